This design comes from an exercise in tuning for small area, a short achievable clock period and few clock cycles per item on the open sky130 flow, not from production work.
The RTL was checked by simulation tests, not by an equivalence proof against the original design.
The runs stand in the order in which they began. Some may have run side by side, so a run need not build on the results above it, and the first need not be the original design.
Some runs may be left out. An edit can pass the tests and still lose a function that they never use.

==> design/flow/run.sh <==
#!/bin/bash
# synth_recipe.tcl (not shown) runs the flow's synth.tcl, then flattens the netlist and writes it again
# the make line also repeats each setting of config.mk as NAME=value (left out here)
make -C /OpenROAD-flow-scripts/flow DESIGN_CONFIG=/design/flow/config.mk WORK_HOME=/design/flow/orfs CLKGATE_MAP_FILE= SYNTH_SCRIPT=/design/flow/synth_recipe.tcl finish
==> design/flow/design.v <==
package zmr_pkg;
  localparam int MAX_ROWS = 8;
  localparam int MAX_COLS = 8;
  localparam int DEPTH    = MAX_ROWS * MAX_COLS;
  localparam int AW       = $clog2(DEPTH);
  localparam int DW       = 32;
  localparam int RW       = $clog2(MAX_ROWS);
  localparam int CW       = $clog2(MAX_COLS);
  localparam int SZW      = 4;
  localparam int CNTW     = 7;
  typedef logic [AW-1:0]        addr_t;
  typedef logic signed [DW-1:0] data_t;
  typedef struct packed {
    logic [RW-1:0] rows_m1;
    logic [CW-1:0] cols_m1;
  } dim_t;
  typedef struct packed {
    logic  vld;
    addr_t addr;
    logic  last;
  } rd_req_t;
  typedef struct packed {
    data_t data;
    logic  last;
  } out_word_t;
  typedef enum logic [0:0] {
    CFG_ROW_COUNT = 1'b0,
    CFG_COL_COUNT = 1'b1
  } cfg_idx_t;
  function automatic logic [2:0] size_m1(input logic [SZW-1:0] v,
                                         input logic [SZW-1:0] lim);
    logic [SZW-1:0] t;
    t = v;
    if (v == '0) begin
      t = SZW'(1);
    end else if (v > lim) begin
      t = lim;
    end
    t = t - SZW'(1);
    size_m1 = t[2:0];
  endfunction
endpackage
module zmr_store (
  input  logic          clk,
  input  logic          we,
  input  zmr_pkg::addr_t waddr,
  input  zmr_pkg::data_t wdata,
  input  logic          re,
  input  zmr_pkg::addr_t raddr,
  output zmr_pkg::data_t rdata
);
  zmr_pkg::data_t mem [0:zmr_pkg::DEPTH-1];
  zmr_pkg::data_t rdata_r;
  always_ff @(posedge clk) begin
    if (we) begin
      mem[waddr] <= wdata;
    end
  end
  always_ff @(posedge clk) begin
    if (re) begin
      rdata_r <= mem[raddr];
    end
  end
  assign rdata = rdata_r;
endmodule
module zmr_scan (
  input  logic             clk,
  input  logic             rst_n,
  input  logic             start,
  input  zmr_pkg::dim_t    dim,
  input  logic             adv,
  output zmr_pkg::rd_req_t req
);
  logic          active_r, active_nxt;
  logic          up_r, up_nxt;
  logic [zmr_pkg::RW-1:0] r_r, r_nxt, tr_r, tr_nxt, br_r, br_nxt;
  logic [zmr_pkg::CW-1:0] c_r, c_nxt, tc_r, tc_nxt, bc_r, bc_nxt;
  logic          at_last, end_diag;
  zmr_pkg::addr_t         cols_ext;
  assign cols_ext = zmr_pkg::AW'(dim.cols_m1) + zmr_pkg::AW'(1);
  assign at_last  = (r_r == dim.rows_m1) && (c_r == dim.cols_m1);
  assign end_diag = up_r ? (r_r == tr_r) : (r_r == br_r);
  assign req.vld  = active_r;
  assign req.addr = zmr_pkg::AW'(r_r) * cols_ext + zmr_pkg::AW'(c_r);
  assign req.last = at_last;
  always_comb begin
    active_nxt = active_r;
    up_nxt     = up_r;
    r_nxt      = r_r;
    c_nxt      = c_r;
    tr_nxt     = tr_r;
    tc_nxt     = tc_r;
    br_nxt     = br_r;
    bc_nxt     = bc_r;
    if (start) begin
      active_nxt = 1'b1;
      up_nxt     = 1'b0;
      r_nxt      = '0;
      c_nxt      = '0;
      tr_nxt     = '0;
      tc_nxt     = '0;
      br_nxt     = '0;
      bc_nxt     = '0;
    end else if (active_r && adv) begin
      if (at_last) begin
        active_nxt = 1'b0;
      end else if (end_diag) begin
        if (tc_r != dim.cols_m1) begin
          tc_nxt = tc_r + zmr_pkg::CW'(1);
        end else begin
          tr_nxt = tr_r + zmr_pkg::RW'(1);
        end
        if (br_r != dim.rows_m1) begin
          br_nxt = br_r + zmr_pkg::RW'(1);
        end else begin
          bc_nxt = bc_r + zmr_pkg::CW'(1);
        end
        up_nxt = !up_r;
        if (!up_r) begin
          r_nxt = br_nxt;
          c_nxt = bc_nxt;
        end else begin
          r_nxt = tr_nxt;
          c_nxt = tc_nxt;
        end
      end else if (up_r) begin
        r_nxt = r_r - zmr_pkg::RW'(1);
        c_nxt = c_r + zmr_pkg::CW'(1);
      end else begin
        r_nxt = r_r + zmr_pkg::RW'(1);
        c_nxt = c_r - zmr_pkg::CW'(1);
      end
    end
  end
  always_ff @(posedge clk) begin
    if (!rst_n) begin
      active_r <= 1'b0;
    end else begin
      active_r <= active_nxt;
    end
  end
  always_ff @(posedge clk) begin
    up_r <= up_nxt;
    r_r  <= r_nxt;
    c_r  <= c_nxt;
    tr_r <= tr_nxt;
    tc_r <= tc_nxt;
    br_r <= br_nxt;
    bc_r <= bc_nxt;
  end
endmodule
module zmr_outq (
  input  logic               clk,
  input  logic               rst_n,
  input  logic               push,
  input  zmr_pkg::out_word_t push_word,
  input  logic               pop,
  output logic               head_vld,
  output zmr_pkg::out_word_t head_word,
  output logic [1:0]         count
);
  logic [1:0] cnt_r, cnt_nxt;
  zmr_pkg::out_word_t  s0_r, s0_nxt, s1_r, s1_nxt;
  always_comb begin
    cnt_nxt = cnt_r + 2'(push) - 2'(pop);
    s0_nxt  = s0_r;
    s1_nxt  = s1_r;
    if (pop) begin
      s0_nxt = s1_r;
    end
    if (push) begin
      if ((cnt_r - 2'(pop)) == 2'd0) begin
        s0_nxt = push_word;
      end else begin
        s1_nxt = push_word;
      end
    end
  end
  always_ff @(posedge clk) begin
    if (!rst_n) begin
      cnt_r <= 2'd0;
    end else begin
      cnt_r <= cnt_nxt;
    end
  end
  always_ff @(posedge clk) begin
    s0_r <= s0_nxt;
    s1_r <= s1_nxt;
  end
  assign head_vld  = (cnt_r != 2'd0);
  assign head_word = s0_r;
  assign count     = cnt_r;
endmodule
module zigzag_matrix_reorder_core (
  input  logic                 clk,
  input  logic                 rst_n,
  input  logic                 in_valid,
  output logic                 in_stall,
  input  logic signed [31:0]   in_element_in,
  output logic                 out_valid,
  input  logic                 out_stall,
  output logic signed [31:0]   out_element_out,
  output logic                 out_last_of_scan,
  input  logic                 cfg_we,
  input  logic [0:0]           cfg_index,
  input  logic [3:0]           cfg_wdata
);
  logic [zmr_pkg::SZW-1:0]  row_cnt_r, col_cnt_r;
  logic [zmr_pkg::CNTW-1:0] load_cnt_r, load_cnt_nxt;
  logic [zmr_pkg::CNTW-1:0] total, ld_base, ld_inc;
  zmr_pkg::dim_t            dim;
  logic            in_acc, load_done, issue, pop;
  logic            rd_vld_r, rd_last_r;
  logic [1:0]      q_count, q_after_pop;
  zmr_pkg::rd_req_t         req;
  zmr_pkg::data_t           rd_data;
  zmr_pkg::out_word_t       head_word, push_word;
  always_ff @(posedge clk) begin
    if (!rst_n) begin
      row_cnt_r <= zmr_pkg::SZW'(zmr_pkg::MAX_ROWS);
      col_cnt_r <= zmr_pkg::SZW'(zmr_pkg::MAX_COLS);
    end else if (cfg_we) begin
      unique case (cfg_index)
        zmr_pkg::CFG_ROW_COUNT: row_cnt_r <= cfg_wdata;
        zmr_pkg::CFG_COL_COUNT: col_cnt_r <= cfg_wdata;
        default: ;
      endcase
    end
  end
  assign dim.rows_m1 = zmr_pkg::size_m1(row_cnt_r, zmr_pkg::SZW'(zmr_pkg::MAX_ROWS));
  assign dim.cols_m1 = zmr_pkg::size_m1(col_cnt_r, zmr_pkg::SZW'(zmr_pkg::MAX_COLS));
  assign total = (zmr_pkg::CNTW'(dim.rows_m1) + zmr_pkg::CNTW'(1)) * (zmr_pkg::CNTW'(dim.cols_m1) + zmr_pkg::CNTW'(1));
  assign in_stall  = req.vld;
  assign in_acc    = in_valid && !in_stall;
  assign ld_base   = (load_cnt_r >= total) ? '0 : load_cnt_r;
  assign ld_inc    = ld_base + zmr_pkg::CNTW'(1);
  assign load_done = in_acc && (ld_inc == total);
  always_comb begin
    load_cnt_nxt = load_cnt_r;
    if (cfg_we) begin
      load_cnt_nxt = '0;
    end else if (in_acc) begin
      load_cnt_nxt = load_done ? '0 : ld_inc;
    end
  end
  always_ff @(posedge clk) begin
    if (!rst_n) begin
      load_cnt_r <= '0;
    end else begin
      load_cnt_r <= load_cnt_nxt;
    end
  end
  assign pop         = out_valid && !out_stall;
  assign q_after_pop = q_count - 2'(pop);
  assign issue       = req.vld && ((q_after_pop + 2'(rd_vld_r)) < 2'd2);
  always_ff @(posedge clk) begin
    if (!rst_n) begin
      rd_vld_r <= 1'b0;
    end else begin
      rd_vld_r <= issue;
    end
  end
  always_ff @(posedge clk) begin
    if (issue) begin
      rd_last_r <= req.last;
    end
  end
  zmr_store u_store (
    .clk   (clk),
    .we    (in_acc),
    .waddr (ld_base[zmr_pkg::AW-1:0]),
    .wdata (in_element_in),
    .re    (issue),
    .raddr (req.addr),
    .rdata (rd_data)
  );
  zmr_scan u_scan (
    .clk   (clk),
    .rst_n (rst_n),
    .start (load_done),
    .dim   (dim),
    .adv   (issue),
    .req   (req)
  );
  assign push_word.data = rd_data;
  assign push_word.last = rd_last_r;
  zmr_outq u_outq (
    .clk       (clk),
    .rst_n     (rst_n),
    .push      (rd_vld_r),
    .push_word (push_word),
    .pop       (pop),
    .head_vld  (out_valid),
    .head_word (head_word),
    .count     (q_count)
  );
  assign out_element_out  = head_word.data;
  assign out_last_of_scan = head_word.last;
endmodule
==> design/flow/config.mk <==
export PLATFORM = sky130hd
export DESIGN_NAME = zigzag_matrix_reorder_core
export DESIGN_NICKNAME = zigzag_matrix_reorder_core
export VERILOG_FILES = /design/flow/design.v
export SDC_FILE = /design/flow/constraint.sdc
export NUM_CORES = 4
export LEC_CHECK = 0
export CAP_MARGIN = 20
export CORE_MARGIN = 2
export CORE_UTILIZATION = 40
export SLEW_MARGIN = 20
==> design/flow/constraint.sdc <==
create_clock -name core_clock -period 7.0 [get_ports {clk}]
set_input_delay 1.4000 -clock core_clock [delete_from_list [all_inputs] [get_ports {clk}]]
set_output_delay 1.4000 -clock core_clock [all_outputs]
set_load 0.01 [all_outputs]
==> impl_metrics.tcl, run 1 <==
set metrics [dict create \
    status "timing/DRC/antenna clean" \
    synth-seq-cells 2185 \
    hold_violations 0 \
    die_area_sq_um 215000 \
    ant_nets 0 \
    dp_hpwl_um 124000 \
    start_kind "register" \
    clockBufferDepth 3 \
    crit_type "reg2reg" \
    synth_edf_count 2114 \
    ys_warn_count 4 \
    dr.pass1.iters 7 \
    netlist_area_sq_um 84600 \
    numCtsBuffers 219 \
    synthDistinctLibCells 55 \
    final_common_cell "edfxtp_1" \
    required_ns 7.72 \
    antenna_found_initial 31 \
    holdWs_ns 0.448 \
    drcViolationCount 0 \
    synth_top_cell_by_area "edfxtp_1" \
    die_h_um 464 \
    finalCritPeriodShare_pct 95.1 \
    crit_fanout 5 \
    synth_area_leaders "edfxtp_1 75%, mux4_2 18%, dfxtp_1 1.7%, nor2_1 0.64%, ha_1 0.53%" \
    hp-class "reg2reg" \
    synthArstFlopShare_pct 0 \
    worstMarginPinSlew_ns 1.07 \
    die_w_um 464 \
    arrival_ns 7.38 \
    clk_pin_slew_ns 0.06 \
    fin_crit_ns 6.66 \
    fin_util_pct 46.8 \
    synth_nets 3757 \
    io_buffers 76 \
    final_cell_mix "2,114 x edfxtp_1, 672 x mux4_2, 221 x clkbuf_16" \
    pre_cts_ws_ns 0.112 \
    finalWeightedCongestion 0.826 \
    viasPerCell 5.64 \
    endpoint_kind "register" \
    synth_cells 3669 \
    cts_sinks 2185 \
    cts_tree "done" \
    cp_slowest_cell "fa_1" \
    nets 4097 \
    setup_violations 0 \
    drt-total-wl_um 207000 \
    rows 168 \
    overflow 0 \
    htreeDepth 4 \
    grt_pass1_vias 39900 \
    maxCapViolations 0 \
    avgRoutedWirePerCell_um 29.5 \
    grt.total_usage_pct 19.2 \
    core_area_sq_um 210000 \
    avgSynthCellArea_sq_um 23.1 \
    drive_gt1_share_pct 32.1 \
    start_util_pct 40.3 \
    syn2layout_area_growth_pct 16.1 \
    netlist.area_leader.share_pct 75.1 \
    clock_skew_ns 0.0566 \
    grt_max_degree 99 \
    synthFlopType "edfxtp_1" \
    cts-root-buf "clkbuf_16" \
    setup_ws_ns 0.341 \
    ys_seq_area_share_pct 76.7 \
    grt_pass1_wl_um 296000 \
    io_pins 77 \
    cts_hold_buffers 0 \
    critPathMaxStageDelay_ns 0.59 \
    fin_cells 7009 \
    slew_violations 0 \
    via_count 39500 \
    clk_latency_ns 0.88 \
    dp_cells 6586 \
    first_iter_violations 4700 \
    cpMostUsedCell "nor2_1" \
    maxSlewHeadroom_pct 28.4 \
    clock.fmax_ghz 0.150 \
]
logic make-up (layout without fill, tap and decap cells):
logic type	Yosys count	in the layout	share of synthesized area (%)
flip-flops	2185	2185	76.7
multiplexers	684	684	18.0
AND/OR/NAND/NOR	372	372	1.94
buffers and inverters	220	746	1.07
AO/OA/AOI/OAI	116	116	0.891
adder cells (fa/ha/maj)	46	46	0.769
XOR/XNOR	46	46	0.541
other	0	9	0
layout make-up:
cell class | instances | area (sq um)
multi-input combinational | 1264 | 19500
clock buffer | 262 | 5660
antenna | 9 | 22.5
clock inverter | 145 | 1520
tap | 2805 | 3510
fill | 17200 | 112000
sequential | 2185 | 64900
timing repair buffer | 307 | 2940
inverter | 32 | 120
synthesized netlist by cell type, drive strengths merged (2+ instances only):
master,instances
nand3b,3
clkbuf,107
o21ba,2
mux4,672
nor4b,2
o2111ai,2
o311ai,2
a21o,5
o211ai,4
a21boi,8
or3,2
edfxtp,2114
nand3,30
ha,36
buf,81
nor4,9
and3,3
inv,30
or2,2
clkinv,2
nor2b,16
or4b,2
a21oi,20
fa,10
nand4,8
nand2b,11
nor2,144
o21bai,4
o21ai,22
mux2i,11
a31oi,37
nor3,14
xor2,18
dfxtp,71
and2,6
xnor3,4
xnor2,24
a22oi,2
nand2,116
or4,3
repair_timing:
item | 4_1_cts | 5_1_grt
hold endpoints to repair | 0 | 0
pin swaps | 0 | 10
gates cloned | 0 | 2
endpoints found under the setup margin | 6 | 394
setup buffers | 0 | 5
resized for setup | 1 | 12
worst paths after layout:
kind,slack (ns),depth (start not counted),from,endpoint
max,0.34,30,row_cnt_r[1],u_scan.tr_r[2]
min,0.45,0,u_store.rdata_r[2],u_outq.s1_r[3]
max reg2reg,0.34,30,row_cnt_r[1],u_scan.tr_r[2]
min reg2reg,0.45,0,u_store.rdata_r[2],u_outq.s1_r[3]
through the flow:
stage | setup TNS [ns] | instance area [sq um]
2_1_floorplan | -101.99 | 84700
3_3_place_gp | 0 | 90800
3_5_place_dp | 0 | 90800
4_1_cts | 0 | 98000
5_1_grt | -0.0200 | 98100
6_report | 0 | 98200
critical path, delay by kind of cell (launching register included):
kind | cells | cell delay, ns
buf+inv | 5 | 0.57
fa+ha+maj | 6 | 2.30
flops | 1 | 0.32
xor+xnor | 4 | 0.83
compound gates | 5 | 0.97
simple gates | 10 | 1.50
metal layers:
metal	GRT usage (%)	up-vias	wire length, um
li1	-	16300	-
met1	27.1	21500	86800
met2	30.3	1462	99600
met3	4.37	261	16000
met4	4.53	8	4150
met5	0	-	63
flip-flops by register name, indices dropped and copies added, names as in the netlist:
signal and cells:
row_cnt_r 4, u_scan.active_r 1, u_scan.r_r 3, load_cnt_r 7, u_store.mem 2048, u_store.rdata_r 32
u_outq.cnt_r 2, u_scan.c_r 3, u_scan.tr_r 3, u_outq.s0_r 33, u_scan.up_r 1, u_outq.s1_r 33
col_cnt_r 4, u_scan.tc_r 3, rd_last_r 1, u_scan.bc_r 3, rd_vld_r 1, u_scan.br_r 3
Testbench counts, summed over its fixed seeds: cycles 28,194, items 14,009.
Power of run 1 is not shown: the default activity estimate is doubtful for this run.
==> run 2: changes to the inputs <==
==> design/flow/design.v (replaced) <==
package zmr_pkg;
  localparam int MAX_ROWS = 8;
  localparam int MAX_COLS = 8;
  localparam int DEPTH    = MAX_ROWS * MAX_COLS;
  localparam int AW       = $clog2(DEPTH);
  localparam int DW       = 32;
  function automatic logic [2:0] size_m1(input logic [3:0] v);
    logic [2:0] t;
    if (v == 4'd0) begin
      t = 3'd0;
    end else if (v[3]) begin
      t = 3'd7;
    end else begin
      t = v[2:0] - 3'd1;
    end
    size_m1 = t;
  endfunction
endpackage
module zmr_store (
  input  logic                     clk,
  input  logic                     we,
  input  logic [zmr_pkg::AW-1:0]   waddr,
  input  logic [zmr_pkg::DW-1:0]   wdata,
  input  logic [zmr_pkg::AW-1:0]   raddr,
  output logic [zmr_pkg::DW-1:0]   rdata
);
  logic [zmr_pkg::DW-1:0] mem [0:zmr_pkg::DEPTH-1];
  always_ff @(posedge clk) begin
    if (we) begin
      mem[waddr] <= wdata;
    end
  end
  assign rdata = mem[raddr];
endmodule
module zmr_scan (
  input  logic                   clk,
  input  logic                   rst_n,
  input  logic [2:0]             rm1,
  input  logic [2:0]             cm1,
  input  logic                   adv,      
  input  logic                   lay,      
  output logic [zmr_pkg::AW-1:0] raddr,
  output logic                   last
);
  logic [2:0] r_r, c_r;
  logic       up_r;
  logic [5:0] za_r, k_r, ra_r;
  logic [2:0] r_n, c_n;
  logic       up_n;
  logic [5:0] za_n;
  assign last  = (r_r == rm1) && (c_r == cm1);
  assign raddr = ra_r;
  always_comb begin
    r_n  = r_r;
    c_n  = c_r;
    up_n = up_r;
    za_n = za_r;
    if (!up_r) begin
      if ((r_r == rm1) || (c_r == 3'd0)) begin
        up_n = 1'b1;
        if (r_r != rm1) begin
          r_n  = r_r + 3'd1;
          za_n = za_r + {3'd0, cm1} + 6'd1;
        end else begin
          c_n  = c_r + 3'd1;
          za_n = za_r + 6'd1;
        end
      end else begin
        r_n  = r_r + 3'd1;
        c_n  = c_r - 3'd1;
        za_n = za_r + {3'd0, cm1};
      end
    end else begin
      if ((r_r == 3'd0) || (c_r == cm1)) begin
        up_n = 1'b0;
        if (c_r != cm1) begin
          c_n  = c_r + 3'd1;
          za_n = za_r + 6'd1;
        end else begin
          r_n  = r_r + 3'd1;
          za_n = za_r + {3'd0, cm1} + 6'd1;
        end
      end else begin
        r_n  = r_r - 3'd1;
        c_n  = c_r + 3'd1;
        za_n = za_r - {3'd0, cm1};
      end
    end
  end
  always_ff @(posedge clk) begin
    if (!rst_n || (adv && last)) begin
      r_r  <= '0;
      c_r  <= '0;
      up_r <= 1'b0;
      za_r <= '0;
      k_r  <= '0;
      ra_r <= '0;
    end else if (adv) begin
      r_r  <= r_n;
      c_r  <= c_n;
      up_r <= up_n;
      za_r <= za_n;
      k_r  <= k_r + 6'd1;
      ra_r <= lay ? (k_r + 6'd1) : za_n;
    end
  end
endmodule
module zmr_outq (
  input  logic                   clk,
  input  logic                   restart,
  input  logic [2:0]             rm1,
  input  logic [2:0]             cm1,
  input  logic                   adv,
  output logic [zmr_pkg::AW-1:0] addr,
  output logic                   last,
  output logic                   lay
);
  logic       l_r;
  logic [2:0] r_r, c_r, lo_r, hi_r, rslo_r;
  logic [3:0] d_r;
  logic [5:0] base_r, rsbase_r, j_r;
  logic [2:0] off;
  logic [5:0] pos;
  assign off  = d_r[0] ? (hi_r - r_r) : (r_r - lo_r);
  assign pos  = base_r + {3'd0, off};
  assign last = (r_r == rm1) && (c_r == cm1);
  assign addr = l_r ? pos : j_r;
  assign lay  = l_r;
  always_ff @(posedge clk) begin
    if (restart) begin
      l_r <= 1'b0;
    end else if (adv && last) begin
      l_r <= !l_r;
    end
  end
  always_ff @(posedge clk) begin
    if (restart || (adv && last)) begin
      r_r      <= '0;
      c_r      <= '0;
      d_r      <= '0;
      lo_r     <= '0;
      hi_r     <= '0;
      rslo_r   <= '0;
      base_r   <= '0;
      rsbase_r <= '0;
      j_r      <= '0;
    end else if (adv) begin
      j_r <= j_r + 6'd1;
      if (c_r != cm1) begin
        c_r    <= c_r + 3'd1;
        d_r    <= d_r + 4'd1;
        base_r <= base_r + {3'd0, hi_r - lo_r} + 6'd1;
        lo_r   <= lo_r + 3'(d_r >= {1'b0, cm1});
        hi_r   <= hi_r + 3'(d_r < {1'b0, rm1});
      end else begin
        r_r      <= r_r + 3'd1;
        c_r      <= '0;
        d_r      <= {1'b0, r_r} + 4'd1;
        rsbase_r <= rsbase_r + {3'd0, r_r - rslo_r} + 6'd1;
        base_r   <= rsbase_r + {3'd0, r_r - rslo_r} + 6'd1;
        rslo_r   <= rslo_r + 3'(r_r >= cm1);
        lo_r     <= rslo_r + 3'(r_r >= cm1);
        hi_r     <= r_r + 3'd1;
      end
    end
  end
endmodule
module zigzag_matrix_reorder_core (
  input  logic                 clk,
  input  logic                 rst_n,
  input  logic                 in_valid,
  output logic                 in_stall,
  input  logic signed [31:0]   in_element_in,
  output logic                 out_valid,
  input  logic                 out_stall,
  output logic signed [31:0]   out_element_out,
  output logic                 out_last_of_scan,
  input  logic                 cfg_we,
  input  logic [0:0]           cfg_index,
  input  logic [3:0]           cfg_wdata
);
  localparam int AW = zmr_pkg::AW;
  localparam int DEPTH = zmr_pkg::DEPTH;
  logic [2:0]       rm1_r, cm1_r;
  logic             restart;
  logic             w0v_r, w1v_r, w0l_r, w1l_r, w0y_r, w1y_r;
  logic [AW-1:0]    w0a_r, w1a_r;
  logic             wfree_r;
  logic             w0_take, w1_take;
  logic [AW-1:0]    g_addr;
  logic             g_last, g_lay;
  logic [DEPTH-1:0] occ_r, occ_n;
  logic             ractive_r, rlay_r;
  logic             in_acc, start, can_out, issue_cur, issue_new, adv, lay_eff;
  logic [AW-1:0]    raddr;
  logic             rlast, bypass;
  logic [31:0]      mem_rdata, rdata;
  logic             out_valid_r, out_last_r;
  logic [31:0]      out_data_r;
  assign restart = !rst_n || cfg_we;
  always_ff @(posedge clk) begin
    if (!rst_n) begin
      rm1_r <= 3'd7;
      cm1_r <= 3'd7;
    end else if (cfg_we) begin
      if (cfg_index == 1'b0) rm1_r <= zmr_pkg::size_m1(cfg_wdata);
      else                   cm1_r <= zmr_pkg::size_m1(cfg_wdata);
    end
  end
  assign in_stall = !wfree_r;
  assign in_acc   = in_valid && wfree_r && !cfg_we;
  assign start    = in_acc && w0l_r;
  assign w0_take = in_acc || !w0v_r;
  assign w1_take = w0_take || !w1v_r;
  zmr_outq u_wseq (
    .clk     (clk),
    .restart (restart),
    .rm1     (rm1_r),
    .cm1     (cm1_r),
    .adv     (w1_take && !restart),
    .addr    (g_addr),
    .last    (g_last),
    .lay     (g_lay)
  );
  always_ff @(posedge clk) begin
    if (restart) begin
      w0v_r <= 1'b0;
      w1v_r <= 1'b0;
    end else begin
      if (w0_take) w0v_r <= w1v_r;
      if (w1_take) w1v_r <= 1'b1;
    end
  end
  always_ff @(posedge clk) begin
    if (w0_take) begin
      w0a_r <= w1a_r;
      w0l_r <= w1l_r;
      w0y_r <= w1y_r;
    end
    if (w1_take) begin
      w1a_r <= g_addr;
      w1l_r <= g_last;
      w1y_r <= g_lay;
    end
  end
  assign can_out   = !out_valid_r || !out_stall;
  assign issue_cur = ractive_r && can_out;
  assign issue_new = start && !ractive_r && can_out;
  assign adv       = issue_cur || issue_new;
  assign lay_eff   = ractive_r ? rlay_r : w0y_r;
  zmr_scan u_scan (
    .clk   (clk),
    .rst_n (rst_n),
    .rm1   (rm1_r),
    .cm1   (cm1_r),
    .adv   (adv),
    .lay   (lay_eff),
    .raddr (raddr),
    .last  (rlast)
  );
  zmr_store u_store (
    .clk   (clk),
    .we    (wfree_r),
    .waddr (w0a_r),
    .wdata (in_element_in),
    .raddr (raddr),
    .rdata (mem_rdata)
  );
  assign bypass = issue_new && rlast;
  assign rdata  = bypass ? in_element_in : mem_rdata;
  always_ff @(posedge clk) begin
    if (!rst_n) begin
      ractive_r <= 1'b0;
    end else if (adv && rlast) begin
      ractive_r <= 1'b0;
    end else if (start) begin
      ractive_r <= 1'b1;
    end
  end
  always_ff @(posedge clk) begin
    if (start) rlay_r <= w0y_r;
  end
  always_comb begin
    for (int a = 0; a < DEPTH; a++) begin
      occ_n[a] = !(adv && (raddr == AW'(a))) &&
                 (occ_r[a] || (in_acc && (w0a_r == AW'(a))));
    end
  end
  always_ff @(posedge clk) begin
    if (restart) occ_r <= '0;
    else         occ_r <= occ_n;
  end
  logic o0, o1, e0, e1, e01, wfree_n;
  assign o0  = occ_r[w0a_r];
  assign o1  = occ_r[w1a_r];
  assign e0  = (raddr == w0a_r);
  assign e1  = (raddr == w1a_r);
  assign e01 = (w0a_r == w1a_r);
  always_comb begin
    if (w0_take) begin
      wfree_n = w1v_r && ((adv && e1) || !(o1 || (in_acc && e01)));
    end else begin
      wfree_n = w0v_r && ((adv && e0) || !o0);
    end
  end
  always_ff @(posedge clk) begin
    if (restart) wfree_r <= 1'b0;
    else         wfree_r <= wfree_n;
  end
  always_ff @(posedge clk) begin
    if (!rst_n) begin
      out_valid_r <= 1'b0;
    end else if (adv) begin
      out_valid_r <= 1'b1;
    end else if (!out_stall) begin
      out_valid_r <= 1'b0;
    end
  end
  always_ff @(posedge clk) begin
    if (adv) begin
      out_data_r <= rdata;
      out_last_r <= rlast;
    end
  end
  assign out_valid        = out_valid_r;
  assign out_element_out  = out_data_r;
  assign out_last_of_scan = out_last_r;
endmodule
==> run 2 against run 1 <==
Still clean on timing, DRC and antenna; die area rose by 4.7%; setup slack better by 2.7 ns; via count increased by 11%; sequential cell count grew 57; sequential share of layout area fell by 0.72 points; critical endpoint is now u_store.mem[38][28]; highest routed layer unchanged.
==> impl_metrics.tcl, run 2 <==
set metrics [dict create \
    finalCritPeriodShare_pct 57.1 \
    ys_warn_count 4 \
    cts-root-buf "clkbuf_16" \
    synth_cells 4159 \
    ctsResizeCount 0 \
    fin_crit_ns 4.00 \
    antenna_found_initial 20 \
    cts_sinks 2242 \
    clockBufferDepth 3 \
    synth_nets 4257 \
    avgRoutedWirePerCell_um 31.6 \
    synth-seq-cells 2242 \
    numCtsBuffers 219 \
    io_pins 77 \
    cp_cell_sequence "buf_4, nand2_1, nor3_1, nor2b_4, buf_4" \
    slew_violations 0 \
    via_count 43800 \
    cp_slowest_cell "nor2b_4" \
    status "timing/DRC/antenna clean" \
    htreeDepth 4 \
    cts_tree "done" \
    hold_violations 0 \
    dr.pass1.iters 5 \
    largest-register "u_store.mem" \
    crit_type "reg2reg" \
    syn2layout_area_growth_pct 13.7 \
    die_h_um 475 \
    hold_depth 0 \
    drcViolationCount 0 \
    fin_util_pct 45.8 \
    reg.largest.list "u_store.mem x2048, occ_r x64, out_data_r x32" \
    clock_skew_ns 0.0667 \
    clk_latency_ns 0.87 \
    reg2reg_from "w0a_r[1]" \
    nets 4432 \
    drive_gt1_share_pct 28.0 \
    cts_hold_buffers 0 \
    synth_top_cell_by_area "edfxtp_1" \
    start_kind "register" \
    hp-class "reg2reg" \
    required_ns 7.46 \
    clock.fmax_ghz 0.250 \
    final_common_cell "edfxtp_1" \
    fin_tns_setup_ns 0 \
    synth_area_leaders "edfxtp_1 71%, mux4_2 18%, dfxtp_1 3.3%, nor2_1 0.98%, a211oi_1 0.72%" \
    grt_pass1_wl_um 333000 \
    netlist.area_leader.share_pct 71.1 \
    netlist_area_sq_um 88600 \
    cts_setup_buffers 0 \
    reg2reg_depth 5 \
    grt_setup_unrepaired "no" \
    start_util_pct 40.3 \
    crit_fanout 22 \
    clk_pin_slew_ns 0.06 \
    worstMarginPinSlew_ns 1.21 \
    synthArstFlopShare_pct 0 \
    setup_violations 0 \
    endpoint_kind "register" \
    io_buffers 76 \
    arrival_ns 4.46 \
    core_area_sq_um 220000 \
    drt-total-wl_um 236000 \
    pre_cts_ws_ns 2.43 \
    holdWs_ns 0.425 \
    ant_nets 0 \
    critPathMaxStageDelay_ns 0.86 \
    grt_pass1_vias 43700 \
    overflow 0 \
    synth_edf_count 2098 \
    viasPerCell 5.85 \
    synthDistinctLibCells 64 \
    cp-startpoint "w0a_r[1]" \
    synthFlopType "edfxtp_1" \
    maxSlewHeadroom_pct 19.0 \
    first_iter_violations 5245 \
    ys_seq_area_share_pct 74.4 \
    grt.total_usage_pct 20.9 \
    maxCapViolations 0 \
    finalWeightedCongestion 0.809 \
    yosysMostFrequentCell "edfxtp_1" \
    grt_max_degree 145 \
    dp_hpwl_um 132000 \
    die_area_sq_um 225000 \
    final_cell_mix "2,098 x edfxtp_1, 704 x mux4_2, 221 x clkbuf_16" \
    setup_ws_ns 3.00 \
    largest_register_ffs 2048 \
    cpMostUsedCell "buf_4" \
    avgSynthCellArea_sq_um 21.3 \
    rows 172 \
    hp-start "w1l_r" \
    die_w_um 475 \
    ys_top_cells_by_count "2,098 x edfxtp_1, 704 x mux4_2, 231 x nor2_1, 144 x dfxtp_1, 143 x clkbuf_1" \
]
-- run 2: changes by cell type after synthesis, moves of 16 or more --
cell / previous run / this run
a211oi_1: 1 / 85
a21oi_1: 20 / 112
a31oi_1: 36 / 6
clkbuf_1: 107 / 143
dfxtp_1: 71 / 144
edfxtp_1: 2114 / 2098
inv_1: 30 / 48
mux4_2: 672 / 704
nand2_1: 116 / 84
nor2_1: 144 / 231
nor3_1: 14 / 36
xnor2_1: 24 / 41
xor2_1: 18 / 42
-- run 2: per-stage QoR --
step	std cells	instance area [sq um]
6_report	7487	101000
5_1_grt	7487	101000
4_1_cts	7476	101000
3_5_place_dp	7068	93400
3_3_place_gp	7065	93400
2_1_floorplan	4159	88600
-- run 2: path summary, 6_finish.rpt --
path	end	slack (ns)
worst max-delay path	u_store.mem[38][28]	3.00
worst min-delay path	w0l_r	0.43
worst max register to register	u_store.mem[38][28]	3.00
worst min register to register	w0l_r	0.43
-- run 2: routing by layer --
layer	track usage, %	up-vias	wire (um)
li1	-	17800	-
met1	29.1	23900	97200
met2	33.9	1829	116000
met3	3.44	344	16800
met4	6.58	4	6590
met5	0	-	22
-- run 2: cells by family (layout without fill, tap and decap cells) --
| logic type | count (synthesis) | in the layout | synth area share [%] |
|---|---|---|---|
| xor+xnor | 83 | 83 | 0.821 |
| flops | 2242 | 2242 | 74.4 |
| compound gates | 288 | 288 | 2.08 |
| simple gates | 484 | 484 | 2.48 |
| mux | 719 | 719 | 18.1 |
| fa+ha+maj | 57 | 57 | 0.878 |
| other cells | 0 | 8 | 0 |
| buf+inv | 286 | 648 | 1.30 |
-- run 2: area by class of cell --
class	instances	area, sq um
Sequential cell	2242	65900
Antenna cell	8	20.0
Clock buffer	266	5720
Inverter	49	185
Clock inverter	142	1480
Timing Repair Buffer	191	1710
Fill cell	18300	119000
Multi-Input combinational cell	1631	22000
Tap cell	2958	3700
-- run 2: critical path: cells and delay by family (launching register included) --
family                 cells  cell delay, ns
buffers and inverters      2            0.98
DFF                        1            0.80
and+or+nand+nor            3            1.76
Testbench counts for the RTL of run 2, summed over its fixed seeds: cycles 19,241, items 14,009.
Power of run 2 is not shown: the default activity estimate is doubtful for this run.
==> run 3: changes to the inputs <==
--- a/design/flow/design.v
+++ b/design/flow/design.v
@@ -32,3 +32,10 @@
   end
-  assign rdata = mem[raddr];
+  logic [zmr_pkg::DEPTH-1:0] rsel;
+  always_comb begin
+    for (int a = 0; a < zmr_pkg::DEPTH; a++) rsel[a] = (raddr == zmr_pkg::AW'(a));
+  end
+  always_comb begin
+    rdata = '0;
+    for (int a = 0; a < zmr_pkg::DEPTH; a++) rdata = rdata | (mem[a] & {zmr_pkg::DW{rsel[a]}});
+  end
 endmodule
@@ -195,3 +202,3 @@
   logic [AW-1:0]    raddr;
-  logic             rlast, bypass;
+  logic             rlast;
   logic [31:0]      mem_rdata, rdata;
@@ -247,3 +254,3 @@
   assign issue_cur = ractive_r && can_out;
-  assign issue_new = start && !ractive_r && can_out;
+  assign issue_new = start && !ractive_r && can_out && !rlast;
   assign adv       = issue_cur || issue_new;
@@ -268,4 +275,3 @@
   );
-  assign bypass = issue_new && rlast;
-  assign rdata  = bypass ? in_element_in : mem_rdata;
+  assign rdata = mem_rdata;
   always_ff @(posedge clk) begin
--- a/design/flow/config.mk
+++ b/design/flow/config.mk
@@ -10,2 +10,3 @@
 export CORE_UTILIZATION = 40
+export SETUP_SLACK_MARGIN = 4.2
 export SLEW_MARGIN = 20
==> run 3 against run 2 <==
Fmax up 26%; via count up 31%; routed wire length up 50%; critical endpoint is now out_element_out[4]; core utilization up 2.1 points; largest cell class unchanged; global-route usage up 12 points.
==> impl_metrics.tcl, run 3 <==
set metrics [dict create \
    start_util_pct 40.3 \
    largest_register_ffs 2048 \
    synth_edf_count 2098 \
    clock.fmax_ghz 0.315 \
    hold_violations 0 \
    synth_mux_area_share_pct 1.17 \
    arrival_ns 1.78 \
    synthXorXnorAreaFrac_pct 0.849 \
    io_pins 77 \
    synth_nets 5059 \
    drive_gt1_share_pct 19.3 \
    cts-root-buf "clkbuf_16" \
    finalCritPeriodShare_pct 45.4 \
    maxSlewHeadroom_pct 24.1 \
    ys_seq_area_share_pct 78.7 \
    final_common_cell "edfxtp_1" \
    yosysMostFrequentCell "edfxtp_1" \
    hp-start "w1y_r" \
    viasPerCell 6.86 \
    ys_warn_count 4 \
    endpoint_kind "primary output" \
    die_h_um 461 \
    avgSynthCellArea_sq_um 16.8 \
    grt_max_degree 77 \
    nets 5506 \
    syn2layout_area_growth_pct 18.9 \
    start_kind "register" \
    hp-class "reg2reg" \
    yosys.area_share.simple_pct 5.15 \
    cp_cell_sequence "buf_6" \
    grt_setup_unrepaired "yes" \
    largest-register "u_store.mem" \
    synth_top_cell_by_area "edfxtp_1" \
    dr.pass1.iters 8 \
    crit_fanout 1 \
    htreeDepth 4 \
    cts_tree "done" \
    ant_nets 0 \
    critPathMaxStageDelay_ns 0.72 \
    avgRoutedWirePerCell_um 42.3 \
    maxCapViolations 0 \
    grt.total_usage_pct 32.5 \
    fin_tns_setup_ns 0 \
    synth_fa_ha_area_share_pct 0.919 \
    final_cell_mix "2,098 x edfxtp_1, 855 x a22oi_1, 330 x buf_4" \
    drt-total-wl_um 355000 \
    min_to "w0y_r" \
    r2r-end "out_data_r[4]" \
    clockBufferDepth 3 \
    synth-seq-cells 2236 \
    critPathBufInv 1 \
    dp_hpwl_um 185000 \
    ys_top_cells_by_count "2,098 x edfxtp_1, 856 x a22oi_1, 226 x nand2_1, 218 x nor2_1, 181 x clkbuf_1" \
    ff2ff_setup_slack_ns 3.94 \
    netlist.area_leader.share_pct 75.4 \
    reg2reg_from "u_scan.ra_r[1]" \
    crit_type "reg2out" \
    overflow 0 \
    die_area_sq_um 213000 \
    drcViolationCount 0 \
    clk_pin_slew_ns 0.06 \
    first_iter_violations 11700 \
    worstMarginPinSlew_ns 1.14 \
    via_count 57600 \
    numCtsBuffers 213 \
    antenna_found_initial 24 \
    die_w_um 461 \
    cp_slowest_cell "edfxtp_1" \
    reg2reg_depth 9 \
    fin_crit_ns 3.18 \
    finalWeightedCongestion 0.870 \
    slew_violations 0 \
    setup_violations 0 \
    dp_cells 7741 \
    synth_comb_area_leader "compound AO/OA/AOI/OAI gates" \
    clock_skew_ns 0.0690 \
    grt_pass1_wl_um 462000 \
    synthArstFlopShare_pct 0 \
    status "timing/DRC/antenna clean" \
    io_buffers 76 \
    synthDistinctLibCells 69 \
    fin_cells 8390 \
    synth_compound_area_share_pct 11.6 \
    synth_area_leaders "edfxtp_1 75%, a22oi_1 7.7%, dfxtp_1 3.3%, nand2_1 1.0%, nor2_1 0.98%" \
    cts_sinks 2236 \
    hold_depth 0 \
    clk_latency_ns 0.89 \
    grt_pass1_vias 51700 \
    required_ns 5.60 \
    cp_top_family "flip-flops" \
    fin_util_pct 47.9 \
    synth_cells 4961 \
    reg.largest.list "u_store.mem x2048, occ_r x64, out_data_r x32" \
    core_area_sq_um 207000 \
    rows 167 \
    synthFlopType "edfxtp_1" \
    netlist_area_sq_um 83600 \
]
-- run 3: cell count changes in the layout (fill, tap and decap cells not counted), sizes merged, moves of 85 or more --
cell | previous run | this run
mux4 | 704 | 32
nand4 | 7 | 118
a221oi | 2 | 87
a22oi | 4 | 856
buf | 147 | 498
nand2 | 84 | 226
a22o | 1 | 86
nand3 | 29 | 135
-- run 3: final cells by class --
cell class,count,area (sq um)
clock buffer,269,5610
clock inverter,118,1230
multi-input combinational,2397,18100
tap,2788,3490
fill,17100,108000
antenna,22,55.1
timing repair buffer,512,4890
sequential,2236,65800
timing repair inverter,2,25.0
inverter,46,214
-- run 3: cells by family (layout without fill, tap and decap cells) --
group                      after synthesis  in the layout
other                                    0             22
DFF                                   2236           2236
buffers and inverters                  330            947
AOI/OAI and AO/OA                     1312           1314
xor gates and xnor gates                81             81
adders and majority gates               56             56
muxes                                   57             57
and+or+nand+nor                        889            889
-- run 3: what timing repair did --
item                                     CTS  global route
hold buffers                               0             0
setup buffers                            178            54
gates cloned                               5             3
resized for setup                        338           104
pin swaps                                 94            29
endpoints found under the setup margin  2204           494
-- run 3: metal layers --
layer | share of wire (%) | GRT usage [%]
met4 | 7.1 | 18.9
met1 | 33 | 41.5
met5 | 0.042 | 0
met3 | 17 | 11.8
met2 | 43 | 47.7
-- run 3: how the worst max path moves through the flow --
stage	cells past startpoint	end	from
floorplan	5	u_store.mem[26][0]	w0a_r[3]
global placement	7	out_data_r[0]	in_valid
detailed placement	7	out_data_r[0]	in_valid
CTS	1	out_element_out[4]	out_data_r[4]
global route	1	out_element_out[4]	out_data_r[4]
finish	1	out_element_out[4]	out_data_r[4]
-- run 3: metrics by stage --
stage,area [sq um],hold WS [ns],worst slack (ns)
after floorplan,83800,0.400,3.70
after global placement,88900,0.404,2.24
after detailed placement,89100,0.418,2.18
after CTS,98300,0.437,3.84
after global routing,99300,0.443,3.88
final,99400,0.442,3.82
Testbench counts for the RTL of run 3, summed over its fixed seeds: cycles 19,241, items 14,009.
Power of run 3 is not shown: the default activity estimate is doubtful for this run.
==> run 4: changes to the inputs <==
--- a/design/flow/design.v
+++ b/design/flow/design.v
@@ -6,13 +6,2 @@
   localparam int DW       = 32;
-  function automatic logic [2:0] size_m1(input logic [3:0] v);
-    logic [2:0] t;
-    if (v == 4'd0) begin
-      t = 3'd0;
-    end else if (v[3]) begin
-      t = 3'd7;
-    end else begin
-      t = v[2:0] - 3'd1;
-    end
-    size_m1 = t;
-  endfunction
 endpackage
@@ -43,3 +32,3 @@
   input  logic                   clk,
-  input  logic                   rst_n,
+  input  logic                   restart,
   input  logic [2:0]             rm1,
@@ -57,2 +46,75 @@
   logic [5:0] za_n;
+  logic       full;
+  assign full = (rm1 == 3'd7) && (cm1 == 3'd7);
+  logic [5:0] alt_a, k_n;
+  assign k_n = k_r + 6'd1;
+  always_comb begin
+    case (k_n)
+      6'd0: alt_a = 6'd0;
+      6'd1: alt_a = 6'd1;
+      6'd2: alt_a = 6'd2;
+      6'd3: alt_a = 6'd3;
+      6'd4: alt_a = 6'd4;
+      6'd5: alt_a = 6'd5;
+      6'd6: alt_a = 6'd6;
+      6'd7: alt_a = 6'd27;
+      6'd8: alt_a = 6'd8;
+      6'd9: alt_a = 6'd9;
+      6'd10: alt_a = 6'd10;
+      6'd11: alt_a = 6'd11;
+      6'd12: alt_a = 6'd12;
+      6'd13: alt_a = 6'd13;
+      6'd14: alt_a = 6'd7;
+      6'd15: alt_a = 6'd15;
+      6'd16: alt_a = 6'd14;
+      6'd17: alt_a = 6'd21;
+      6'd18: alt_a = 6'd26;
+      6'd19: alt_a = 6'd19;
+      6'd20: alt_a = 6'd16;
+      6'd21: alt_a = 6'd17;
+      6'd22: alt_a = 6'd18;
+      6'd23: alt_a = 6'd20;
+      6'd24: alt_a = 6'd24;
+      6'd25: alt_a = 6'd25;
+      6'd26: alt_a = 6'd23;
+      6'd27: alt_a = 6'd31;
+      6'd28: alt_a = 6'd22;
+      6'd29: alt_a = 6'd37;
+      6'd30: alt_a = 6'd30;
+      6'd31: alt_a = 6'd29;
+      6'd32: alt_a = 6'd28;
+      6'd33: alt_a = 6'd41;
+      6'd34: alt_a = 6'd33;
+      6'd35: alt_a = 6'd32;
+      6'd36: alt_a = 6'd40;
+      6'd37: alt_a = 6'd34;
+      6'd38: alt_a = 6'd35;
+      6'd39: alt_a = 6'd36;
+      6'd40: alt_a = 6'd44;
+      6'd41: alt_a = 6'd39;
+      6'd42: alt_a = 6'd38;
+      6'd43: alt_a = 6'd47;
+      6'd44: alt_a = 6'd46;
+      6'd45: alt_a = 6'd45;
+      6'd46: alt_a = 6'd43;
+      6'd47: alt_a = 6'd42;
+      6'd48: alt_a = 6'd48;
+      6'd49: alt_a = 6'd49;
+      6'd50: alt_a = 6'd50;
+      6'd51: alt_a = 6'd51;
+      6'd52: alt_a = 6'd52;
+      6'd53: alt_a = 6'd53;
+      6'd54: alt_a = 6'd55;
+      6'd55: alt_a = 6'd54;
+      6'd56: alt_a = 6'd56;
+      6'd57: alt_a = 6'd57;
+      6'd58: alt_a = 6'd58;
+      6'd59: alt_a = 6'd59;
+      6'd60: alt_a = 6'd60;
+      6'd61: alt_a = 6'd61;
+      6'd62: alt_a = 6'd62;
+      6'd63: alt_a = 6'd63;
+      default: alt_a = 6'd0;
+    endcase
+  end
   assign last  = (r_r == rm1) && (c_r == cm1);
@@ -97,3 +159,14 @@
   always_ff @(posedge clk) begin
-    if (!rst_n || (adv && last)) begin
+    if (restart) begin
+      ra_r <= '0;
+    end else if (adv) begin
+      if (last) begin
+        ra_r <= za_r + 6'd1;
+      end else begin
+        ra_r <= (lay && full) ? alt_a : za_n;
+      end
+    end
+  end
+  always_ff @(posedge clk) begin
+    if (restart) begin
       r_r  <= '0;
@@ -103,10 +176,16 @@
       k_r  <= '0;
-      ra_r <= '0;
     end else if (adv) begin
-      r_r  <= r_n;
-      c_r  <= c_n;
-      up_r <= up_n;
-      za_r <= za_n;
-      k_r  <= k_r + 6'd1;
-      ra_r <= lay ? (k_r + 6'd1) : za_n;
+      if (last) begin
+        r_r  <= '0;
+        c_r  <= '0;
+        up_r <= 1'b0;
+        za_r <= za_r + 6'd1;
+        k_r  <= '0;
+      end else begin
+        r_r  <= r_n;
+        c_r  <= c_n;
+        up_r <= up_n;
+        za_r <= za_n;
+        k_r  <= k_n;
+      end
     end
@@ -119,2 +198,4 @@
   input  logic [2:0]             cm1,
+  input  logic [2:0]             rm1_nx,
+  input  logic [2:0]             cm1_nx,
   input  logic                   adv,
@@ -125,17 +206,97 @@
   logic       l_r;
-  logic [2:0] r_r, c_r, lo_r, hi_r, rslo_r;
-  logic [3:0] d_r;
-  logic [5:0] base_r, rsbase_r, j_r;
-  logic [2:0] off;
-  logic [5:0] pos;
-  assign off  = d_r[0] ? (hi_r - r_r) : (r_r - lo_r);
-  assign pos  = base_r + {3'd0, off};
+  logic [2:0] r_r, c_r;
+  logic [5:0] j_r;
+  logic       full;
+  assign full = (rm1 == 3'd7) && (cm1 == 3'd7);
   assign last = (r_r == rm1) && (c_r == cm1);
-  assign addr = l_r ? pos : j_r;
+  assign addr = (l_r && full) ? alt_a : j_r;
   assign lay  = l_r;
-  always_ff @(posedge clk) begin
-    if (restart) begin
-      l_r <= 1'b0;
-    end else if (adv && last) begin
-      l_r <= !l_r;
+  logic [5:0] alt_a;
+  always_comb begin
+    case (j_r)
+      6'd0: alt_a = 6'd0;
+      6'd1: alt_a = 6'd2;
+      6'd2: alt_a = 6'd3;
+      6'd3: alt_a = 6'd9;
+      6'd4: alt_a = 6'd10;
+      6'd5: alt_a = 6'd16;
+      6'd6: alt_a = 6'd17;
+      6'd7: alt_a = 6'd32;
+      6'd8: alt_a = 6'd1;
+      6'd9: alt_a = 6'd4;
+      6'd10: alt_a = 6'd8;
+      6'd11: alt_a = 6'd11;
+      6'd12: alt_a = 6'd19;
+      6'd13: alt_a = 6'd18;
+      6'd14: alt_a = 6'd33;
+      6'd15: alt_a = 6'd40;
+      6'd16: alt_a = 6'd5;
+      6'd17: alt_a = 6'd27;
+      6'd18: alt_a = 6'd12;
+      6'd19: alt_a = 6'd26;
+      6'd20: alt_a = 6'd20;
+      6'd21: alt_a = 6'd41;
+      6'd22: alt_a = 6'd34;
+      6'd23: alt_a = 6'd48;
+      6'd24: alt_a = 6'd6;
+      6'd25: alt_a = 6'd13;
+      6'd26: alt_a = 6'd21;
+      6'd27: alt_a = 6'd24;
+      6'd28: alt_a = 6'd28;
+      6'd29: alt_a = 6'd35;
+      6'd30: alt_a = 6'd42;
+      6'd31: alt_a = 6'd49;
+      6'd32: alt_a = 6'd7;
+      6'd33: alt_a = 6'd14;
+      6'd34: alt_a = 6'd25;
+      6'd35: alt_a = 6'd29;
+      6'd36: alt_a = 6'd36;
+      6'd37: alt_a = 6'd43;
+      6'd38: alt_a = 6'd50;
+      6'd39: alt_a = 6'd57;
+      6'd40: alt_a = 6'd15;
+      6'd41: alt_a = 6'd23;
+      6'd42: alt_a = 6'd30;
+      6'd43: alt_a = 6'd44;
+      6'd44: alt_a = 6'd45;
+      6'd45: alt_a = 6'd51;
+      6'd46: alt_a = 6'd56;
+      6'd47: alt_a = 6'd58;
+      6'd48: alt_a = 6'd31;
+      6'd49: alt_a = 6'd37;
+      6'd50: alt_a = 6'd39;
+      6'd51: alt_a = 6'd46;
+      6'd52: alt_a = 6'd52;
+      6'd53: alt_a = 6'd54;
+      6'd54: alt_a = 6'd59;
+      6'd55: alt_a = 6'd62;
+      6'd56: alt_a = 6'd22;
+      6'd57: alt_a = 6'd38;
+      6'd58: alt_a = 6'd47;
+      6'd59: alt_a = 6'd53;
+      6'd60: alt_a = 6'd55;
+      6'd61: alt_a = 6'd60;
+      6'd62: alt_a = 6'd61;
+      6'd63: alt_a = 6'd63;
+      default: alt_a = 6'd0;
+    endcase
+  end
+  logic       n1_nx, n2_nx;
+  logic [2:0] r2_nx, c2_nx;
+  assign n1_nx = (rm1_nx == 3'd0) && (cm1_nx == 3'd0);
+  assign n2_nx = ((rm1_nx == 3'd0) && (cm1_nx == 3'd1)) ||
+                 ((rm1_nx == 3'd1) && (cm1_nx == 3'd0));
+  always_comb begin
+    if (n1_nx || n2_nx) begin
+      r2_nx = 3'd0;
+      c2_nx = 3'd0;
+    end else if (cm1_nx >= 3'd2) begin
+      r2_nx = 3'd0;
+      c2_nx = 3'd2;
+    end else if (cm1_nx == 3'd1) begin
+      r2_nx = 3'd1;
+      c2_nx = 3'd0;
+    end else begin
+      r2_nx = 3'd2;
+      c2_nx = 3'd0;
     end
@@ -143,29 +304,20 @@
   always_ff @(posedge clk) begin
-    if (restart || (adv && last)) begin
-      r_r      <= '0;
-      c_r      <= '0;
-      d_r      <= '0;
-      lo_r     <= '0;
-      hi_r     <= '0;
-      rslo_r   <= '0;
-      base_r   <= '0;
-      rsbase_r <= '0;
-      j_r      <= '0;
+    if (restart) begin
+      l_r <= n2_nx;
+      r_r <= r2_nx;
+      c_r <= c2_nx;
+      j_r <= 6'd2;
     end else if (adv) begin
       j_r <= j_r + 6'd1;
-      if (c_r != cm1) begin
-        c_r    <= c_r + 3'd1;
-        d_r    <= d_r + 4'd1;
-        base_r <= base_r + {3'd0, hi_r - lo_r} + 6'd1;
-        lo_r   <= lo_r + 3'(d_r >= {1'b0, cm1});
-        hi_r   <= hi_r + 3'(d_r < {1'b0, rm1});
+      if (last) begin
+        l_r <= !l_r;
+        r_r <= '0;
+        c_r <= '0;
       end else begin
-        r_r      <= r_r + 3'd1;
-        c_r      <= '0;
-        d_r      <= {1'b0, r_r} + 4'd1;
-        rsbase_r <= rsbase_r + {3'd0, r_r - rslo_r} + 6'd1;
-        base_r   <= rsbase_r + {3'd0, r_r - rslo_r} + 6'd1;
-        rslo_r   <= rslo_r + 3'(r_r >= cm1);
-        lo_r     <= rslo_r + 3'(r_r >= cm1);
-        hi_r     <= r_r + 3'd1;
+        if (c_r != cm1) begin
+          c_r <= c_r + 3'd1;
+        end else begin
+          r_r <= r_r + 3'd1;
+          c_r <= '0;
+        end
       end
@@ -194,3 +346,3 @@
   logic [AW-1:0]    w0a_r, w1a_r;
-  logic             wfree_r;
+  logic             wfree_r, in_stall_r;
   logic             w0_take, w1_take;
@@ -207,12 +359,24 @@
   assign restart = !rst_n || cfg_we;
-  always_ff @(posedge clk) begin
+  logic [2:0]       rm1_nx, cm1_nx, wsize_m1;
+  always_comb begin
+    if (cfg_wdata == 4'd0)  wsize_m1 = 3'd0;
+    else if (cfg_wdata[3])  wsize_m1 = 3'd7;
+    else                    wsize_m1 = cfg_wdata[2:0] - 3'd1;
+  end
+  always_comb begin
+    rm1_nx = rm1_r;
+    cm1_nx = cm1_r;
     if (!rst_n) begin
-      rm1_r <= 3'd7;
-      cm1_r <= 3'd7;
+      rm1_nx = 3'd7;
+      cm1_nx = 3'd7;
     end else if (cfg_we) begin
-      if (cfg_index == 1'b0) rm1_r <= zmr_pkg::size_m1(cfg_wdata);
-      else                   cm1_r <= zmr_pkg::size_m1(cfg_wdata);
+      if (cfg_index == 1'b0) rm1_nx = wsize_m1;
+      else                   cm1_nx = wsize_m1;
     end
   end
-  assign in_stall = !wfree_r;
+  always_ff @(posedge clk) begin
+    rm1_r <= rm1_nx;
+    cm1_r <= cm1_nx;
+  end
+  assign in_stall = in_stall_r;
   assign in_acc   = in_valid && wfree_r && !cfg_we;
@@ -226,2 +390,4 @@
     .cm1     (cm1_r),
+    .rm1_nx  (rm1_nx),
+    .cm1_nx  (cm1_nx),
     .adv     (w1_take && !restart),
@@ -231,6 +397,10 @@
   );
+  logic n1_nx, n2_nx;
+  assign n1_nx = (rm1_nx == 3'd0) && (cm1_nx == 3'd0);
+  assign n2_nx = ((rm1_nx == 3'd0) && (cm1_nx == 3'd1)) ||
+                 ((rm1_nx == 3'd1) && (cm1_nx == 3'd0));
   always_ff @(posedge clk) begin
     if (restart) begin
-      w0v_r <= 1'b0;
-      w1v_r <= 1'b0;
+      w0v_r <= 1'b1;
+      w1v_r <= 1'b1;
     end else begin
@@ -241,11 +411,20 @@
   always_ff @(posedge clk) begin
-    if (w0_take) begin
-      w0a_r <= w1a_r;
-      w0l_r <= w1l_r;
-      w0y_r <= w1y_r;
-    end
-    if (w1_take) begin
-      w1a_r <= g_addr;
-      w1l_r <= g_last;
-      w1y_r <= g_lay;
+    if (restart) begin
+      w0a_r <= '0;
+      w0l_r <= n1_nx;
+      w0y_r <= 1'b0;
+      w1a_r <= 6'd1;
+      w1l_r <= n1_nx || n2_nx;
+      w1y_r <= n1_nx;
+    end else begin
+      if (w0_take) begin
+        w0a_r <= w1a_r;
+        w0l_r <= w1l_r;
+        w0y_r <= w1y_r;
+      end
+      if (w1_take) begin
+        w1a_r <= g_addr;
+        w1l_r <= g_last;
+        w1y_r <= g_lay;
+      end
     end
@@ -258,4 +437,4 @@
   zmr_scan u_scan (
-    .clk   (clk),
-    .rst_n (rst_n),
+    .clk     (clk),
+    .restart (restart),
     .rm1   (rm1_r),
@@ -304,7 +483,10 @@
   assign e01 = (w0a_r == w1a_r);
+  logic ractive_n;
+  assign ractive_n = (ractive_r && !(adv && rlast)) || start;
   always_comb begin
     if (w0_take) begin
-      wfree_n = w1v_r && ((adv && e1) || !(o1 || (in_acc && e01)));
+      wfree_n = w1v_r && ((adv && e1) || !(o1 || (in_acc && e01))) &&
+                !(w1l_r && ractive_n);
     end else begin
-      wfree_n = w0v_r && ((adv && e0) || !o0);
+      wfree_n = w0v_r && ((adv && e0) || !o0) && !(w0l_r && ractive_n);
     end
@@ -312,4 +494,9 @@
   always_ff @(posedge clk) begin
-    if (restart) wfree_r <= 1'b0;
-    else         wfree_r <= wfree_n;
+    if (restart) begin
+      wfree_r    <= 1'b1;
+      in_stall_r <= 1'b0;
+    end else begin
+      wfree_r    <= wfree_n;
+      in_stall_r <= !wfree_n;
+    end
   end
@@ -324,4 +511,7 @@
   end
-  always_ff @(posedge clk) begin
-    if (adv) begin
+  always_ff @(posedge clk or negedge rst_n) begin
+    if (!rst_n) begin
+      out_data_r <= '0;
+      out_last_r <= 1'b0;
+    end else if (adv) begin
       out_data_r <= rdata;
--- a/design/flow/config.mk
+++ b/design/flow/config.mk
@@ -9,3 +9,5 @@
 export CORE_MARGIN = 2
-export CORE_UTILIZATION = 40
+export CORE_UTILIZATION = 55
+export CTS_CLUSTER_DIAMETER = 80
+export CTS_CLUSTER_SIZE = 30
 export SETUP_SLACK_MARGIN = 4.2
==> run 4 against run 3 <==
Still clean; clock skew fell by 0.0018 ns; non-clock buffer count shrank 33; setup slack gained 0.14 ns; area after synthesis grew 0.54%; via count is 0.34% higher; first-iteration DRC count down 0.31%; synthesized cell count up 4.6%.
==> impl_metrics.tcl, run 4 <==
set metrics [dict create \
    status "timing/DRC/antenna clean" \
    ant_nets 0 \
    drt-total-wl_um 357000 \
    clock_skew_ns 0.0672 \
    clk_pin_slew_ns 0.11 \
    endpoint_kind "register" \
    synth_area_leaders "edfxtp_1 74%, a22oi_1 9.0%, dfxtp_1 3.0%, nand2_1 1.6%, clkbuf_1 1.2%" \
    netlist.area_leader.share_pct 73.6 \
    htreeDepth 3 \
    die_h_um 395 \
    syn2layout_area_growth_pct 13.3 \
    arrival_ns 3.47 \
    crit_type "reg2reg" \
    setup_violations 0 \
    reg.largest.list "u_store.mem x2048, occ_r x64, out_data_r x32" \
    overflow 0 \
    ys_warn_count 4 \
    fin_tns_setup_ns 0 \
    finalCritPeriodShare_pct 43.4 \
    largest-register "u_store.mem" \
    fin_crit_ns 3.04 \
    core_area_sq_um 152000 \
    final_cell_mix "2,059 x edfxtp_1, 1,009 x a22oi_1, 341 x nand2_1" \
    clockBufferDepth 3 \
    slew_violations 0 \
    hold_violations 0 \
    cp-startpoint "w0a_r[2]" \
    synth_nets 5266 \
    cts_tree "done" \
    synth_cells 5187 \
    maxCapViolations 0 \
    worstMarginPinSlew_ns 1.29 \
    clk_latency_ns 0.81 \
    drive_gt1_share_pct 17.8 \
    via_count 57800 \
    placed_cell_area_sq_um 88200 \
    start_kind "register" \
    finalWeightedCongestion 0.883 \
    drcViolationCount 0 \
    maxSlewHeadroom_pct 14.1 \
    grt_pass1_vias 51500 \
    synth_top_cell_by_area "edfxtp_1" \
    ys_seq_area_share_pct 77.5 \
    ys_top_cells_by_count "2,059 x edfxtp_1, 1,012 x a22oi_1, 351 x nand2_1, 261 x clkbuf_1, 160 x nor2_1" \
    cp_slowest_cell "nor3_1" \
    first_iter_violations 11700 \
    die_w_um 395 \
    viasPerCell 7.64 \
    reg2reg_from "w0a_r[2]" \
    synthDistinctLibCells 80 \
    dp_hpwl_um 183000 \
    io_pins 77 \
    critPathMaxStageDelay_ns 0.73 \
    nets 5513 \
    avgRoutedWirePerCell_um 47.2 \
    final_common_cell "edfxtp_1" \
    cp_cell_sequence "buf_4, nand2b_1, nor3_1, nor2b_4, buf_6" \
    n_fill_cell 10900 \
    clock.fmax_ghz 0.329 \
    yosysMostFrequentCell "edfxtp_1" \
    cts_sinks 2216 \
    synth-seq-cells 2216 \
    io_buffers 76 \
    synthArstFlopShare_pct 1.49 \
    finalInstanceArea_sq_um 95200 \
    hp-class "in2async" \
    numCtsBuffers 108 \
    avgSynthCellArea_sq_um 16.2 \
    cp_top_family "simple AND/OR/NAND/NOR gates" \
    grt_setup_unrepaired "yes" \
    rows 143 \
    largest_register_ffs 2048 \
    required_ns 7.43 \
    grt_max_degree 80 \
    netlist_area_sq_um 84000 \
    antenna_found_initial 21 \
    critPathBufInv 2 \
    grt.total_usage_pct 45.1 \
    synth_edf_count 2059 \
    die_area_sq_um 156000 \
    crit_fanout 32 \
    dr.pass1.iters 6 \
    cts-root-buf "clkbuf_16" \
    grt_pass1_wl_um 468000 \
    synthFlopType "edfxtp_1" \
    holdWs_ns 0.457 \
    start_util_pct 55.3 \
]
[run 4: cell types whose count changed in the layout (fill, tap and decap cells not counted), moves of 42 or more]
cell	previous run	this run
nor2_4	130	74
clkbuf_1	51	9
buf_4	330	279
clkinv_1	50	3
clkbuf_16	218	111
a22oi_1	855	1009
nand2_1	220	341
nand3_1	127	40
a22o_1	84	8
a221oi_1	79	8
[run 4: worst paths after layout]
kind / to / slack, ns / depth (start not counted)
max in group asynchronous: out_last_r / 6.18 / 1
setup / recovery: u_store.mem[20][27] / 3.96 / 5
min in group core_clock: rlay_r / 0.48 / 0
hold reg to reg: rlay_r / 0.48 / 0
hold / removal: out_data_r[12] / 0.46 / 1
setup reg to reg: u_store.mem[20][27] / 3.96 / 5
[run 4: per-layer routing]
layer  vias to the layer above  global-route usage (%)  wire, um
li1                      21500                       -         -
met1                     29200                    60.3    119000
met2                      5805                    65.0    152000
met3                      1224                    15.2     60500
met4                        18                    26.0     25900
met5                         -                       0       134
[run 4: kinds of logic after synthesis]
family | count (synthesis) | synth area share (%)
flops | 2216 | 77.5
compound gates | 1403 | 12.1
simple gates | 1021 | 6.00
buf+inv | 381 | 1.84
mux | 67 | 1.35
xor+xnor | 62 | 0.646
fa+ha+maj | 37 | 0.569
[run 4: worst register-to-register path, stage by stage, from the launching register on]
cell      delay, ns
dfxtp_1        0.32
buf_4          0.31
nand2b_1       0.38
nor3_1         0.73
nor2b_4        0.28
buf_6          0.61
[run 4: layout make-up]
type | count | area [sq um] | share of cell area (%)
diodes | 13 | 32.5 | 0.0342
flip-flops and latches | 2216 | 65200 | 68.5
multi-input cells | 2597 | 19000 | 20.0
clock inverters | 75 | 945 | 0.992
repair buffers | 479 | 4540 | 4.77
clock buffers | 120 | 2800 | 2.94
inverters | 32 | 149 | 0.156
well taps | 2030 | 2540 | 2.67
[run 4: per-stage QoR]
stage / util (%) / cells / setup slack [ns]
after detailed placement: 58.1 / 7136 / 2.29
after global placement: 58.1 / 7133 / 2.33
final: 62.7 / 7562 / 3.96
after CTS: 62.0 / 7498 / 3.65
after global routing: 62.6 / 7553 / 4.02
after floorplan: - / 5187 / 3.71
[run 4: what timing repair did]
action | in CTS | in global routing
setup buffers | 160 | 49
hold buffers | 0 | 0
endpoints found under the setup margin | 1968 | 726
gates resized for setup | 402 | 106
pin swaps | 71 | 22
cloned | 7 | 1
Testbench counts for the RTL of run 4, summed over its fixed seeds: cycles 17,436, items 14,009.
Power of run 4 is not shown: the default activity estimate is doubtful for this run.
==> run 5: changes to the inputs <==
--- a/design/flow/design.v
+++ b/design/flow/design.v
@@ -10,3 +10,4 @@
   input  logic                     we,
-  input  logic [zmr_pkg::AW-1:0]   waddr,
+  input  logic [7:0]               whi,      
+  input  logic [7:0]               wlo,      
   input  logic [zmr_pkg::DW-1:0]   wdata,
@@ -17,4 +18,6 @@
   always_ff @(posedge clk) begin
-    if (we) begin
-      mem[waddr] <= wdata;
+    for (int a = 0; a < zmr_pkg::DEPTH; a++) begin
+      if (we && whi[a / 8] && wlo[a % 8]) begin
+        mem[a] <= wdata;
+      end
     end
@@ -346,2 +349,3 @@
   logic [AW-1:0]    w0a_r, w1a_r;
+  logic [7:0]       w0hi_r, w0lo_r;    
   logic             wfree_r, in_stall_r;
@@ -412,2 +416,11 @@
     if (restart) begin
+      w0hi_r <= 8'd1;
+      w0lo_r <= 8'd1;
+    end else if (w0_take) begin
+      w0hi_r <= 8'd1 << w1a_r[5:3];
+      w0lo_r <= 8'd1 << w1a_r[2:0];
+    end
+  end
+  always_ff @(posedge clk) begin
+    if (restart) begin
       w0a_r <= '0;
@@ -449,3 +462,4 @@
     .we    (wfree_r),
-    .waddr (w0a_r),
+    .whi   (w0hi_r),
+    .wlo   (w0lo_r),
     .wdata (in_element_in),
==> run 5 against run 4 <==
Fmax grew 6.5%; first-iteration DRC count grew 6.5%; setup slack gained 0.19 ns; critical endpoint is now out_data_r[13]; sequential share of layout area grew 1.3 points; largest cell class unchanged.
==> impl_metrics.tcl, run 5 <==
set metrics [dict create \
    clockBufferDepth 3 \
    clk_latency_ns 0.81 \
    synth_cells 5251 \
    netlist.area_leader.share_pct 72.9 \
    maxCapViolations 0 \
    die_w_um 397 \
    crit_type "reg2reg" \
    status "timing/DRC/antenna clean" \
    worstMarginPinSlew_ns 1.30 \
    setup_violations 0 \
    clk_pin_slew_ns 0.12 \
    cts_hold_buffers 0 \
    core_area_sq_um 154000 \
    viasPerCell 7.65 \
    grt_pass1_vias 50900 \
    synthDistinctLibCells 81 \
    ys_seq_area_share_pct 77.2 \
    first_iter_violations 12500 \
    slew_violations 0 \
    cts_tree "done" \
    synth-seq-cells 2232 \
    final_cell_mix "2,059 x edfxtp_1, 1,020 x a22oi_1, 356 x nand2_1" \
    grt_setup_unrepaired "yes" \
    clock_skew_ns 0.0662 \
    synth_area_leaders "edfxtp_1 73%, a22oi_1 9.1%, dfxtp_1 3.3%, nand2_1 1.6%, nand4_1 1.2%" \
    htreeDepth 3 \
    cts-root-buf "clkbuf_16" \
    nets 5446 \
    rows 144 \
    crit_fanout 20 \
    grt.total_usage_pct 44.7 \
    io_pins 77 \
    ant_nets 0 \
    fin_tns_setup_ns 0 \
    fin_crit_ns 2.85 \
    drcViolationCount 0 \
    required_ns 7.71 \
    ys_top_cells_by_count "2,059 x edfxtp_1, 1,023 x a22oi_1, 360 x nand2_1, 208 x clkbuf_1, 159 x nand4_1" \
    synthFlopType "edfxtp_1" \
    avgRoutedWirePerCell_um 47.4 \
    start_kind "register" \
    drive_gt1_share_pct 14.6 \
    dr.pass1.iters 6 \
    largest-register "u_store.mem" \
    syn2layout_area_growth_pct 10.7 \
    yosysMostFrequentCell "edfxtp_1" \
    finalCritPeriodShare_pct 40.8 \
    endpoint_kind "register" \
    synth_edf_count 2059 \
    dp_hpwl_um 172000 \
    avgSynthCellArea_sq_um 16.2 \
    numCtsBuffers 101 \
    final_common_cell "edfxtp_1" \
    start_util_pct 55.2 \
    synth_nets 5330 \
    antenna_found_initial 24 \
    die_h_um 397 \
    netlist_area_sq_um 84800 \
    synthArstFlopShare_pct 1.48 \
    grt_pass1_wl_um 466000 \
    finalWeightedCongestion 0.868 \
    die_area_sq_um 157000 \
    reg.largest.list "u_store.mem x2048, occ_r x64, out_data_r x32" \
    via_count 57400 \
    io_buffers 76 \
    grt_max_degree 74 \
    drt-total-wl_um 356000 \
    hold_violations 0 \
    ys_warn_count 5 \
    synth_top_cell_by_area "edfxtp_1" \
    largest_register_ffs 2048 \
    arrival_ns 3.57 \
    maxSlewHeadroom_pct 13.4 \
    hp-class "in2async" \
    overflow 0 \
    cts_sinks 2232 \
    clock.fmax_ghz 0.350 \
]
==> run 5: final timing paths <==
kind | start | endpoint | slack, ns | depth (start not counted)
min in group core_clock | w0y_r | rlay_r | 0.48 | 0
worst max register to register | u_scan.ra_r[1] | out_data_r[13] | 4.15 | 10
worst min register to register | w0y_r | rlay_r | 0.48 | 0
worst max-delay path | u_scan.ra_r[1] | out_data_r[13] | 4.15 | 10
worst min-delay path | rst_n | out_data_r[11] | 0.40 | 1
max in group asynchronous | rst_n | out_data_r[22] | 5.76 | 3
==> run 5: cells by family after synthesis <==
| group | Yosys count | share of synthesized area (%) |
|---|---|---|
| flops | 2232 | 77.2 |
| compound gates | 1432 | 12.2 |
| simple gates | 1054 | 6.32 |
| buf+inv | 369 | 1.86 |
| mux | 67 | 1.26 |
| xor+xnor | 60 | 0.620 |
| fa+ha+maj | 37 | 0.564 |
==> run 5: final cells by class <==
type	instances	area, sq um
Antenna cell	13	32.5
Clock buffer	124	2700
Clock inverter	60	895
Fill cell	11400	59600
Inverter	27	128
Multi-Input combinational cell	2658	18900
Sequential cell	2232	65500
Tap cell	2044	2560
Timing Repair Buffer	347	3180
==> run 5: worst max-delay path: stages, from the launching register on <==
cell and delay (ns):
dfxtp_4 0.46, buf_4 0.25, nor4bb_4 0.22, buf_4 0.23, and2_4 0.39, buf_6 0.46
a22oi_1 0.12, nand2_1 0.12, nor3_1 0.08, and3_2 0.29, o21ai_1 0.14
==> run 5: per-layer routing <==
metal	GRT usage [%]	wire, um
met5	0.185	153
met4	23.3	24000
met3	13.7	57500
met2	64.7	152000
met1	61.3	122000
==> run 5: repair_timing <==
action | in CTS | in global routing
setup buffers | 95 | 20
setup endpoints to repair | 198 | 56
gates cloned | 13 | 1
pin swaps | 37 | 9
gates resized for setup | 314 | 61
==> run 5: stage by stage <==
stage | worst slack [ns] | hold WS (ns) | instance area [sq um] | std cells | util (%)
floorplan | 3.91 | 0.426 | 84900 | 5251 | -
global placement | 1.96 | 0.450 | 88300 | 7176 | 57.5
detailed placement | 2.04 | 0.464 | 88300 | 7177 | 57.5
CTS | 4.17 | 0.441 | 93400 | 7469 | 60.8
global route | 4.15 | 0.408 | 93900 | 7494 | 61.1
finish | 4.15 | 0.404 | 93900 | 7505 | 61.2
Testbench counts for the RTL of run 5, summed over its fixed seeds: cycles 17,436, items 14,009.
Power of run 5 is not shown: the default activity estimate is doubtful for this run.
==> run 6: changes to the inputs <==
--- a/design/flow/design.v
+++ b/design/flow/design.v
@@ -210,3 +210,3 @@
   logic [2:0] r_r, c_r;
-  logic [5:0] j_r;
+  logic [5:0] jm_r, j_r;
   logic       full;
@@ -214,2 +214,3 @@
   assign last = (r_r == rm1) && (c_r == cm1);
+  assign j_r  = jm_r + 6'd1;
   assign addr = (l_r && full) ? alt_a : j_r;
@@ -311,5 +312,5 @@
       c_r <= c2_nx;
-      j_r <= 6'd2;
+      jm_r <= 6'd1;
     end else if (adv) begin
-      j_r <= j_r + 6'd1;
+      jm_r <= j_r;
       if (last) begin
@@ -361,3 +362,4 @@
   logic             out_valid_r, out_last_r;
-  logic [31:0]      out_data_r;
+  logic [31:0]      out_data_r, shown_data_r;
+  logic             shown_last_r;
   assign restart = !rst_n || cfg_we;
@@ -525,9 +527,20 @@
   end
-  always_ff @(posedge clk or negedge rst_n) begin
-    if (!rst_n) begin
-      out_data_r <= '0;
-      out_last_r <= 1'b0;
-    end else if (adv) begin
+  logic out_valid_n;
+  assign out_valid_n = adv || (out_valid_r && out_stall);
+  always_ff @(posedge clk) begin
+    if (adv) begin
+      shown_data_r <= rdata;
+      shown_last_r <= rlast;
+    end
+  end
+  always_ff @(posedge clk) begin
+    if (adv) begin
       out_data_r <= rdata;
       out_last_r <= rlast;
+    end else if (out_valid_n) begin
+      out_data_r <= shown_data_r;
+      out_last_r <= shown_last_r;
+    end else begin
+      out_data_r <= '0;
+      out_last_r <= 1'b0;
     end
--- a/design/flow/config.mk
+++ b/design/flow/config.mk
@@ -12,3 +12,3 @@
 export CTS_CLUSTER_SIZE = 30
-export SETUP_SLACK_MARGIN = 4.2
+export SETUP_SLACK_MARGIN = 4.3
 export SLEW_MARGIN = 20
==> run 6 against run 5 <==
Global-route usage is essentially flat; count of clock-buffer cells in the layout grew 13; critical path type unchanged; area after synthesis grew 0.63%; critical path depth shrank 1; highest routed layer unchanged; final cell count grew 2.5%.
==> impl_metrics.tcl, run 6 <==
set metrics [dict create \
    status "timing/DRC/antenna clean" \
    synth_top_cell_by_area "edfxtp_1" \
    synth-seq-cells 2259 \
    htreeDepth 3 \
    synth_edf_count 2092 \
    cts_sinks 2259 \
    drive_gt1_share_pct 17.6 \
    crit_fanout 20 \
    synth_area_leaders "edfxtp_1 74%, a22oi_1 8.9%, dfxtp_1 3.9%, nand2_1 1.8%, nand4_1 0.90%" \
    setup_violations 0 \
    cts-root-buf "clkbuf_16" \
    endpoint_kind "register" \
    drcViolationCount 0 \
    hp-class "reg2reg" \
    dp_hpwl_um 177000 \
    die_h_um 398 \
    cp_cell_sequence "bufbuf_16, nand4b_1, nor2_4, buf_6, a22oi_1, nand2_1, nor4_2, nand4_1, a22o_1" \
    finalWeightedCongestion 0.865 \
    netlist.area_leader.share_pct 73.6 \
    hold_violations 0 \
    ff2ff_setup_slack_ns 4.18 \
    fin_cells 7696 \
    maxSlewHeadroom_pct 13.7 \
    final_common_cell "edfxtp_1" \
    grt_pass1_vias 51700 \
    start_util_pct 55.4 \
    drt-total-wl_um 361000 \
    dr.pass1.iters 9 \
    overflow 0 \
    ant_nets 0 \
    die_area_sq_um 158000 \
    ys_top_cells_by_count "2,092 x edfxtp_1, 1,012 x a22oi_1, 420 x nand2_1, 202 x clkbuf_1, 167 x dfxtp_1" \
    netlist_area_sq_um 85300 \
    dp_cells 7275 \
    worstSetupEndpoint "out_data_r[14]" \
    io_pins 77 \
    via_count 59200 \
    numCtsBuffers 107 \
    clockBufferDepth 3 \
    io_buffers 76 \
    fin_crit_ns 2.82 \
    grt_pass1_wl_um 470000 \
    clk_latency_ns 0.78 \
    avgRoutedWirePerCell_um 46.9 \
    synth_cells 5293 \
    maxCapViolations 0 \
    clk_pin_slew_ns 0.12 \
    yosysMostFrequentCell "edfxtp_1" \
    clock_skew_ns 0.0420 \
    avgSynthCellArea_sq_um 16.1 \
    cp_slowest_cell "nor4_2" \
    synthFlopType "edfxtp_1" \
    cts_hold_buffers 0 \
    synth_nets 5373 \
    n_fill_cell 11000 \
    ys_seq_area_share_pct 77.5 \
    grt_setup_unrepaired "yes" \
    syn2layout_area_growth_pct 13.5 \
    slew_violations 0 \
    largest-register "u_store.mem" \
    nets 5626 \
    crit_type "reg2reg" \
    start_kind "register" \
    clock.fmax_ghz 0.355 \
    required_ns 7.70 \
    worstMarginPinSlew_ns 1.29 \
    reg.largest.list "u_store.mem x2048, occ_r x64" \
    final_cell_mix "2,092 x edfxtp_1, 991 x a22oi_1, 416 x nand2_1" \
    synthArstFlopShare_pct 0 \
    largest_register_ffs 2048 \
    grt_max_degree 99 \
    core_area_sq_um 154000 \
    grt.total_usage_pct 44.7 \
    r2r-end "out_data_r[14]" \
    first_iter_violations 12800 \
    finalCritPeriodShare_pct 40.3 \
    viasPerCell 7.69 \
    cp-startpoint "u_scan.ra_r[2]" \
    holdWs_ns 0.461 \
    fin_util_pct 62.9 \
    reg2reg_depth 9 \
    ys_warn_count 5 \
    arrival_ns 3.52 \
    fin_tns_setup_ns 0 \
    rows 144 \
    reg2reg_from "u_scan.ra_r[2]" \
    antenna_found_initial 20 \
    hp-start "shown_data_r[22]" \
    die_w_um 398 \
    synthDistinctLibCells 76 \
    cts_tree "done" \
    critPathMaxStageDelay_ns 0.39 \
]
==> run 6: metrics by stage <==
| step | setup slack, ns | area [sq um] |
|---|---|---|
| final | 4.18 | 96900 |
| after global placement | 2.38 | 89400 |
| after floorplan | 4.08 | 85500 |
| after global routing | 4.21 | 96800 |
| after detailed placement | 2.34 | 89500 |
| after CTS | 4.23 | 95600 |
==> run 6: worst min path at each step <==
stage	cells past startpoint	endpoint
2_1_floorplan	2	out_last_r
3_3_place_gp	2	out_last_r
3_5_place_dp	2	out_last_r
4_1_cts	1	out_data_r[22]
5_1_grt	1	out_data_r[22]
6_report	1	out_data_r[22]
==> run 6: cell type report <==
cell class	instances	area, sq um	area share [%]
Clock inverter	64	837	0.864
Tap cell	2044	2560	2.64
Timing Repair inverter	4	38.8	0.0400
Timing Repair Buffer	455	4500	4.64
Clock buffer	137	2900	2.99
Antenna cell	14	35.0	0.0362
Multi-Input combinational cell	2673	19500	20.2
Sequential cell	2259	66200	68.4
Inverter	46	210	0.217
==> run 6: per-layer routing <==
| metal | share of wire, % | up-vias | global-route usage [%] |
|---|---|---|---|
| met4 | 6.5 | 14 | 21.5 |
| li1 | - | 22000 | - |
| met2 | 42 | 5855 | 64.3 |
| met5 | 0.034 | - | 0 |
| met3 | 17 | 1157 | 15.1 |
| met1 | 34 | 30200 | 61.6 |
==> run 6: critical path: cells and delay by family, from the launching register on <==
kind,cells,cell delay (ns)
buffers and inverters,2,0.57
AND/OR/NAND/NOR,5,1.19
flip-flops,1,0.37
AO/OA/AOI/OAI,2,0.55
==> run 6: timing repair <==
| item | 4_1_cts | 5_1_grt |
|---|---|---|
| resized for setup | 398 | 141 |
| gates cloned | 6 | 5 |
| setup buffers | 147 | 48 |
| pin swaps | 69 | 61 |
| endpoints found under the setup margin | 336 | 193 |
==> run 6: cell families after synthesis <==
kind of cell / count (synthesis) / share of synthesized area (%)
XOR/XNOR: 60 / 0.616
AND/OR/NAND/NOR: 1093 / 6.27
adder cells (fa/ha/maj): 39 / 0.586
buffers and inverters: 362 / 1.77
AO/OA/AOI/OAI: 1432 / 12.2
flip-flops: 2259 / 77.5
multiplexers: 48 / 1.02
Testbench counts for the RTL of run 6, summed over its fixed seeds: cycles 17,436, items 14,009.
Power of run 6 is not shown: the default activity estimate is doubtful for this run.
==> run 7: changes to the inputs <==
--- a/design/flow/config.mk
+++ b/design/flow/config.mk
@@ -12,3 +12,3 @@
 export CTS_CLUSTER_SIZE = 30
-export SETUP_SLACK_MARGIN = 4.3
+export SETUP_SLACK_MARGIN = 4.2
 export SLEW_MARGIN = 20
==> run 7 against run 6 <==
Still clean on timing, DRC and antenna; count of clock-buffer cells in the layout decreased by 20; synthesized cell count unchanged; first-iteration DRC count down 4.3%; register-to-register slack got worse by 0.06 ns; setup slack got worse by 0.064 ns; largest cell class unchanged; routed wire length decreased by 1.1%; critical endpoint is now out_data_r[5].
==> impl_metrics.tcl, run 7 <==
set metrics [dict create \
    status "timing/DRC/antenna clean" \
    via_count 58100 \
    finalCritPeriodShare_pct 41.2 \
    die_area_sq_um 158000 \
    nets 5517 \
    setup_ws_ns 4.12 \
    worstMarginPinSlew_ns 1.33 \
    reg.largest.list "u_store.mem x2048, occ_r x64" \
    clockBufferDepth 3 \
    ys_top_cells_by_count "2,092 x edfxtp_1, 1,012 x a22oi_1, 420 x nand2_1, 202 x clkbuf_1, 167 x dfxtp_1" \
    clk_latency_ns 0.82 \
    synth_compound_area_share_pct 12.2 \
    drive_gt1_share_pct 14.9 \
    crit_fanout 28 \
    final_cell_mix "2,092 x edfxtp_1, 1,007 x a22oi_1, 418 x nand2_1" \
    drt-total-wl_um 357000 \
    n_fill_cell 11300 \
    min_to "out_data_r[5]" \
    pre_cts_ws_ns 2.52 \
    dp_hpwl_um 176000 \
    required_ns 7.70 \
    synth_mux_area_share_pct 1.02 \
    grt_max_degree 83 \
    synth_cells 5293 \
    avgRoutedWirePerCell_um 47.1 \
    hold_depth 1 \
    synthDistinctLibCells 76 \
    yosys.area_share.simple_pct 6.27 \
    netlist_area_sq_um 85300 \
    synth_top_cell_by_area "edfxtp_1" \
    rows 144 \
    reg2reg_depth 11 \
    final_common_cell "edfxtp_1" \
    synth_area_leaders "edfxtp_1 74%, a22oi_1 8.9%, dfxtp_1 3.9%, nand2_1 1.8%, nand4_1 0.90%" \
    reg2reg_from "u_scan.ra_r[1]" \
    finalWeightedCongestion 0.848 \
    crit_type "reg2reg" \
    start_kind "register" \
    seqCellArea_sq_um 66200 \
    ant_nets 0 \
    first_iter_violations 12200 \
    synthFlopType "edfxtp_1" \
    die_h_um 398 \
    cp_slowest_cell "dfxtp_4" \
    netlist.area_leader.share_pct 73.6 \
    avgSynthCellArea_sq_um 16.1 \
    grt_pass1_vias 51700 \
    synthArstFlopShare_pct 0 \
    hp-start "shown_data_r[5]" \
    arrival_ns 3.58 \
    maxSlewHeadroom_pct 11.1 \
    die_w_um 398 \
    clock.fmax_ghz 0.347 \
    r2r-end "out_data_r[5]" \
    slew_violations 0 \
    setup_violations 0 \
    critPathBufInv 4 \
    ff2ff_setup_slack_ns 4.12 \
    largest_register_ffs 2048 \
    grt_pass1_wl_um 468000 \
    cpMostUsedCell "buf_4" \
    dr.pass1.iters 6 \
    fin_tns_setup_ns 0 \
    syn2layout_area_growth_pct 11.7 \
    synth_nets 5373 \
    cts-root-buf "clkbuf_16" \
    cp_top_family "simple AND/OR/NAND/NOR gates" \
    maxCapViolations 0 \
    hp-class "reg2reg" \
    critPathMaxStageDelay_ns 0.45 \
    endpoint_kind "register" \
    grt.total_usage_pct 44.7 \
    synthXorXnorAreaFrac_pct 0.616 \
    ys_warn_count 5 \
    clk_pin_slew_ns 0.11 \
    io_pins 77 \
    ys_seq_area_share_pct 77.5 \
    viasPerCell 7.67 \
    io_buffers 76 \
    clock_skew_ns 0.0437 \
    start_util_pct 55.4 \
    cts_tree "done" \
    drcViolationCount 0 \
    synth_edf_count 2092 \
    yosysMostFrequentCell "edfxtp_1" \
    core_area_sq_um 154000 \
    fin_crit_ns 2.88 \
    numCtsBuffers 107 \
    htreeDepth 3 \
    antenna_found_initial 25 \
    hold_violations 0 \
    largest-register "u_store.mem" \
    multi_input_area_sq_um 19200 \
    synth_fa_ha_area_share_pct 0.586 \
    cts_sinks 2259 \
    synth_comb_area_leader "compound AO/OA/AOI/OAI gates" \
    grt_setup_unrepaired "no" \
    cp_cell_sequence "nand2b_4, buf_4, buf_4, nor2_4, buf_8, a22oi_1, nand2_1, nor4_2, nand4_1, buf_4, a22o_1" \
    overflow 0 \
    synth-seq-cells 2259 \
]
run 7: cell counts after synthesis:
Identical to the previous run, type by type.
run 7: worst max path at each step:
stage / start / end / slack [ns] / depth (start not counted)
floorplan: cfg_wdata[0] / w0l_r / 4.08 / 9
global placement: in_valid / occ_r[35] / 2.49 / 6
detailed placement: cfg_we / shown_data_r[21] / 2.52 / 8
CTS: u_scan.ra_r[1] / out_data_r[24] / 4.20 / 10
global route: u_scan.ra_r[5] / out_data_r[6] / 4.13 / 11
finish: u_scan.ra_r[1] / out_data_r[5] / 4.12 / 11
run 7: stage by stage:
step | hold slack (ns) | cell area (sq um) | std cells | util [%]
6_report | 0.465 | 95300 | 7579 | 61.9
2_1_floorplan | 0.418 | 85400 | 5293 | -
5_1_grt | 0.486 | 95300 | 7571 | 61.9
3_3_place_gp | 0.446 | 89300 | 7266 | 58.0
3_5_place_dp | 0.449 | 89400 | 7268 | 58.0
4_1_cts | 0.472 | 94700 | 7547 | 61.4
run 7: cell type report:
cell class	instances	share of cell area, %
inverters	46	0.221
clock inverters	77	1.05
flip-flops and latches	2259	69.5
diodes	13	0.0341
repair buffers	346	3.49
clock buffers	117	2.89
multi-input cells	2674	20.1
well taps	2044	2.68
repair inverters	3	0.0236
run 7: cell families after synthesis:
group,Yosys count
adder cells (fa/ha/maj),39
AND/OR/NAND/NOR,1093
AO/OA/AOI/OAI,1432
XOR/XNOR,60
multiplexers,48
flip-flops,2259
buffers and inverters,362
run 7: what timing repair did:
item | in CTS | in global routing
setup endpoints to repair | 443 | 129
cloned | 6 | 1
hold buffers | 0 | 0
gates resized for setup | 329 | 80
setup buffers | 79 | 16
pin swaps | 39 | 15
run 7: per-layer routing:
| layer | part of all wire (%) | vias up | GRT usage [%] |
|---|---|---|---|
| li1 | - | 21700 | - |
| met1 | 34 | 29500 | 61.2 |
| met2 | 42 | 5655 | 64.0 |
| met3 | 16 | 1219 | 14.2 |
| met4 | 6.9 | 16 | 24.0 |
| met5 | 0.046 | - | 0 |
Power of run 7 is not shown: the default activity estimate is doubtful for this run.
==> run 8: changes to the inputs <==
--- a/design/flow/design.v
+++ b/design/flow/design.v
@@ -210,3 +210,3 @@
   logic [2:0] r_r, c_r;
-  logic [5:0] jm_r, j_r;
+  logic [5:0] j_r;
   logic       full;
@@ -214,3 +214,2 @@
   assign last = (r_r == rm1) && (c_r == cm1);
-  assign j_r  = jm_r + 6'd1;
   assign addr = (l_r && full) ? alt_a : j_r;
@@ -312,5 +311,5 @@
       c_r <= c2_nx;
-      jm_r <= 6'd1;
+      j_r <= 6'd2;
     end else if (adv) begin
-      jm_r <= j_r;
+      j_r <= j_r + 6'd1;
       if (last) begin
@@ -362,4 +361,3 @@
   logic             out_valid_r, out_last_r;
-  logic [31:0]      out_data_r, shown_data_r;
-  logic             shown_last_r;
+  logic [31:0]      out_data_r;
   assign restart = !rst_n || cfg_we;
@@ -527,20 +525,9 @@
   end
-  logic out_valid_n;
-  assign out_valid_n = adv || (out_valid_r && out_stall);
-  always_ff @(posedge clk) begin
-    if (adv) begin
-      shown_data_r <= rdata;
-      shown_last_r <= rlast;
-    end
-  end
-  always_ff @(posedge clk) begin
-    if (adv) begin
-      out_data_r <= rdata;
-      out_last_r <= rlast;
-    end else if (out_valid_n) begin
-      out_data_r <= shown_data_r;
-      out_last_r <= shown_last_r;
-    end else begin
+  always_ff @(posedge clk or negedge rst_n) begin
+    if (!rst_n) begin
       out_data_r <= '0;
       out_last_r <= 1'b0;
+    end else if (adv) begin
+      out_data_r <= rdata;
+      out_last_r <= rlast;
     end
--- a/design/flow/config.mk
+++ b/design/flow/config.mk
@@ -9,3 +9,3 @@
 export CORE_MARGIN = 2
-export CORE_UTILIZATION = 55
+export CORE_UTILIZATION = 60
 export CTS_CLUSTER_DIAMETER = 80
==> run 8 against run 7 <==
Still clean; hold slack better by 0.00090 ns; register-to-register slack worse by 0.15 ns; sequential share of layout area up 0.32 points; critical path type unchanged; critical endpoint is now out_data_r[13].
==> impl_metrics.tcl, run 8 <==
set metrics [dict create \
    status "timing/DRC/antenna clean" \
    r2r-end "out_data_r[13]" \
    cts_sinks 2232 \
    synth_cells 5251 \
    final_cell_mix "2,059 x edfxtp_1, 1,017 x a22oi_1, 356 x nand2_1" \
    clk_latency_ns 0.80 \
    netlist_area_sq_um 84800 \
    synth_nets 5330 \
    largest-register "u_store.mem" \
    maxCapViolations 0 \
    die_h_um 380 \
    cts_hold_buffers 0 \
    crit_fanout 23 \
    drcViolationCount 0 \
    die_area_sq_um 144000 \
    nets 5467 \
    setup_violations 0 \
    core_area_sq_um 140000 \
    cts_tree "done" \
    hold_violations 0 \
    overflow 0 \
    io_pins 77 \
    finalWeightedCongestion 0.885 \
    yosysMostFrequentCell "edfxtp_1" \
    first_iter_violations 13200 \
    clockBufferDepth 3 \
    largest_register_ffs 2048 \
    synth_edf_count 2059 \
    die_w_um 380 \
    avgSynthCellArea_sq_um 16.2 \
    synthDistinctLibCells 81 \
    synthArstFlopShare_pct 1.48 \
    fin_crit_ns 3.04 \
    rows 137 \
    fin_tns_setup_ns 0 \
    io_buffers 76 \
    grt.total_usage_pct 47.9 \
    reg2reg_depth 9 \
    grt_use_met2_pct 67.9 \
    maxSlewHeadroom_pct 9.26 \
    ys_warn_count 5 \
    antenna_found_initial 28 \
    viasPerCell 7.90 \
    reg2reg_from "u_scan.ra_r[4]" \
    grtUsageMet1_pct 64.4 \
    clock.fmax_ghz 0.329 \
    via_count 58200 \
    syn2layout_area_growth_pct 10.6 \
    clock_skew_ns 0.0797 \
    ff2ff_setup_slack_ns 3.96 \
    synthFlopType "edfxtp_1" \
    finalCritPeriodShare_pct 43.4 \
    avgRoutedWirePerCell_um 48.0 \
    arrival_ns 3.76 \
    netlist.area_leader.share_pct 72.9 \
    htreeDepth 3 \
    worstMarginPinSlew_ns 1.36 \
    dr.pass1.iters 10 \
    grt_pass1_wl_um 460000 \
    ys_seq_area_share_pct 77.2 \
    start_kind "register" \
    cts-root-buf "clkbuf_16" \
    final_common_cell "edfxtp_1" \
    ant_nets 0 \
    crit_type "reg2reg" \
    start_util_pct 60.6 \
    slew_violations 0 \
    drt-total-wl_um 354000 \
    grt_pass1_vias 50800 \
    use_met3_pct 16.8 \
    reg.largest.list "u_store.mem x2048, occ_r x64, out_data_r x32" \
    clk_pin_slew_ns 0.10 \
    endpoint_kind "register" \
    numCtsBuffers 102 \
    required_ns 7.72 \
    synth_area_leaders "edfxtp_1 73%, a22oi_1 9.1%, dfxtp_1 3.3%, nand2_1 1.6%, nand4_1 1.2%" \
    synth_top_cell_by_area "edfxtp_1" \
    ys_top_cells_by_count "2,059 x edfxtp_1, 1,023 x a22oi_1, 360 x nand2_1, 208 x clkbuf_1, 159 x nand4_1" \
    fin_cells 7365 \
    hp-class "in2async" \
    synth-seq-cells 2232 \
    dp_hpwl_um 173000 \
    fin_util_pct 67.1 \
    drive_gt1_share_pct 14.7 \
    dp_cells 7007 \
    grt_max_degree 72 \
    grt_setup_unrepaired "yes" \
    busiest_layer "met2" \
]
## run 8: changes by cell type in the layout (fill, tap and decap cells not counted), sizes merged, moves of 33 or more
cell | before | now
nand4 | 123 | 159
nand2 | 420 | 361
dfrtp | 0 | 33
edfxtp | 2092 | 2059
a22o | 37 | 4
inv | 88 | 51
## run 8: worst max path at each step
stage | startpoint | slack, ns | depth (start not counted) | endpoint
floorplan | rst_n | 3.91 | 8 | u_wseq.alt_a[4]
global placement | cfg_we | 1.88 | 9 | u_wseq.alt_a[1]
detailed placement | cfg_we | 1.98 | 9 | u_wseq.alt_a[1]
CTS | u_scan.ra_r[0] | 3.98 | 10 | out_data_r[26]
global route | u_scan.ra_r[4] | 4.03 | 9 | out_data_r[13]
finish | u_scan.ra_r[4] | 3.96 | 9 | out_data_r[13]
## run 8: layer usage
layer | vias up | wire, um
met4 | 34 | 28100
met1 | 29100 | 116000
met3 | 1399 | 61500
met2 | 6068 | 148000
li1 | 21600 | -
met5 | - | 388
## run 8: per-stage QoR
stage / hold slack [ns] / setup WS (ns) / cell area, sq um
2_1_floorplan: 0.426 / 3.91 / 84900
3_3_place_gp: 0.447 / 1.88 / 88000
3_5_place_dp: 0.450 / 1.98 / 88000
4_1_cts: 0.445 / 3.98 / 92800
5_1_grt: 0.443 / 4.03 / 93800
6_report: 0.465 / 3.96 / 93800
## run 8: area by class of cell
cell class | count | area [sq um]
Antenna cell | 12 | 30.0
Tap cell | 1876 | 2350
Sequential cell | 2232 | 65500
Clock buffer | 137 | 2750
Fill cell | 9587 | 46100
Timing Repair inverter | 1 | 7.51
Timing Repair Buffer | 365 | 3360
Clock inverter | 56 | 808
Multi-Input combinational cell | 2659 | 18900
Inverter | 27 | 125
## run 8: logic make-up after synthesis
kind of cell | after synthesis | synth area share (%)
AO/OA/AOI/OAI | 1432 | 12.2
adder cells (fa/ha/maj) | 37 | 0.564
flip-flops | 2232 | 77.2
buffers and inverters | 369 | 1.86
multiplexers | 67 | 1.26
XOR/XNOR | 60 | 0.620
AND/OR/NAND/NOR | 1054 | 6.32
## run 8: timing repair
action                     CTS  global route
gates resized for setup    292           100
setup endpoints to repair  199            88
setup buffers               84            53
cloned                      11             4
pin swaps                   35            17
## run 8: worst max-delay path: stages, from the launching register on
cell and delay, ns:
dfxtp_4 0.45, buf_4 0.18, nor2b_2 0.56, and2_4 0.51
buf_8 0.46, a22oi_1 0.17, nand4_1 0.19, nor4_2 0.07
and3_4 0.26, o21ai_1 0.13
Testbench counts for the RTL of run 8, summed over its fixed seeds: cycles 17,436, items 14,009.
Power of run 8 is not shown: the default activity estimate is doubtful for this run.
==> run 9: changes to the inputs <==
--- a/design/flow/config.mk
+++ b/design/flow/config.mk
@@ -9,6 +9,6 @@
 export CORE_MARGIN = 2
-export CORE_UTILIZATION = 60
+export CORE_UTILIZATION = 55
 export CTS_CLUSTER_DIAMETER = 80
 export CTS_CLUSTER_SIZE = 30
-export SETUP_SLACK_MARGIN = 4.2
+export SETUP_SLACK_MARGIN = 4.1
 export SLEW_MARGIN = 20
==> run 9 against run 8 <==
Still clean on timing, DRC and antenna; first-iteration DRC count shrank 3.4%; register-to-register slack gained 0.07 ns; area after synthesis is the same; synthesized cell count is the same; die area grew 9.0%; hold slack lost 0.0030 ns; fmax grew 2.4%; clock skew shrank 0.039 ns; setup slack gained 0.072 ns; via count is essentially flat; routed wire length grew 2.3%; global-route usage shrank 2.6 points.
==> impl_metrics.tcl, run 9 <==
set metrics [dict create \
    hold_violations 0 \
    synthFlopType "edfxtp_1" \
    start_util_pct 55.2 \
    viasPerCell 7.72 \
    critPathBufInv 2 \
    antenna_found_initial 28 \
    cpMostUsedCell "buf_4" \
    netlist.area_leader.share_pct 72.9 \
    synth_top_cell_by_area "edfxtp_1" \
    clock.fmax_ghz 0.338 \
    ant_nets 0 \
    numCtsBuffers 105 \
    clockBufferDepth 3 \
    hp-class "in2async" \
    yosysMostFrequentCell "edfxtp_1" \
    synth_cells 5251 \
    ys_top_cells_by_count "2,059 x edfxtp_1, 1,023 x a22oi_1, 360 x nand2_1, 208 x clkbuf_1, 159 x nand4_1" \
    netlist_area_sq_um 84800 \
    ff2ff_setup_slack_ns 4.04 \
    grt.total_usage_pct 45.3 \
    synthDistinctLibCells 81 \
    r2r-end "out_data_r[4]" \
    start_kind "register" \
    endpoint_kind "register" \
    fin_tns_setup_ns 0 \
    synth_nets 5330 \
    clk_latency_ns 0.79 \
    finalWeightedCongestion 0.888 \
    crit_fanout 18 \
    die_w_um 397 \
    nets 5455 \
    reg2reg_from "u_scan.ra_r[0]" \
    cts_tree "done" \
    seqCellArea_sq_um 65500 \
    largest_register_ffs 2048 \
    cp_top_family "simple AND/OR/NAND/NOR gates" \
    cts-root-buf "clkbuf_16" \
    synth_edf_count 2059 \
    final_common_cell "edfxtp_1" \
    slew_violations 0 \
    n_fill_cell 11400 \
    largest-register "u_store.mem" \
    synthArstFlopShare_pct 1.48 \
    via_count 58100 \
    drcViolationCount 0 \
    rows 144 \
    maxSlewHeadroom_pct 12.9 \
    avgRoutedWirePerCell_um 48.1 \
    first_iter_violations 12700 \
    final_cell_mix "2,059 x edfxtp_1, 1,022 x a22oi_1, 355 x nand2_1" \
    cp_slowest_cell "or4b_4" \
    clock_skew_ns 0.0404 \
    setup_violations 0 \
    die_area_sq_um 157000 \
    worstMarginPinSlew_ns 1.31 \
    dp_cells 7181 \
    reg.largest.list "u_store.mem x2048, occ_r x64, out_data_r x32" \
    ys_seq_area_share_pct 77.2 \
    fin_cells 7526 \
    grt_setup_unrepaired "yes" \
    overflow 0 \
    io_buffers 76 \
    drive_gt1_share_pct 14.1 \
    cts_sinks 2232 \
    synth_area_leaders "edfxtp_1 73%, a22oi_1 9.1%, dfxtp_1 3.3%, nand2_1 1.6%, nand4_1 1.2%" \
    fin_crit_ns 2.96 \
    dr.pass1.iters 8 \
    avgSynthCellArea_sq_um 16.2 \
    status "timing/DRC/antenna clean" \
    die_h_um 397 \
    crit_type "reg2reg" \
    core_area_sq_um 154000 \
    finalCritPeriodShare_pct 42.3 \
    cts_hold_buffers 0 \
    grt_max_degree 97 \
    io_pins 77 \
    grt_pass1_vias 51100 \
    cp_cell_sequence "buf_4, or4b_4, nor2_4, buf_4, a22oi_1, nand4_1, nor4_1, and3_1, o21ai_1" \
    maxCapViolations 0 \
    drt-total-wl_um 362000 \
    grt_pass1_wl_um 470000 \
    synth-seq-cells 2232 \
    clk_pin_slew_ns 0.11 \
    syn2layout_area_growth_pct 10.8 \
    ys_warn_count 5 \
    reg2reg_depth 9 \
    htreeDepth 3 \
    dp_hpwl_um 180000 \
    required_ns 7.72 \
    multi_input_area_sq_um 18900 \
    arrival_ns 3.68 \
    critPathMaxStageDelay_ns 0.65 \
]
==> run 9: timing repair <==
action | 4_1_cts | 5_1_grt
pin swaps | 56 | 10
gates cloned | 10 | 1
setup buffers | 101 | 20
resized for setup | 240 | 54
setup endpoints to repair | 184 | 168
==> run 9: per-layer routing <==
metal | vias to the layer above | part of all wire, % | GRT usage (%)
met5 | - | 0.043 | 0.0924
met4 | 24 | 6.9 | 25.2
met3 | 1201 | 17 | 14.9
met2 | 5800 | 43 | 64.8
met1 | 29500 | 34 | 61.6
li1 | 21500 | - | -
==> run 9: area by class of cell <==
type	instances	share of cell area, %
sequential	2232	69.7
clock inverter	69	1.00
antenna	21	0.0559
multi-input combinational	2660	20.1
timing repair buffer	350	3.38
clock buffer	123	2.92
tap	2044	2.72
inverter	27	0.129
==> run 9: through the flow <==
| step | cell area (sq um) | worst slack (ns) | utilization, % | hold WS [ns] |
|---|---|---|---|---|
| 2_1_floorplan | 84900 | 3.91 | - | 0.426 |
| 3_3_place_gp | 88200 | 2.02 | 57.5 | 0.446 |
| 3_5_place_dp | 88300 | 2.06 | 57.5 | 0.445 |
| 4_1_cts | 93500 | 4.08 | 60.9 | 0.433 |
| 5_1_grt | 93900 | 4.08 | 61.2 | 0.456 |
| 6_report | 94000 | 4.04 | 61.2 | 0.462 |
==> run 9: how the worst max path moves through the flow <==
stage	depth (start not counted)	to	start
after floorplan	8	u_wseq.alt_a[4]	rst_n
after global placement	9	u_wseq.alt_a[1]	in_valid
after detailed placement	9	u_wseq.alt_a[1]	in_valid
after CTS	3	u_store.mem[46][27]	wfree_r
after global routing	11	out_data_r[21]	u_scan.ra_r[0]
final	9	out_data_r[4]	u_scan.ra_r[0]
==> run 9: cell families (layout without fill, tap and decap cells) <==
logic type	after synthesis	count (layout)	synth area share [%]
other	0	21	0
adder cells (fa/ha/maj)	37	37	0.564
buffers and inverters	369	569	1.86
XOR/XNOR	60	60	0.620
multiplexers	67	67	1.26
AND/OR/NAND/NOR	1054	1059	6.32
AO/OA/AOI/OAI	1432	1437	12.2
flip-flops	2232	2232	77.2
Power of run 9 is not shown: the default activity estimate is doubtful for this run.

## what the ideal ports hide
No port has a modelled driver above. Below, the same layouts with a new extraction and two added sets of constraints.
Step 1: set_driving_cell puts a clkbuf_16 on clk and a buf_2 on each other input, an assumption about the parent block.
Step 2 moves the port delays by t, midway between the first and last clock arrival at a register: inputs arrive t later, outputs are due t later. That takes back most of the time a late clock gives input paths.
Three values: ideal, step 1, step 2; two values: the first two.
| run | t (ns) | setup WS [ns] | worst setup path after step 2 | pins driven straight from the clock port |
|---|---|---|---|---|
| run 1 | 0.942 | 0.341 / 0.341 / 0.341 | register to register | 1 |
| run 2 | 0.929 | 3.003 / 2.941 / 2.406 | input to register | 1 |
| run 3 | 0.956 | 3.824 / 3.723 / 3.593 | input to register | 1 |
| run 4 | 0.863 | 3.960 / 3.960 / 3.363 | input to register | 1 |
| run 5 | 0.859 | 4.146 / 4.079 / 3.241 | input to register | 1 |
| run 6 | 0.850 | 4.182 / 4.135 / 3.490 | input to register | 1 |
| run 7 | 0.887 | 4.118 / 4.112 / 3.523 | input to register | 1 |
| run 8 | 0.850 | 3.965 / 3.965 / 3.260 | input to register | 1 |
| run 9 | 0.863 | 4.037 / 4.010 / 3.345 | input to register | 1 |
After both steps every run listed still meets setup and hold. For run 5, which loses most, drivers alone change the setup slack by -0.067 ns; drivers and shift together by -0.905 ns.
